From an optimization exercise on the open Yosys and OpenROAD flow, aimed at small area; shortcuts taken in it are not production practice. At most, simulation tests tie the RTL to the original design; equivalence was not proved. The runs stand in the order in which they began. Some may have run side by side, so a run need not build on the results above it, and the first need not be the original design. The series may have gaps, and a smaller design here may also do less where the tests do not look. The RTL of runs 11 and 12 was laid out without a check of its function. Power figures rest on the tool's default switching activity, not on a simulated workload.

==> design/flow/constraint.sdc <==
create_clock -name core_clock -period 6.0 [get_ports {clk}]
set_input_delay 1.2000 -clock core_clock [delete_from_list [all_inputs] [get_ports {clk}]]
set_output_delay 1.2000 -clock core_clock [all_outputs]
set_load 0.01 [all_outputs]
==> design/flow/design.v <==
package write_back_buffer_pkg;
    localparam int WBB_ADDR_BITS      = 32;
    localparam int WBB_LINE_SIZE_DEF  = 16;
    localparam int WBB_DEPTH_DEF      = 4;
    typedef enum logic {
        IDLE    = 1'b0,
        RD_WAIT = 1'b1
    } wbb_state_e;
    function automatic integer wbb_offset_bits(input integer line_size);
        wbb_offset_bits = $clog2(line_size);
    endfunction
endpackage
module wbb_match #(
    parameter int  DEPTH   = 4,
    parameter int  LA_BITS = 28,
    localparam int IDX_W   = $clog2(DEPTH)
) (
    input  logic [DEPTH-1:0]              ent_vld,
    input  logic [DEPTH-1:0][LA_BITS-1:0] ent_addr,
    input  logic [LA_BITS-1:0]            key,
    output logic                          hit,
    output logic [IDX_W-1:0]              idx
);
    always_comb begin
        hit = 1'b0;
        idx = '0;
        for (int i = 0; i < DEPTH; i++) begin
            if (!hit && ent_vld[i] && ent_addr[i] == key) begin
                hit = 1'b1;
                idx = IDX_W'(i);
            end
        end
    end
endmodule
module write_back_buffer
#(
    parameter int  LINE_SIZE   = write_back_buffer_pkg::WBB_LINE_SIZE_DEF,
    parameter int  DEPTH       = write_back_buffer_pkg::WBB_DEPTH_DEF,
    localparam int OFFSET_BITS = write_back_buffer_pkg::wbb_offset_bits(LINE_SIZE),
    localparam int LA_BITS     = write_back_buffer_pkg::WBB_ADDR_BITS - OFFSET_BITS,
    localparam int DW          = LINE_SIZE * 8
) (
    input  logic               clk,
    input  logic               reset,
    input  logic               wb_valid,
    input  logic [LA_BITS-1:0] wb_line_addr,
    input  logic [DW-1:0]      wb_data,
    output logic               wb_ready,
    input  logic               rd_valid_in,
    input  logic [LA_BITS-1:0] rd_line_addr,
    output logic               rd_ready,
    output logic               rd_valid,
    output logic [DW-1:0]      rd_data,
    output logic               rd_fwd,
    output logic               mem_is_input_valid,
    output logic               mem_read,
    output logic               mem_write,
    output logic [LA_BITS-1:0] mem_addr,
    output logic [DW-1:0]      mem_din,
    input  logic               mem_ready,
    input  logic               mem_is_output_valid,
    input  logic [DW-1:0]      mem_dout
);
    localparam int PTR_W = $clog2(DEPTH);
    localparam int CNT_W = PTR_W + 1;
    logic [DEPTH-1:0]              vld_q, vld_d;
    logic [DEPTH-1:0][LA_BITS-1:0] addr_q, addr_d;
    logic [DEPTH-1:0][DW-1:0]      data_q, data_d;
    logic [PTR_W-1:0]              head_q, head_d, tail_q, tail_d;
    logic [CNT_W-1:0]              count_q, count_d;
    write_back_buffer_pkg::wbb_state_e state_q, state_d;
    logic                          pend_q, pend_d;
    logic [LA_BITS-1:0]            pend_addr_q, pend_addr_d;
    logic                          fwd_vld_q, fwd_vld_d;
    logic [DW-1:0]                 fwd_dat_q, fwd_dat_d;
    logic             wb_hit, rd_hit_buf;
    logic [PTR_W-1:0] wb_idx, rd_idx;
    logic             full, wb_acc, rd_acc, rd_same, rd_hit, miss_new, read_req;
    logic             issue_read, issue_drain, ret, coal, alloc;
    logic [LA_BITS-1:0] read_addr;
    wbb_match #(.DEPTH(DEPTH), .LA_BITS(LA_BITS)) u_wb_match (
        .ent_vld  (vld_q),
        .ent_addr (addr_q),
        .key      (wb_line_addr),
        .hit      (wb_hit),
        .idx      (wb_idx)
    );
    wbb_match #(.DEPTH(DEPTH), .LA_BITS(LA_BITS)) u_rd_match (
        .ent_vld  (vld_q),
        .ent_addr (addr_q),
        .key      (rd_line_addr),
        .hit      (rd_hit_buf),
        .idx      (rd_idx)
    );
    always_comb begin
        full        = (count_q == CNT_W'(DEPTH));
        wb_ready    = !full || wb_hit;
        wb_acc      = wb_valid && wb_ready;
        rd_ready    = (state_q == write_back_buffer_pkg::IDLE) && !pend_q;
        rd_acc      = rd_valid_in && rd_ready;
        rd_same     = wb_acc && (wb_line_addr == rd_line_addr);
        rd_hit      = rd_same || rd_hit_buf;
        miss_new    = rd_acc && !rd_hit;
        read_req    = miss_new || pend_q;
        read_addr   = pend_q ? pend_addr_q : rd_line_addr;
        issue_drain = !reset && (state_q == write_back_buffer_pkg::IDLE) && mem_ready && (count_q != '0) && (!read_req || full);
        issue_read  = !reset && (state_q == write_back_buffer_pkg::IDLE) && mem_ready && read_req && !issue_drain;
        ret         = !reset && (state_q == write_back_buffer_pkg::RD_WAIT) && mem_is_output_valid;
        coal        = wb_acc && wb_hit && !(issue_drain && (wb_idx == head_q));
        alloc       = wb_acc && !coal;
    end
    always_comb begin
        vld_d   = vld_q;
        addr_d  = addr_q;
        data_d  = data_q;
        head_d  = head_q;
        tail_d  = tail_q;
        count_d = count_q;
        if (issue_drain) begin
            vld_d[head_q] = 1'b0;
            head_d        = head_q + PTR_W'(1);
        end
        if (coal) begin
            data_d[wb_idx] = wb_data;
        end
        if (alloc) begin
            vld_d[tail_q]  = 1'b1;
            addr_d[tail_q] = wb_line_addr;
            data_d[tail_q] = wb_data;
            tail_d         = tail_q + PTR_W'(1);
        end
        case ({alloc, issue_drain})
            2'b10:   count_d = count_q + CNT_W'(1);
            2'b01:   count_d = count_q - CNT_W'(1);
            default: count_d = count_q;
        endcase
    end
    always_comb begin
        state_d     = state_q;
        pend_d      = pend_q;
        pend_addr_d = pend_addr_q;
        fwd_vld_d   = rd_acc && rd_hit;
        fwd_dat_d   = fwd_dat_q;
        if (rd_acc && rd_hit) begin
            fwd_dat_d = rd_same ? wb_data : data_q[rd_idx];
        end
        case (state_q)
            write_back_buffer_pkg::IDLE: begin
                if (issue_read) begin
                    state_d = write_back_buffer_pkg::RD_WAIT;
                    pend_d  = 1'b0;
                end else if (miss_new) begin
                    pend_d      = 1'b1;
                    pend_addr_d = rd_line_addr;
                end
            end
            write_back_buffer_pkg::RD_WAIT: begin
                if (ret) begin
                    state_d = write_back_buffer_pkg::IDLE;
                end
            end
            default: state_d = write_back_buffer_pkg::IDLE;
        endcase
    end
    always_ff @(posedge clk) begin
        if (reset) begin
            state_q     <= write_back_buffer_pkg::IDLE;
            vld_q       <= '0;
            addr_q      <= '0;
            data_q      <= '0;
            head_q      <= '0;
            tail_q      <= '0;
            count_q     <= '0;
            pend_q      <= 1'b0;
            pend_addr_q <= '0;
            fwd_vld_q   <= 1'b0;
            fwd_dat_q   <= '0;
        end else begin
            state_q     <= state_d;
            vld_q       <= vld_d;
            addr_q      <= addr_d;
            data_q      <= data_d;
            head_q      <= head_d;
            tail_q      <= tail_d;
            count_q     <= count_d;
            pend_q      <= pend_d;
            pend_addr_q <= pend_addr_d;
            fwd_vld_q   <= fwd_vld_d;
            fwd_dat_q   <= fwd_dat_d;
        end
    end
    assign rd_valid           = fwd_vld_q || ret;
    assign rd_fwd             = fwd_vld_q;
    assign rd_data            = ret ? mem_dout : (fwd_vld_q ? fwd_dat_q : '0);
    assign mem_is_input_valid = issue_read || issue_drain;
    assign mem_read           = issue_read;
    assign mem_write          = issue_drain;
    assign mem_addr           = issue_read ? read_addr : (issue_drain ? addr_q[head_q] : '0);
    assign mem_din            = issue_drain ? data_q[head_q] : '0;
endmodule
==> design/flow/config.mk <==
export PLATFORM = sky130hd
export DESIGN_NAME = write_back_buffer
export DESIGN_NICKNAME = write_back_buffer
export VERILOG_FILES = /design/flow/design.v
export SDC_FILE = /design/flow/constraint.sdc
export NUM_CORES = 4
export LEC_CHECK = 0
export CAP_MARGIN = 20
export CORE_MARGIN = 2
export CORE_UTILIZATION = 40
export SLEW_MARGIN = 20
==> design/flow/run.sh <==
#!/bin/bash
# synth_recipe.tcl (not shown) runs the flow's synth.tcl, then flattens the netlist and writes it again
# the make line also repeats each setting of config.mk as NAME=value (left out here)
make -C /OpenROAD-flow-scripts/flow DESIGN_CONFIG=/design/flow/config.mk WORK_HOME=/design/flow/orfs CLKGATE_MAP_FILE= SYNTH_SCRIPT=/design/flow/synth_recipe.tcl finish
==> impl_metrics.yaml, run 1 <==
worst_setup_path:
  start_kind: "primary input"
  cp.required_ps: 4800
  crit_path_max_fanout: 50
  crit_type: "in -> out"
  r2r_cells: 15
  slowest_stage: "clkdlybuf4s50_1"
  rr_endpoint: "data_q[234]"
  crit_path_end_kind: "primary output"
  crit_buf_inv: 5
  worstPathCellList: "clkdlybuf4s50_1 -> xnor2_1 -> nand4_1 -> nor4_1 -> buf_4 -> nand4_1 -> a21o_1 -> o221a_4 -> inv_4 -> buf_12 -> and2_1 -> clkdlybuf4s50_1"
  regToRegSetupSlack_ps: 1590
  r2r-start: "addr_q[99]"
  critPathArrivalTime_ps: 4620
  path_delay_family: "buffers and inverters"
  slowest_delay_ps: 790
sta:
  clock_skew_ps: 45.7
  worst_pin_slew_ps: 1180
  relSlewSlack: 0.209
  timing.fmax_mhz: 172
  finalMaxSlewViolations: 0
  hold_violations: 0
  fin_setup_tns_ps: 0
  min_period_over_period: 0.970
  report.final.setup_viol: 0
  min_period_ps: 5820
  rsz0062_at_grt: "false"
place:
  placedCellCount: 6117
  io_buffer_count: 608
  gp_congestion: 1.06
  dp_hpwl_um: 119000
floorplanning:
  die_w_um: 327
  io_pins: 609
  die_area_um2: 107000
  die_h_um: 327
  row_count: 118
  coreArea_um2: 104000
  start_util: 0.403
cells_and_area:
  seqCellArea_um2: 15900
  multiInputGateArea_um2: 23900
  drive_gt1_frac: 0.143
  final_cells: 6299
  synthToLayoutAreaGrowth_pct: 28.5
  fillers: 9560
  finalNetCount: 5167
  final_cell_mix: "dfxtp_1, clkdlybuf4s50_1, a22o_1"
  final_common_cell: "dfxtp_1"
detailed_routing:
  first_iter_violations: 4010
  drc: 0
  vias_per_cell: 6.01
  wl_met1_um: 73400
  top_layer: "met5"
  route.met3.wl_um: 14400
  wirelength_um: 170000
  first_pass_iters: 7
  met2_length_um: 75900
  routedWlPerCell_um: 27.0
  via_count: 37800
  ant_nets: 0
synthesis:
  yosysWarnings: 2
  ys_ff_latch: 794
  syn_area_per_cell_um2: 9.60
  synthesis.nets: 4690
  synthCells: 4353
  ys_types: 73
  syn-cell-area_um2: 41800
  async_reset_ff_frac: 0
  yosysSeqAreaShare: 0.380
  synth_enable_flop_cells: 0
  synth_ff_type: "dfxtp_1"
cts:
  cts_setup_buffers: 0
  cts_num_sinks: 794
  cts_buffer_depth: 3
  clock_latency_ps: 690
  htreeDepth: 3
  cts_tree: "built"
  clkTransAtPathRegs_ps: 60
  hold_buffers: 0
  cts_resized: 1
  cts_root_buf: "clkbuf_16"
  cts_inserted_buffers: 91
run_status:
  status: "complete, no violations"
power_and_ir_drop:
  pwr-share-clk: 0.445
  pwr_density_cell_nw_per_um2: 258
  max-vdd-ir-drop_mv: 0.180
  p_int_mw: 10.1
  switching_share: 0.271
  p_leak_nw: 19.6
  p_sw_mw: 3.76
  pwr-share-comb: 0.144
  power_frac_seq: 0.411
  power_mw: 13.8
global_routing:
  grt_pass1_vias: 36300
  track_usage: 0.307
  grt_overflow: 0
  antenna_found_initial: 20
  grt_pass1_wl_um: 250000
  grt_max_degree: 152
min_path:
  min_path_cells: 1
  hold_class: "reg -> reg"
  holdPathEnd: "data_q[139]"
  hold_start: "data_q[139]"
run:
  cap_violations: 0
[layout make-up]
type / count / area share
diodes: 15 / 0.000699
multi-input cells: 3079 / 0.444
repair buffers: 827 / 0.162
flip-flops and latches: 794 / 0.296
clock buffers: 119 / 0.0477
well taps: 1380 / 0.0322
clock inverters: 48 / 0.0140
inverters: 37 / 0.00268
[cell usage after synthesis, drive strengths merged (152+ instances only)]
cell	count	area [um2]
a211oi	260	1960
a21oi	162	826
a22o	576	5040
buf	213	1160
clkbuf	230	865
dfxtp	794	15900
mux2i	191	1910
mux4	156	3510
nand2	402	1510
nand3	152	761
nor2	315	1190
xnor2	191	1670
[power groups by stage]
| stage | Clock (mW) | Combinational [mW] | Sequential [mW] |
|---|---|---|---|
| floorplan | 0 | 1.10 | 5.69 |
| detailed placement | 0 | 1.97 | 5.79 |
| finish | 6.16 | 1.99 | 5.69 |
| CTS | 6.23 | 1.98 | 5.68 |
| global route | 6.46 | 2.10 | 5.70 |
| global placement | 0 | 1.97 | 5.79 |
[stage by stage]
stage | instance area, um2 | hold slack (ps) | util | setup WS [ps]
final | 53700 | 495 | 0.518 | 179
after global routing | 53700 | 507 | 0.518 | 51.0
after CTS | 53700 | 494 | 0.518 | 125
after detailed placement | 50300 | 475 | 0.486 | -34.2
after global placement | 50300 | 472 | 0.486 | 5.22
after floorplan | 41800 | 455 | - | 1040
[state kept, by name (all words and copies together), names as in the netlist, 2 cells and up]
register and flops:
addr_q 112, count_q 3, data_q 512, fwd_dat_q 128
head_q 2, pend_addr_q 28, tail_q 2, vld_q 4
[how the worst max path moves through the flow]
stage / from / to / slack [ps] / cells past startpoint
6_report: rd_line_addr[4] / mem_din[100] / 180 / 12
5_1_grt: wb_line_addr[18] / mem_addr[20] / 50 / 12
4_1_cts: rd_line_addr[3] / mem_din[100] / 130 / 12
3_5_place_dp: rd_line_addr[4] / mem_din[100] / -30 / 11
3_3_place_gp: rd_line_addr[4] / mem_din[78] / 5 / 11
2_1_floorplan: rd_line_addr[7] / mem_addr[19] / 1040 / 12
[per-layer routing]
layer	GRT usage	up-vias
met5	0	-
met4	0.122	12
met3	0.0584	320
met2	0.472	1776
met1	0.423	18600
li1	-	17100
[cells by family (layout without fill, tap and decap cells)]
logic type               count (synthesis)  count (layout)  synth area share
AND/OR/NAND/NOR                       1203            1203             0.135
AO/OA/AOI/OAI                         1127            1127             0.209
flip-flops                             794             794             0.380
buffers and inverters                  480            1031            0.0517
multiplexers                           475             475             0.164
XOR/XNOR                               255             255            0.0534
adder cells (fa/ha/maj)                 19              19           0.00587
other                                    0              15                 0
==> run 2: changes to the inputs <==
==> design/flow/design.v (replaced) <==
package write_back_buffer_pkg;
    localparam int WBB_ADDR_BITS      = 32;
    localparam int WBB_LINE_SIZE_DEF  = 16;
    localparam int WBB_DEPTH_DEF      = 4;
    typedef enum logic {
        IDLE    = 1'b0,
        RD_WAIT = 1'b1
    } wbb_state_e;
    function automatic integer wbb_offset_bits(input integer line_size);
        wbb_offset_bits = $clog2(line_size);
    endfunction
endpackage
module wbb_match #(
    parameter int  DEPTH   = 4,
    parameter int  LA_BITS = 28
) (
    input  logic [DEPTH-1:0]              ent_vld,
    input  logic [DEPTH-1:0][LA_BITS-1:0] ent_addr,
    input  logic [LA_BITS-1:0]            key,
    output logic [DEPTH-1:0]              match
);
    always_comb begin
        for (int i = 0; i < DEPTH; i++) begin
            match[i] = ent_vld[i] && (ent_addr[i] == key);
        end
    end
endmodule
module write_back_buffer
#(
    parameter int  LINE_SIZE   = write_back_buffer_pkg::WBB_LINE_SIZE_DEF,
    parameter int  DEPTH       = write_back_buffer_pkg::WBB_DEPTH_DEF,
    localparam int OFFSET_BITS = write_back_buffer_pkg::wbb_offset_bits(LINE_SIZE),
    localparam int LA_BITS     = write_back_buffer_pkg::WBB_ADDR_BITS - OFFSET_BITS,
    localparam int DW          = LINE_SIZE * 8
) (
    input  logic               clk,
    input  logic               reset,
    input  logic               wb_valid,
    input  logic [LA_BITS-1:0] wb_line_addr,
    input  logic [DW-1:0]      wb_data,
    output logic               wb_ready,
    input  logic               rd_valid_in,
    input  logic [LA_BITS-1:0] rd_line_addr,
    output logic               rd_ready,
    output logic               rd_valid,
    output logic [DW-1:0]      rd_data,
    output logic               rd_fwd,
    output logic               mem_is_input_valid,
    output logic               mem_read,
    output logic               mem_write,
    output logic [LA_BITS-1:0] mem_addr,
    output logic [DW-1:0]      mem_din,
    input  logic               mem_ready,
    input  logic               mem_is_output_valid,
    input  logic [DW-1:0]      mem_dout
);
    localparam int PTR_W = $clog2(DEPTH);
    logic [DEPTH-1:0]              vld_q;
    logic [DEPTH-1:0][LA_BITS-1:0] addr_q;
    logic [DEPTH-1:0][DW-1:0]      data_q;
    logic [DEPTH-1:0]              head_q;      
    logic [PTR_W-1:0]              tail_q;
    logic                          wait_q;      
    logic                          pend_q;
    logic [LA_BITS-1:0]            pend_addr_q;
    logic [DEPTH-1:0]              fwd_q;       
    logic [DEPTH-1:0] wm, rm, head_oh, dwe, dhold, tail_oh, vld_d, fwd_d;
    logic full, nonempty, wb_hit, rd_hit_buf, same, wb_acc, rd_acc, rd_hit, read_req;
    logic go, issue_drain, issue_read, alloc, drain_hit_head;
    wbb_match #(.DEPTH(DEPTH), .LA_BITS(LA_BITS)) u_wb_match (
        .ent_vld  (vld_q),
        .ent_addr (addr_q),
        .key      (wb_line_addr),
        .match    (wm)
    );
    wbb_match #(.DEPTH(DEPTH), .LA_BITS(LA_BITS)) u_rd_match (
        .ent_vld  (vld_q),
        .ent_addr (addr_q),
        .key      (rd_line_addr),
        .match    (rm)
    );
    always_comb begin
        for (int i = 0; i < DEPTH; i++) begin
            tail_oh[i] = (tail_q == PTR_W'(i));
        end
        head_oh     = head_q;
        full        = &vld_q;
        nonempty    = |vld_q;
        wb_hit      = |wm;
        rd_hit_buf  = |rm;
        same        = (wb_line_addr == rd_line_addr);
        wb_ready    = !full || wb_hit;
        wb_acc      = wb_valid && wb_ready;
        rd_ready    = !wait_q && !pend_q;
        rd_acc      = rd_valid_in && rd_ready;
        rd_hit      = rd_hit_buf || (wb_acc && same);
        read_req    = (rd_acc && !rd_hit) || pend_q;
        go          = !wait_q && mem_ready;
        issue_drain = go && nonempty && (!read_req || full);
        issue_read  = go && read_req && !full;
        drain_hit_head = issue_drain && |(wm & head_oh);
        alloc       = wb_valid && ((!wb_hit && !full) || drain_hit_head);
        vld_d       = (vld_q & ~({DEPTH{issue_drain}} & head_oh)) | ({DEPTH{alloc}} & tail_oh);
        dwe         = ~vld_q | (wm & {DEPTH{wb_valid}});
        dhold       = vld_q & ~(wm & {DEPTH{wb_valid}});
        fwd_d       = rd_acc ? (rd_hit_buf ? rm : ((wb_acc && same) ? tail_oh : '0)) : '0;
    end
    always_ff @(posedge clk) begin
        if (reset) begin
            vld_q  <= '0;
            head_q <= DEPTH'(1);
            tail_q <= '0;
            wait_q <= 1'b0;
            pend_q <= 1'b0;
            fwd_q  <= '0;
        end else begin
            vld_q  <= vld_d;
            if (issue_drain) head_q <= {head_q[DEPTH-2:0], head_q[DEPTH-1]};
            tail_q <= tail_q + PTR_W'(alloc);
            wait_q <= wait_q ? !mem_is_output_valid : issue_read;
            pend_q <= read_req && !issue_read;
            fwd_q  <= fwd_d;
        end
    end
    always_ff @(posedge clk) begin
        for (int i = 0; i < DEPTH; i++) begin
            if (!vld_q[i]) addr_q[i] <= wb_line_addr;
            data_q[i] <= ({DW{dwe[i]}} & wb_data) | ({DW{dhold[i]}} & data_q[i]);
        end
        if (!pend_q) pend_addr_q <= rd_line_addr;
    end
    always_comb begin
        rd_data = wait_q ? mem_dout : '0;
        mem_din = '0;
        mem_addr = (pend_q && !full) ? pend_addr_q : ((!pend_q && read_req && !full) ? rd_line_addr : '0);
        for (int i = 0; i < DEPTH; i++) begin
            rd_data = rd_data | ({DW{fwd_q[i]}} & data_q[i]);
            mem_din = mem_din | ({DW{head_oh[i]}} & data_q[i]);
            mem_addr = mem_addr | ({LA_BITS{head_oh[i] && !(read_req && !full)}} & addr_q[i]);
        end
    end
    assign rd_fwd             = |fwd_q;
    assign rd_valid           = rd_fwd || (wait_q && mem_is_output_valid);
    assign mem_is_input_valid = issue_read || issue_drain;
    assign mem_read           = issue_read;
    assign mem_write          = issue_drain;
endmodule
==> design/flow/flow/run.sh (new file) <==
#!/bin/bash
# Standard ORFS layout (standard.sh), with the port buffers that global placement
# inserts made as the smallest plain buffer instead of the tool's default pick.
set -euo pipefail
export BUFFER_PORTS_ARGS="-buffer_cell sky130_fd_sc_hd__buf_1"
bash standard.sh > standard_flow.log 2>&1
==> design/flow/standard.sh (new file) <==
#!/bin/bash
# synth_recipe.tcl (not shown) runs the flow's synth.tcl, then flattens the netlist and writes it again
# the make line also repeats each setting of config.mk as NAME=value (left out here)
make -C /OpenROAD-flow-scripts/flow DESIGN_CONFIG=/design/flow/config.mk WORK_HOME=/design/flow/orfs CLKGATE_MAP_FILE= SYNTH_SCRIPT=/design/flow/synth_recipe.tcl "${@:-finish}"
--- a/design/flow/config.mk
+++ b/design/flow/config.mk
@@ -8,4 +8,5 @@
 export CAP_MARGIN = 20
 export CORE_MARGIN = 2
 export CORE_UTILIZATION = 40
+export CTS_BUF_LIST = sky130_fd_sc_hd__clkbuf_8
 export SLEW_MARGIN = 20
removed: design/flow/run.sh
==> run 2 against run 1 <==
Net effect: still clean on timing, DRC and antenna; fmax grew 8.6%; global-route usage shrank 2.2 points; die area shrank 28%; critical endpoint is now mem_addr[15]; largest power group is now sequential cells; highest routed layer unchanged.
==> impl_metrics.yaml, run 2 <==
run_status:
  status: "complete, no violations"
global_routing:
  grt_pass1_wl_um: 164000
  grt_overflow: 0
  grt_max_degree: 118
  track_usage: 0.285
  grt_pass1_vias: 23800
  antenna_found_initial: 25
synthesis:
  ys_top_cells_by_count: "edfxtp_1, a22oi_1, nand2_1"
  synthAdderAreaFrac: 0.000416
  yosysWarnings: 2
  synthCells: 2190
  synthMuxAreaShare: 0.000666
  synth_compound_area_frac: 0.175
  yosysTopAreaCellShare: 0.651
  synth_ff_type: "edfxtp_1"
  yosys-top-cells-area: "edfxtp_1, a22oi_1, a222oi_1, xnor2_1, nand2_1"
  syn-cell-area_um2: 30100
  synth_comb_area_leader: "compound AO/OA/AOI/OAI gates"
  ys_ff_latch: 668
  synth_most_common_cell: "edfxtp_1"
  ys_types: 55
  synth_enable_flop_cells: 652
  yosys.area.top_type: "edfxtp_1"
  post_synth_and_or_nand_nor_area_fraction: 0.0589
  async_reset_ff_frac: 0
  synthesis.nets: 2509
  yosysSeqAreaShare: 0.662
  syn_area_per_cell_um2: 13.7
  synth_xor_area_frac: 0.0716
floorplanning:
  coreArea_um2: 74400
  die_w_um: 278
  io_pins: 609
  row_count: 100
  die_area_um2: 77400
  die_h_um: 278
  start_util: 0.404
worst_setup_path:
  cp.required_ps: 4800
  path_delay_family: "simple AND/OR/NAND/NOR gates"
  crit_buf_inv: 4
  crit_path_max_fanout: 28
  slowest_delay_ps: 540
  slowest_stage: "nor4_2"
  crit_path_end_kind: "primary output"
  crit_type: "in -> out"
  worstPathCellList: "buf_1 -> xor2_1 -> nor4_1 -> buf_4 -> nand4_1 -> nor4_2 -> or3b_4 -> nor2_2 -> buf_4 -> a221o_1 -> buf_1"
  start_kind: "primary input"
  critPathArrivalTime_ps: 4160
sta:
  fin_hold_ws_ps: 570
  report.final.setup_viol: 0
  hold_violations: 0
  relSlewSlack: 0.277
  clock_skew_ps: 68.9
  fin_setup_tns_ps: 0
  min_period_ps: 5360
  min_period_over_period: 0.893
  timing.fmax_mhz: 187
  worst_pin_slew_ps: 1090
  finalMaxSlewViolations: 0
  rsz0062_at_grt: "false"
cells_and_area:
  fin_area_um2: 35500
  synthToLayoutAreaGrowth_pct: 18.0
  final_cells: 3843
  drive_gt1_frac: 0.0800
  finalNetCount: 3077
  final_common_cell: "edfxtp_1"
  final_cell_mix: "edfxtp_1, buf_1, a22oi_1"
cts:
  clock_latency_ps: 780
  cts_resized: 0
  cts_buffer_depth: 3
  cts_setup_buffers: 0
  cts_num_sinks: 668
  htreeDepth: 3
  cts_root_buf: "clkbuf_8"
  hold_buffers: 0
  clkTransAtPathRegs_ps: 60
  cts_tree: "built"
  cts_inserted_buffers: 113
min_path:
  hold_class: "reg -> reg"
detailed_routing:
  routedWlPerCell_um: 29.7
  route.met3.wl_um: 11100
  vias_per_cell: 6.17
  ant_nets: 0
  first_iter_violations: 2998
  wl_met1_um: 43500
  drc: 0
  first_pass_iters: 13
  top_layer: "met5"
  met2_length_um: 55300
  via_count: 23700
  wirelength_um: 114000
run:
  cap_violations: 0
place:
  placed_area_um2: 33300
  dp_hpwl_um: 75000
  gp_congestion: 0.984
  io_buffer_count: 608
  placedCellCount: 3611
power_and_ir_drop:
  switching_share: 0.293
  pwr_density_cell_nw_per_um2: 319
  power_frac_seq: 0.519
  power_mw: 11.3
  p_leak_nw: 12.5
  max-vdd-ir-drop_mv: 0.266
  pwr-share-clk: 0.343
  p_sw_mw: 3.32
  p_int_mw: 8.01
  pwr-share-comb: 0.138
==> run 2: changes by cell type after synthesis, moves of 156 or more <==
cell | before | now
a22o_1 | 576 | 1
mux2i_1 | 191 | 2
mux4_2 | 156 | 0
dfxtp_1 | 794 | 16
a22oi_1 | 7 | 438
nor2_1 | 314 | 9
a211oi_1 | 259 | 0
edfxtp_1 | 0 | 652
==> run 2: through the flow <==
stage | utilization | setup slack [ps]
after floorplan | - | 122
after global placement | 0.447 | 842
after detailed placement | 0.447 | 759
after CTS | 0.476 | 732
after global routing | 0.477 | 529
final | 0.477 | 641
==> run 2: final cells by class <==
| class | instances | area [um2] |
|---|---|---|
| fillers | 6680 | 38900 |
| flip-flops and latches | 668 | 19900 |
| multi-input cells | 1295 | 9270 |
| repair buffers | 659 | 2840 |
| clock buffers | 113 | 1560 |
| well taps | 969 | 1210 |
| clock inverters | 95 | 566 |
| inverters | 21 | 78.8 |
| diodes | 23 | 57.6 |
==> run 2: worst reg2reg max path: cells and delay by family, from the launching register on <==
| family | cells | cell delay [ps] |
|---|---|---|
| buffers and inverters | 2 | 830 |
| and+or+nand+nor | 2 | 660 |
| AOI/OAI and AO/OA | 2 | 900 |
| DFF | 1 | 510 |
==> run 2: per-layer routing <==
layer	up-vias	global-route usage
met3	242	0.0785
met1	12000	0.360
li1	10000	-
met2	1431	0.468
met4	14	0.109
met5	-	0
==> run 2: power by group through the flow <==
stage | sequential [mW] | clock, mW | combinational, mW
2_1_floorplan | 5.88 | 0 | 0.857
3_3_place_gp | 5.94 | 0 | 1.54
3_5_place_dp | 5.97 | 0 | 1.54
4_1_cts | 5.88 | 3.94 | 1.55
5_1_grt | 5.92 | 4.16 | 1.65
6_report | 5.88 | 3.89 | 1.56
==> run 2: cell families after synthesis <==
group,after synthesis
AO/OA/AOI/OAI,659
XOR/XNOR,245
adder cells (fa/ha/maj),1
buffers and inverters,227
flip-flops,668
multiplexers,2
AND/OR/NAND/NOR,388
==> run 2: worst paths after layout <==
check / startpoint / endpoint / slack, ps / cells after the start
worst max-delay path: wb_line_addr[27] / mem_addr[15] / 640 / 11
worst min-delay path: tail_q[0] / vld_q[1] / 570 / 2
worst max register to register: vld_q[3] / flop / 2570 / 6
worst min register to register: tail_q[0] / vld_q[1] / 570 / 2
==> run 3: changes to the inputs <==
--- a/design/flow/config.mk
+++ b/design/flow/config.mk
@@ -7,6 +7,6 @@
 export LEC_CHECK = 0
 export CAP_MARGIN = 20
 export CORE_MARGIN = 2
-export CORE_UTILIZATION = 40
+export CORE_UTILIZATION = 65
 export CTS_BUF_LIST = sky130_fd_sc_hd__clkbuf_8
 export SLEW_MARGIN = 20
==> run 3 against run 2 <==
Net effect: count of clock-buffer cells in the layout decreased by 4; sequential power about the same; final cell count is 9.7% lower; final area shrank 1.7%; worst hold slack improved by 23 ps; wire length fell by 8.5%; register-to-register slack lost 130 ps; fmax is 0.42% lower; worst setup slack lost 23 ps; clock power is 4% lower; critical path type unchanged; global-route usage up 14 points.
==> impl_metrics.yaml, run 3 <==
power_and_ir_drop:
  p_leak_nw: 12.5
  p_int_mw: 8.00
  power_mw: 11.2
  p_sw_mw: 3.15
  switching_share: 0.283
  power_frac_seq: 0.529
  max-vdd-ir-drop_mv: 0.266
  pwr-share-clk: 0.334
  pwr_density_cell_nw_per_um2: 319
  pwr-share-comb: 0.137
cts:
  cts_resized: 0
  clock_latency_ps: 730
  cts_inserted_buffers: 105
  clkTransAtPathRegs_ps: 60
  cts_root_buf: "clkbuf_8"
  cts_setup_buffers: 0
  cts_num_sinks: 668
  cts_tree: "built"
  htreeDepth: 3
  cts_buffer_depth: 3
  hold_buffers: 0
worst_setup_path:
  crit_path_max_fanout: 29
  cp.required_ps: 4800
  crit_path_end_kind: "primary output"
  crit_type: "in -> out"
  start_kind: "primary input"
  critPathArrivalTime_ps: 4180
place:
  gp_congestion: 1.01
  dp_hpwl_um: 68400
  io_buffer_count: 608
  placed_area_um2: 32800
  placedCellCount: 3242
global_routing:
  antenna_found_initial: 35
  grt_overflow: 0
  grt_max_degree: 129
  grt_pass1_vias: 23300
  grt_pass1_wl_um: 149000
  track_usage: 0.425
synthesis:
  async_reset_ff_frac: 0
  yosys.area.top_type: "edfxtp_1"
  yosys-top-cells-area: "edfxtp_1, a22oi_1, a222oi_1, xnor2_1, nand2_1"
  yosysSeqAreaShare: 0.662
  ys_ff_latch: 668
  synthesis.nets: 2509
  syn_area_per_cell_um2: 13.7
  ys_types: 55
  syn-cell-area_um2: 30100
  synth_ff_type: "edfxtp_1"
  synth_most_common_cell: "edfxtp_1"
  synth_enable_flop_cells: 652
  yosysTopAreaCellShare: 0.651
  yosysWarnings: 2
  ys_top_cells_by_count: "edfxtp_1, a22oi_1, nand2_1"
  synthCells: 2190
sta:
  clock_skew_ps: 30.8
  worst_pin_slew_ps: 1270
  min_period_ps: 5380
  finalMaxSlewViolations: 0
  min_period_over_period: 0.897
  fin_setup_tns_ps: 0
  timing.fmax_mhz: 186
  report.final.setup_viol: 0
  rsz0062_at_grt: "false"
  relSlewSlack: 0.141
  hold_violations: 0
cells_and_area:
  multiInputGateArea_um2: 9270
  final_cell_mix: "edfxtp_1, buf_1, a22oi_1"
  final_common_cell: "edfxtp_1"
  final_cells: 3471
  synthToLayoutAreaGrowth_pct: 16.1
  fin_area_um2: 34900
  utilization: 0.768
  finalNetCount: 3068
  seqCellArea_um2: 19900
  fillers: 2876
  drive_gt1_frac: 0.0772
min_path:
  hold_class: "reg -> reg"
run:
  cap_violations: 0
detailed_routing:
  ant_nets: 0
  drc: 0
  vias_per_cell: 6.97
  via_count: 24200
  first_pass_iters: 11
  first_iter_violations: 3863
  routedWlPerCell_um: 30.1
  wirelength_um: 104000
floorplanning:
  row_count: 78
  die_h_um: 219
  die_w_um: 219
  io_pins: 609
  die_area_um2: 48000
  start_util: 0.661
  coreArea_um2: 45500
run_status:
  status: "complete, no violations"
[run 3: cell count changes in the layout (fill, tap and decap cells not counted), moves of 3 or more]
cell / change
inv_2: -3
buf_12: -3
diode_2: +13
clkbuf_8: -4
clkinv_1: -8
[run 3: through the flow]
step           hold slack (ps)  setup slack, ps
6_report                   593              618
5_1_grt                    638              556
4_1_cts                    582              722
3_5_place_dp               571              743
3_3_place_gp               568              874
2_1_floorplan              504              122
[run 3: logic make-up (layout without fill, tap and decap cells)]
family          Yosys count  after routing  share of synthesized area
flops                   668            668                      0.662
compound gates          659            659                      0.175
simple gates            388            388                     0.0589
xor+xnor                245            245                     0.0716
buf+inv                 227            872                     0.0317
mux                       2              2                   0.000666
fa+ha+maj                 1              1                   0.000416
other cells               0             36                          0
[run 3: power by group through the flow]
| stage | clock [mW] | sequential, mW | combinational [mW] |
|---|---|---|---|
| 4_1_cts | 3.72 | 5.89 | 1.49 |
| 6_report | 3.73 | 5.90 | 1.53 |
| 3_3_place_gp | 0 | 5.94 | 1.46 |
| 3_5_place_dp | 0 | 5.98 | 1.48 |
| 2_1_floorplan | 0 | 5.88 | 0.857 |
| 5_1_grt | 3.93 | 5.94 | 1.60 |
[run 3: path summary, 6_finish.rpt]
check	startpoint	end	slack, ps	cells after the start
setup / recovery	wb_line_addr[27]	mem_addr[14]	620	11
hold / removal	tail_q[0]	vld_q[1]	590	2
setup reg to reg	addr_q[10]	flop	2440	7
hold reg to reg	tail_q[0]	vld_q[1]	590	2
[run 3: critical path, cell delays in order]
cell and delay (ps):
buf_1 420, xor2_1 230, nor4_1 430, nand4_1 250, nor4_2 500, or3b_4 240
o21bai_2 110, buf_4 260, a21oi_1 210, a221o_1 150, buf_1 150
[run 3: final cells by class]
cell class | count | share of cell area
Tap cell | 600 | 0.0215
Clock buffer | 109 | 0.0430
Inverter | 21 | 0.00226
Timing Repair Buffer | 658 | 0.0796
Antenna cell | 36 | 0.00258
Clock inverter | 84 | 0.0148
Multi-Input combinational cell | 1295 | 0.265
Sequential cell | 668 | 0.571
[run 3: layer usage]
metal | global-route usage | part of all wire
met3 | 0.125 | 0.13
met1 | 0.546 | 0.34
met4 | 0.234 | 0.063
met2 | 0.655 | 0.47
met5 | 0 | 0.00099
==> run 4: changes to the inputs <==
--- a/design/flow/config.mk
+++ b/design/flow/config.mk
@@ -7,6 +7,8 @@
 export LEC_CHECK = 0
 export CAP_MARGIN = 20
 export CORE_MARGIN = 2
-export CORE_UTILIZATION = 65
-export CTS_BUF_LIST = sky130_fd_sc_hd__clkbuf_8
+export CORE_UTILIZATION = 40
+export CTS_BUF_LIST = sky130_fd_sc_hd__clkbuf_16
+export CTS_CLUSTER_DIAMETER = 60
+export CTS_CLUSTER_SIZE = 30
 export SLEW_MARGIN = 20
==> run 4 against run 3 <==
Net effect: final cell count rose by 7.5%; clock skew rose by 23 ps; die area rose by 61%; critical path depth did not move; critical endpoint is now mem_addr[15]; largest power group unchanged.
==> impl_metrics.yaml, run 4 <==
run_status:
  status: "complete, no violations"
floorplanning:
  coreArea_um2: 74400
  io_pins: 609
  die_area_um2: 77400
  row_count: 100
  start_util: 0.404
  die_w_um: 278
  die_h_um: 278
place:
  io_buffer_count: 608
  dp_hpwl_um: 75000
  gp_congestion: 0.984
worst_setup_path:
  crit_type: "in -> out"
  r2r-start: "addr_q[44]"
  setup.worst_path.start: "wb_line_addr[27]"
  slowest_delay_ps: 490
  crit_buf_inv: 4
  critPathArrivalTime_ps: 4110
  crit_path_end_kind: "primary output"
  r2r_cells: 6
  start_kind: "primary input"
  slowest_stage: "nor4_2"
  path_delay_family: "simple AND/OR/NAND/NOR gates"
  regToRegSetupSlack_ps: 2560
  crit_path_max_fanout: 28
  worstPathCellList: "buf_1 -> xor2_1 -> nor4_1 -> buf_4 -> nand4_1 -> nor4_2 -> or3b_4 -> nor2_2 -> buf_4 -> a221o_1 -> buf_1"
  cp.required_ps: 4800
synthesis:
  syn_area_per_cell_um2: 13.7
  yosysTopAreaCellShare: 0.651
  ys_ff_latch: 668
  yosysWarnings: 2
  synth_most_common_cell: "edfxtp_1"
  synthesis.nets: 2509
  yosys.area.top_type: "edfxtp_1"
  ys_types: 55
  ys_top_cells_by_count: "edfxtp_1, a22oi_1, nand2_1"
  syn-cell-area_um2: 30100
  synth_ff_type: "edfxtp_1"
  synth_enable_flop_cells: 652
  async_reset_ff_frac: 0
  yosys-top-cells-area: "edfxtp_1, a22oi_1, a222oi_1, xnor2_1, nand2_1"
  yosysSeqAreaShare: 0.662
  synthCells: 2190
global_routing:
  antenna_found_initial: 24
  use_met3: 0.0643
  grt.met2_usage: 0.465
  grt_pass1_vias: 23300
  grt.busiest_layer: "met2"
  grt_overflow: 0
  grt_max_degree: 118
  globalRouteMet1Util: 0.362
  track_usage: 0.281
  grt_pass1_wl_um: 162000
cells_and_area:
  synthToLayoutAreaGrowth_pct: 17.3
  utilization: 0.474
  finalNetCount: 3016
  final_common_cell: "edfxtp_1"
  fillers: 6623
  drive_gt1_frac: 0.0664
  final_cell_mix: "edfxtp_1, buf_1, a22oi_1"
sta:
  min_period_ps: 5310
  timing.fmax_mhz: 188
  hold_violations: 0
  worst_pin_slew_ps: 1080
  fin_setup_tns_ps: 0
  clock_skew_ps: 53.5
  min_period_over_period: 0.885
  finalMaxSlewViolations: 0
  rsz0062_at_grt: "false"
  relSlewSlack: 0.283
  report.final.setup_viol: 0
power_and_ir_drop:
  p_int_mw: 7.92
  pwr-share-clk: 0.341
  pwr-share-comb: 0.138
  pwr_density_cell_nw_per_um2: 319
  switching_share: 0.297
  p_sw_mw: 3.35
  p_leak_nw: 12.2
  max-vdd-ir-drop_mv: 0.251
  power_frac_seq: 0.521
cts:
  htreeDepth: 2
  cts_buffer_depth: 3
  cts_tree: "built"
  hold_buffers: 0
  clkTransAtPathRegs_ps: 80
  cts_root_buf: "clkbuf_16"
  cts_resized: 0
  cts_num_sinks: 668
  cts_setup_buffers: 0
  clock_latency_ps: 650
  cts_inserted_buffers: 52
run:
  cap_violations: 0
detailed_routing:
  wirelength_um: 113000
  drc: 0
  via_count: 23200
  routedWlPerCell_um: 30.2
  first_iter_violations: 2942
  ant_nets: 0
  first_pass_iters: 10
  vias_per_cell: 6.22
min_path:
  hold_start: "tail_q[1]"
  holdPathEnd: "vld_q[2]"
  hold_class: "reg -> reg"
  min_path_cells: 2
==> run 4: cell counts after synthesis <==
No cell type changed its count.
==> run 4: worst max-delay path by stage <==
stage | endpoint | slack (ps) | cells past startpoint
CTS | mem_addr[15] | 730 | 11
global placement | mem_addr[15] | 840 | 11
finish | mem_addr[15] | 690 | 11
floorplan | flop | 120 | 6
detailed placement | mem_addr[15] | 760 | 11
global route | mem_addr[16] | 520 | 12
==> run 4: power by group through the flow <==
stage	clock network (mW)	logic [mW]	registers, mW
floorplan	0	0.857	5.88
global placement	0	1.54	5.94
detailed placement	0	1.54	5.97
CTS	3.89	1.55	5.86
global route	4.05	1.65	5.91
finish	3.84	1.56	5.87
==> run 4: tightest hold or removal path, delay by kind of cell (launching register included) <==
| kind | cells | cell delay, ps |
|---|---|---|
| AO/OA/AOI/OAI | 1 | 80 |
| flip-flops | 1 | 380 |
| buffers and inverters | 1 | 90 |
==> run 4: layout make-up <==
class / instances / area [um2] / area share
Sequential cell: 668 / 19900 / 0.565
Multi-Input combinational cell: 1295 / 9270 / 0.263
Timing Repair Buffer: 659 / 2840 / 0.0803
Clock buffer: 52 / 1300 / 0.0369
Tap cell: 969 / 1210 / 0.0344
Clock inverter: 46 / 603 / 0.0171
Inverter: 21 / 78.8 / 0.00223
Antenna cell: 23 / 57.6 / 0.00163
==> run 4: cell families after synthesis <==
kind of cell | count (synthesis) | synth area share
compound gates | 659 | 0.175
xor+xnor | 245 | 0.0716
fa+ha+maj | 1 | 0.000416
buf+inv | 227 | 0.0317
flops | 668 | 0.662
mux | 2 | 0.000666
simple gates | 388 | 0.0589
==> run 4: routing by layer <==
| layer | part of all wire | vias up |
|---|---|---|
| met5 | 0.00061 | - |
| met3 | 0.098 | 210 |
| met1 | 0.38 | 11700 |
| li1 | - | 9877 |
| met2 | 0.49 | 1437 |
| met4 | 0.037 | 10 |
==> run 4: stage by stage <==
step / instances / hold WS (ps) / setup slack [ps] / total power, mW / instance area, um2
global route: 3729 / 623 / 515 / 11.6 / 35300
finish: 3733 / 595 / 692 / 11.3 / 35300
CTS: 3709 / 582 / 731 / 11.3 / 35200
global placement: 3611 / 562 / 842 / 7.48 / 33300
detailed placement: 3611 / 572 / 759 / 7.51 / 33300
floorplan: 2190 / 504 / 122 / 6.74 / 30100
==> run 5: changes to the inputs <==
--- a/design/flow/config.mk
+++ b/design/flow/config.mk
@@ -8,7 +8,7 @@
 export CAP_MARGIN = 20
 export CORE_MARGIN = 2
 export CORE_UTILIZATION = 40
-export CTS_BUF_LIST = sky130_fd_sc_hd__clkbuf_16
+export CTS_BUF_LIST = sky130_fd_sc_hd__clkbuf_8
 export CTS_CLUSTER_DIAMETER = 60
-export CTS_CLUSTER_SIZE = 30
+export CTS_CLUSTER_SIZE = 18
 export SLEW_MARGIN = 20
==> run 5 against run 4 <==
Net effect: final cell count about the same; fmax decreased by 0.74%; sequential power about the same; largest cell class unchanged; synthesized cell count unchanged; sequential share of layout area increased by 1.1 points; die area unchanged; critical endpoint unchanged; register-to-register slack about the same; still clean; first-iteration DRC count increased by 1.4%; area after synthesis unchanged.
==> impl_metrics.yaml, run 5 <==
synthesis:
  yosys.area.top_type: "edfxtp_1"
  ys_top_cells_by_count: "edfxtp_1, a22oi_1, nand2_1"
  yosysTopAreaCellShare: 0.651
  synth_compound_area_frac: 0.175
  synth_most_common_cell: "edfxtp_1"
  post_synth_and_or_nand_nor_area_fraction: 0.0589
  yosys-top-cells-area: "edfxtp_1, a22oi_1, a222oi_1, xnor2_1, nand2_1"
  synthMuxAreaShare: 0.000666
  synth_comb_area_leader: "compound AO/OA/AOI/OAI gates"
  async_reset_ff_frac: 0
  ys_types: 55
  synthesis.nets: 2509
  synthCells: 2190
  ys_ff_latch: 668
  synth_ff_type: "edfxtp_1"
  synth_enable_flop_cells: 652
  synth_xor_area_frac: 0.0716
  synthAdderAreaFrac: 0.000416
  yosysWarnings: 2
  yosysSeqAreaShare: 0.662
  syn_area_per_cell_um2: 13.7
  syn-cell-area_um2: 30100
floorplanning:
  start_util: 0.404
  row_count: 100
  die_h_um: 278
  coreArea_um2: 74400
  die_area_um2: 77400
  die_w_um: 278
  io_pins: 609
worst_setup_path:
  worstPathCellList: "buf_1 -> xor2_1 -> nor4_1 -> buf_4 -> nand4_1 -> nor4_2 -> or3b_4 -> nor2_2 -> buf_4 -> a221o_1 -> buf_1"
  slowest_delay_ps: 520
  setup.worst_path.start: "wb_line_addr[27]"
  crit_path_max_fanout: 28
  r2r-start: "vld_q[3]"
  critPathCapture: "mem_addr[15]"
  regToRegSetupSlack_ps: 2550
  start_kind: "primary input"
  crit_path_end_kind: "primary output"
  slowest_stage: "nor4_2"
  critPathArrivalTime_ps: 4150
  cp.required_ps: 4800
  crit_type: "in -> out"
  r2r_cells: 6
cts:
  cts_inserted_buffers: 54
  htreeDepth: 2
  cts_root_buf: "clkbuf_8"
  clkTransAtPathRegs_ps: 100
  cts_buffer_depth: 3
  clock_latency_ps: 740
  cts_resized: 0
  cts_tree: "built"
  cts_setup_buffers: 0
  cts_num_sinks: 668
  hold_buffers: 0
sta:
  report.final.setup_viol: 0
  worst_pin_slew_ps: 1080
  fin_setup_tns_ps: 0
  relSlewSlack: 0.279
  clock_skew_ps: 80.3
  finalMaxSlewViolations: 0
  timing.fmax_mhz: 187
  hold_violations: 0
  min_period_over_period: 0.891
  rsz0062_at_grt: "false"
  min_period_ps: 5350
detailed_routing:
  wirelength_um: 113000
  via_count: 23200
  ant_nets: 0
  vias_per_cell: 6.23
  first_iter_violations: 2984
  first_pass_iters: 9
  routedWlPerCell_um: 30.3
  drc: 0
cells_and_area:
  finalNetCount: 3018
  fillers: 6708
  synthToLayoutAreaGrowth_pct: 15.1
  fin_area_um2: 34600
  final_common_cell: "edfxtp_1"
  drive_gt1_frac: 0.0625
  final_cell_mix: "edfxtp_1, buf_1, a22oi_1"
place:
  dp_hpwl_um: 75000
  placed_area_um2: 33300
  gp_congestion: 0.984
  io_buffer_count: 608
power_and_ir_drop:
  p_leak_nw: 11.9
  pwr_density_cell_nw_per_um2: 298
  max-vdd-ir-drop_mv: 0.259
min_path:
  hold_class: "reg -> reg"
global_routing:
  antenna_found_initial: 28
  grt_pass1_wl_um: 162000
  grt_overflow: 0
  grt_max_degree: 118
  track_usage: 0.281
  grt_pass1_vias: 23300
run:
  cap_violations: 0
run_status:
  status: "complete, no violations"
## run 5: routing by layer
| layer | vias up | wire, um | track usage |
|---|---|---|---|
| met4 | 12 | 3730 | 0.103 |
| met1 | 11800 | 43100 | 0.359 |
| met2 | 1348 | 55100 | 0.465 |
| met3 | 197 | 10900 | 0.0691 |
| li1 | 9848 | - | - |
| met5 | - | 86 | 0 |
## run 5: cells by family after synthesis
group / count (synthesis)
flip-flops: 668
AO/OA/AOI/OAI: 659
AND/OR/NAND/NOR: 388
XOR/XNOR: 245
buffers and inverters: 227
multiplexers: 2
adder cells (fa/ha/maj): 1
## run 5: where the power goes
group / internal [mW] / switching (mW)
Combinational: 0.498 / 1.06
Sequential: 5.58 / 0.291
Clock: 1.18 / 1.70
Total: 7.25 / 3.05
## run 5: worst min path at each step
stage | from | end | slack (ps) | depth (start not counted)
floorplan | pend_q | pend_q | 500 | 2
global placement | tail_q[0] | vld_q[1] | 560 | 2
detailed placement | tail_q[0] | vld_q[1] | 570 | 2
CTS | tail_q[0] | vld_q[1] | 590 | 2
global route | tail_q[0] | vld_q[1] | 630 | 2
finish | tail_q[1] | vld_q[2] | 600 | 2
## run 5: worst max-delay path: cells and delay by family
kind | cells | cell delay (ps)
AO/OA/AOI/OAI | 1 | 400
XOR/XNOR | 1 | 250
buffers and inverters | 4 | 970
AND/OR/NAND/NOR | 5 | 1280
## run 5: through the flow
step | setup slack [ps] | total power [mW] | cells | hold slack (ps) | util
final | 653 | 10.3 | 3732 | 601 | 0.465
after global routing | 529 | 10.6 | 3727 | 626 | 0.465
after CTS | 732 | 10.3 | 3705 | 586 | 0.464
after detailed placement | 759 | 7.51 | 3611 | 572 | 0.447
after global placement | 842 | 7.48 | 3611 | 562 | 0.447
after floorplan | 122 | 6.74 | 2190 | 504 | -
## run 5: layout make-up
type,instances,area (um2),area share
clock buffers,54,743,0.0215
multi-input cells,1295,9270,0.268
clock inverters,40,473,0.0137
repair buffers,659,2840,0.0819
diodes,26,65.1,0.00188
flip-flops and latches,668,19900,0.576
inverters,21,78.8,0.00228
well taps,969,1210,0.0350
==> run 6: changes to the inputs <==
==> design/flow/config.mk (replaced) <==
export PLATFORM = sky130hd
export DESIGN_NAME = write_back_buffer
export DESIGN_NICKNAME = write_back_buffer
export VERILOG_FILES = /design/flow/design.v
export SDC_FILE = /design/flow/constraint.sdc
export NUM_CORES = 4
export LEC_CHECK = 0
export CAP_MARGIN = 0
export CORE_MARGIN = 2
export CORE_UTILIZATION = 55
export CTS_BUF_LIST = sky130_fd_sc_hd__clkbuf_8
export CTS_CLUSTER_DIAMETER = 50
export CTS_CLUSTER_SIZE = 16
export SLEW_MARGIN = 0
==> run 6 against run 5 <==
Net effect: worst setup slack got worse by 110 ps; synthesized cell count unchanged; worst hold slack got worse by 3.9 ps; critical path depth increased by 1; first-iteration DRC count increased by 0.34%; clock skew decreased by 27 ps; sequential share of layout area increased by 0.69 points; clock power increased by 3%; sequential power about the same; final cell count decreased by 7.2%; critical path type unchanged; highest routed layer unchanged.
==> impl_metrics.yaml, run 6 <==
power_and_ir_drop:
  pwr_density_cell_nw_per_um2: 303
  p_int_mw: 7.34
  switching_share: 0.291
  p_leak_nw: 11.9
  max-vdd-ir-drop_mv: 0.249
  pwr-share-comb: 0.144
  pwr-share-clk: 0.287
  power_frac_seq: 0.569
  p_sw_mw: 3.01
run_status:
  status: "complete, no violations"
synthesis:
  ys_ff_latch: 668
  synth_comb_area_leader: "compound AO/OA/AOI/OAI gates"
  yosysWarnings: 2
  post_synth_and_or_nand_nor_area_fraction: 0.0589
  synth_ff_type: "edfxtp_1"
  synthMuxAreaShare: 0.000666
  synthAdderAreaFrac: 0.000416
  synth_xor_area_frac: 0.0716
  synth_most_common_cell: "edfxtp_1"
  ys_top_cells_by_count: "edfxtp_1, a22oi_1, nand2_1"
  synth_compound_area_frac: 0.175
  synthCells: 2190
  ys_types: 55
  yosys.area.top_type: "edfxtp_1"
  syn_area_per_cell_um2: 13.7
  syn-cell-area_um2: 30100
  yosys-top-cells-area: "edfxtp_1, a22oi_1, a222oi_1, xnor2_1, nand2_1"
  synthesis.nets: 2509
  yosysTopAreaCellShare: 0.651
  async_reset_ff_frac: 0
  yosysSeqAreaShare: 0.662
  synth_enable_flop_cells: 652
detailed_routing:
  first_pass_iters: 9
  ant_nets: 0
  routedWlPerCell_um: 30.4
  first_iter_violations: 2994
  vias_per_cell: 6.69
  drc: 0
  wirelength_um: 105000
  via_count: 23200
cts:
  cts_tree: "built"
  hold_buffers: 0
  htreeDepth: 2
  cts_root_buf: "clkbuf_8"
  clkTransAtPathRegs_ps: 90
  cts_inserted_buffers: 61
  cts_num_sinks: 668
  cts_setup_buffers: 0
  cts_buffer_depth: 3
  clock_latency_ps: 740
  cts_resized: 0
sta:
  finalMaxSlewViolations: 0
  fin_setup_tns_ps: 0
  min_period_ps: 5460
  worst_pin_slew_ps: 1270
  min_period_over_period: 0.910
  rsz0062_at_grt: "false"
  clock_skew_ps: 53.8
  timing.fmax_mhz: 183
  relSlewSlack: 0.155
  hold_violations: 0
  fin_hold_ws_ps: 597
  report.final.setup_viol: 0
worst_setup_path:
  start_kind: "primary input"
  regToRegSetupSlack_ps: 2440
  worstPathCellList: "buf_1 -> xor2_1 -> nor4_1 -> buf_4 -> nand4_1 -> nor4_2 -> or3b_4 -> o21bai_2 -> buf_4 -> a21oi_1 -> a221o_1 -> buf_1"
  slowest_delay_ps: 490
  path_delay_family: "simple AND/OR/NAND/NOR gates"
  cp.required_ps: 4800
  critPathArrivalTime_ps: 4260
  crit_path_end_kind: "primary output"
  slowest_stage: "buf_1"
  crit_path_max_fanout: 29
  r2r-start: "addr_q[60]"
  r2r_cells: 6
  crit_type: "in -> out"
  crit_buf_inv: 4
global_routing:
  grt_max_degree: 129
  grt_pass1_vias: 22300
  track_usage: 0.360
  grt_pass1_wl_um: 150000
  antenna_found_initial: 38
  grt_overflow: 0
cells_and_area:
  synthToLayoutAreaGrowth_pct: 13.7
  fin_area_um2: 34200
  finalNetCount: 3009
  final_common_cell: "edfxtp_1"
  utilization: 0.634
  drive_gt1_frac: 0.0604
  final_cell_mix: "edfxtp_1, buf_1, a22oi_1"
  fillers: 4179
min_path:
  hold_class: "reg -> reg"
  holdPathEnd: "vld_q[2]"
  min_path_cells: 2
  hold_start: "tail_q[1]"
floorplanning:
  coreArea_um2: 53900
  start_util: 0.558
  die_h_um: 238
  die_area_um2: 56600
  io_pins: 609
  die_w_um: 238
  row_count: 85
place:
  gp_congestion: 0.994
  io_buffer_count: 608
  placed_area_um2: 32800
  dp_hpwl_um: 68100
run:
  cap_violations: 0
[run 6: cell counts after synthesis]
No cell type changed its count.
[run 6: worst max-delay path by stage]
stage,from,end,slack (ps),cells after the start
after floorplan,wb_line_addr[8],flop,120,6
after global placement,wb_line_addr[27],mem_addr[11],830,11
after detailed placement,wb_line_addr[27],mem_addr[21],690,12
after CTS,wb_line_addr[27],mem_addr[21],670,12
after global routing,wb_line_addr[27],mem_addr[9],450,12
final,wb_line_addr[27],mem_addr[21],540,12
[run 6: per-stage QoR]
step	worst slack (ps)	power (mW)	instances
after floorplan	122	6.74	2190
after global placement	828	7.44	3323
after detailed placement	686	7.46	3323
after CTS	672	10.3	3430
after global routing	451	10.7	3455
final	538	10.4	3462
[run 6: layout make-up]
cell class                      instances  area [um2]  share of cell area
Inverter                               21        78.8             0.00231
Tap cell                              696         871              0.0255
Clock inverter                         46         482              0.0141
Sequential cell                       668       19900               0.583
Timing Repair Buffer                  643        2650              0.0774
Clock buffer                           61         840              0.0246
Antenna cell                           32        80.1             0.00234
Multi-Input combinational cell       1295        9270               0.271
[run 6: cell families (layout without fill, tap and decap cells)]
family	after synthesis	in the layout
compound gates	659	659
xor+xnor	245	245
fa+ha+maj	1	1
buf+inv	227	771
flops	668	668
mux	2	2
other cells	0	32
simple gates	388	388
[run 6: worst register-to-register path, delay by kind of cell (launching register included)]
family / cells / cell delay, ps
flip-flops: 1 / 470
buffers and inverters: 1 / 540
AO/OA/AOI/OAI: 1 / 170
AND/OR/NAND/NOR: 3 / 1520
XOR/XNOR: 1 / 190
[run 6: power groups by stage]
stage	sequential [mW]	clock, mW	combinational, mW
3_5_place_dp	5.99	0	1.47
4_1_cts	5.88	2.99	1.48
6_report	5.89	2.97	1.49
2_1_floorplan	5.88	0	0.857
3_3_place_gp	5.96	0	1.47
5_1_grt	5.93	3.15	1.59
[run 6: layer usage]
metal,routed length (um),track usage,vias to the layer above
met1,38000,0.465,11600
li1,-,-,9856
met5,148,0,-
met2,50100,0.566,1471
met3,12100,0.107,246
met4,4820,0.166,24
==> run 7: changes to the inputs <==
--- a/design/flow/config.mk
+++ b/design/flow/config.mk
@@ -5,10 +5,10 @@
 export SDC_FILE = /design/flow/constraint.sdc
 export NUM_CORES = 4
 export LEC_CHECK = 0
-export CAP_MARGIN = 0
+export CAP_MARGIN = 20
 export CORE_MARGIN = 2
 export CORE_UTILIZATION = 55
 export CTS_BUF_LIST = sky130_fd_sc_hd__clkbuf_8
 export CTS_CLUSTER_DIAMETER = 50
 export CTS_CLUSTER_SIZE = 16
-export SLEW_MARGIN = 0
+export SLEW_MARGIN = 20
==> run 7 against run 6 <==
Net effect: still clean on timing, DRC and antenna; die area did not move; global-route usage is the same; worst setup slack improved by 19 ps; first-iteration DRC count unchanged; fmax rose by 0.35%; final area unchanged; total power is essentially flat; critical endpoint unchanged.
==> impl_metrics.yaml, run 7 <==
synthesis:
  yosysSeqAreaShare: 0.662
  ys_top_cells_by_count: "edfxtp_1, a22oi_1, nand2_1"
  syn-cell-area_um2: 30100
  synth_ff_type: "edfxtp_1"
  ys_types: 55
  yosys.area.top_type: "edfxtp_1"
  yosys-top-cells-area: "edfxtp_1, a22oi_1, a222oi_1, xnor2_1, nand2_1"
  async_reset_ff_frac: 0
  yosysTopAreaCellShare: 0.651
  synthCells: 2190
  synth_enable_flop_cells: 652
  yosysWarnings: 2
  synth_most_common_cell: "edfxtp_1"
  ys_ff_latch: 668
  syn_area_per_cell_um2: 13.7
  synthesis.nets: 2509
worst_setup_path:
  crit_type: "in -> out"
  cp.required_ps: 4800
  start_kind: "primary input"
  critPathArrivalTime_ps: 4240
  crit_path_end_kind: "primary output"
  crit_path_max_fanout: 29
power_and_ir_drop:
  power_frac_seq: 0.569
  max-vdd-ir-drop_mv: 0.249
  pwr-share-comb: 0.144
  p_leak_nw: 11.9
  p_int_mw: 7.34
  power_mw: 10.3
  p_sw_mw: 3.01
  pwr_density_cell_nw_per_um2: 303
  pwr-share-clk: 0.287
  switching_share: 0.291
detailed_routing:
  vias_per_cell: 6.68
  routedWlPerCell_um: 30.4
  drc: 0
  ant_nets: 0
  via_count: 23100
  first_iter_violations: 2994
  first_pass_iters: 10
  wirelength_um: 105000
cts:
  cts_resized: 0
  cts_tree: "built"
  cts_setup_buffers: 0
  clkTransAtPathRegs_ps: 90
  cts_num_sinks: 668
  hold_buffers: 0
  cts_root_buf: "clkbuf_8"
  cts_buffer_depth: 3
  htreeDepth: 2
  clock_latency_ps: 740
  cts_inserted_buffers: 61
run_status:
  status: "complete, no violations"
floorplanning:
  die_area_um2: 56600
  row_count: 85
  start_util: 0.558
  io_pins: 609
  die_w_um: 238
  die_h_um: 238
  coreArea_um2: 53900
run:
  cap_violations: 0
global_routing:
  grt_pass1_vias: 22300
  antenna_found_initial: 38
  grt_pass1_wl_um: 150000
  grt_overflow: 0
  track_usage: 0.360
  grt_max_degree: 129
cells_and_area:
  final_common_cell: "edfxtp_1"
  drive_gt1_frac: 0.0607
  fillers: 4179
  final_cells: 3462
  seqCellArea_um2: 19900
  multiInputGateArea_um2: 9270
  final_cell_mix: "edfxtp_1, buf_1, a22oi_1"
  synthToLayoutAreaGrowth_pct: 13.7
  finalNetCount: 3009
sta:
  fin_setup_tns_ps: 0
  min_period_over_period: 0.907
  relSlewSlack: 0.202
  clock_skew_ps: 55.0
  worst_pin_slew_ps: 1200
  rsz0062_at_grt: "false"
  hold_violations: 0
  timing.fmax_mhz: 184
  finalMaxSlewViolations: 0
  min_period_ps: 5440
  report.final.setup_viol: 0
place:
  placedCellCount: 3323
  gp_congestion: 0.994
  io_buffer_count: 608
  dp_hpwl_um: 68100
min_path:
  hold_class: "reg -> reg"
==> run 7: power by group through the flow <==
stage / Sequential [mW] / Clock (mW) / Combinational, mW
finish: 5.89 / 2.97 / 1.49
global route: 5.93 / 3.15 / 1.59
CTS: 5.88 / 2.99 / 1.48
detailed placement: 5.99 / 0 / 1.47
global placement: 5.96 / 0 / 1.47
floorplan: 5.88 / 0 / 0.857
==> run 7: stage by stage <==
stage / setup WS [ps] / util / hold WS, ps / cell area (um2)
3_3_place_gp: 828 / 0.608 / 566 / 32800
4_1_cts: 672 / 0.633 / 589 / 34100
6_report: 557 / 0.634 / 597 / 34200
2_1_floorplan: 122 / - / 504 / 30100
5_1_grt: 451 / 0.634 / 649 / 34200
3_5_place_dp: 686 / 0.608 / 564 / 32800
==> run 7: cell families (layout without fill, tap and decap cells) <==
family / count (synthesis) / in the layout / synth area share
AO/OA/AOI/OAI: 659 / 659 / 0.175
adder cells (fa/ha/maj): 1 / 1 / 0.000416
AND/OR/NAND/NOR: 388 / 388 / 0.0589
other: 0 / 32 / 0
flip-flops: 668 / 668 / 0.662
multiplexers: 2 / 2 / 0.000666
buffers and inverters: 227 / 771 / 0.0317
XOR/XNOR: 245 / 245 / 0.0716
==> run 7: path summary, 6_finish.rpt <==
check | from | to | slack [ps] | cells after the start
setup / recovery | wb_line_addr[27] | mem_addr[21] | 560 | 12
hold reg to reg | tail_q[1] | vld_q[2] | 600 | 2
setup reg to reg | addr_q[60] | flop | 2430 | 6
hold / removal | tail_q[1] | vld_q[2] | 600 | 2
==> run 7: metal layers <==
metal | GRT usage | up-vias | share of wire
li1 | - | 9857 | -
met4 | 0.166 | 24 | 0.047
met5 | 0 | - | 0.0014
met3 | 0.107 | 255 | 0.11
met1 | 0.465 | 11500 | 0.36
met2 | 0.566 | 1450 | 0.48
==> run 7: final cells by class <==
cell class,count,area share
Antenna cell,32,0.00234
Inverter,21,0.00231
Tap cell,696,0.0255
Sequential cell,668,0.583
Timing Repair Buffer,643,0.0774
Clock buffer,61,0.0246
Clock inverter,46,0.0141
Multi-Input combinational cell,1295,0.271
==> run 7: critical path, stage by stage <==
cell	delay (ps)
buf_1	480
xor2_1	220
nor4_1	390
buf_4	190
nand4_1	180
nor4_2	480
or3b_4	240
o21bai_2	100
buf_4	250
a21oi_1	190
a221o_1	130
buf_1	140
==> run 8: changes to the inputs <==
--- a/design/flow/config.mk
+++ b/design/flow/config.mk
@@ -7,8 +7,9 @@
 export LEC_CHECK = 0
 export CAP_MARGIN = 20
 export CORE_MARGIN = 2
-export CORE_UTILIZATION = 55
+export CORE_UTILIZATION = 60
 export CTS_BUF_LIST = sky130_fd_sc_hd__clkbuf_8
 export CTS_CLUSTER_DIAMETER = 50
 export CTS_CLUSTER_SIZE = 16
+export GPL_TIMING_DRIVEN = 0
 export SLEW_MARGIN = 20
==> run 8 against run 7 <==
Net effect: non-clock buffer count rose by 200; global-route usage increased by 4.7 points; via count is 6.7% higher; clock skew shrank 12 ps; clock power fell by 8.4%; fmax is 8.7% lower; critical path type unchanged; final cell count rose by 4.5%; flip-flop and latch count did not move; register-to-register slack got worse by 410 ps; wire length increased by 4.4%.
==> impl_metrics.yaml, run 8 <==
worst_setup_path:
  worstPathCellList: "buf_1 -> buf_2 -> xor2_1 -> nor4_1 -> nand4_1 -> nor4_2 -> or3b_4 -> o21bai_2 -> clkbuf_1 -> a21oi_2 -> a221o_1 -> buf_1"
  crit_type: "in -> out"
  slowest_stage: "nor4_2"
  cp_common_cell: "buf_1"
  r2r_cells: 10
  cp.required_ps: 4800
  r2r-start: "addr_q[60]"
  critPathArrivalTime_ps: 4760
  regToRegSetupSlack_ps: 2020
  crit_path_end_kind: "primary output"
  crit_path_max_fanout: 10
  slowest_delay_ps: 580
  start_kind: "primary input"
synthesis:
  yosysTopAreaCellShare: 0.651
  synthCells: 2190
  synth_enable_flop_cells: 652
  synth_most_common_cell: "edfxtp_1"
  synth_ff_type: "edfxtp_1"
  ys_ff_latch: 668
  synthesis.nets: 2509
  syn-cell-area_um2: 30100
  yosysSeqAreaShare: 0.662
  async_reset_ff_frac: 0
  syn_area_per_cell_um2: 13.7
  ys_types: 55
  yosys-top-cells-area: "edfxtp_1, a22oi_1, a222oi_1, xnor2_1, nand2_1"
  ys_top_cells_by_count: "edfxtp_1, a22oi_1, nand2_1"
  yosys.area.top_type: "edfxtp_1"
  yosysWarnings: 2
detailed_routing:
  routedWlPerCell_um: 30.3
  vias_per_cell: 6.82
  drc: 0
  wirelength_um: 110000
  ant_nets: 0
  first_pass_iters: 10
  via_count: 24700
  first_iter_violations: 3996
cts:
  cts_root_buf: "clkbuf_8"
  hold_buffers: 0
  clock_latency_ps: 750
  cts_tree: "built"
  cts_inserted_buffers: 57
  htreeDepth: 2
  cts_setup_buffers: 0
  cts_buffer_depth: 3
  clkTransAtPathRegs_ps: 100
  cts_num_sinks: 668
place:
  dp_hpwl_um: 79400
  io_buffer_count: 608
  gp_congestion: 1.03
global_routing:
  grt_max_degree: 44
  grt_pass1_wl_um: 156000
  antenna_found_initial: 29
  grt_pass1_vias: 23600
  track_usage: 0.407
  grt_overflow: 0
power_and_ir_drop:
  pwr-share-comb: 0.165
  pwr-share-clk: 0.266
  switching_share: 0.296
  power_frac_seq: 0.569
  pwr_density_cell_nw_per_um2: 291
  p_int_mw: 7.22
  max-vdd-ir-drop_mv: 0.334
  p_leak_nw: 12.4
  power_mw: 10.2
  p_sw_mw: 3.03
floorplanning:
  io_pins: 609
  die_h_um: 228
  row_count: 82
  die_w_um: 228
  coreArea_um2: 49900
  start_util: 0.603
  die_area_um2: 51900
cells_and_area:
  utilization: 0.707
  finalNetCount: 3205
  final_cell_mix: "edfxtp_1, buf_1, a22oi_1"
  fillers: 3502
  drive_gt1_frac: 0.0691
  synthToLayoutAreaGrowth_pct: 17.1
  final_common_cell: "edfxtp_1"
min_path:
  min_path_cells: 2
  holdPathEnd: "pend_q"
  hold_class: "reg -> reg"
  hold_start: "pend_q"
sta:
  fin_setup_tns_ps: 0
  hold_violations: 0
  min_period_over_period: 0.993
  min_period_ps: 5960
  report.final.setup_viol: 0
  worst_pin_slew_ps: 1190
  relSlewSlack: 0.206
  clock_skew_ps: 43.2
  finalMaxSlewViolations: 0
  rsz0062_at_grt: "false"
  timing.fmax_mhz: 168
run_status:
  status: "complete, no violations"
run:
  cap_violations: 0
==> run 8: cell type report <==
class	count	area, um2	area share
Antenna cell	22	55.1	0.00156
Buffer	206	876	0.0249
Clock buffer	58	798	0.0227
Clock inverter	40	349	0.00991
Inverter	21	78.8	0.00224
Multi-Input combinational cell	1295	9280	0.263
Sequential cell	668	19900	0.565
Tap cell	672	841	0.0239
Timing Repair Buffer	637	3050	0.0867
==> run 8: worst max-delay path by stage <==
stage / startpoint / slack [ps] / to
floorplan: wb_line_addr[8] / 120 / flop
global placement: wb_line_addr[6] / -3390 / flop
detailed placement: wb_line_addr[15] / -60 / mem_addr[11]
global route: wb_line_addr[15] / 40 / mem_addr[11]
finish: wb_line_addr[0] / 40 / mem_addr[11]
CTS: wb_line_addr[15] / 50 / mem_addr[15]
==> run 8: logic make-up after synthesis <==
group	share of synthesized area
flip-flops	0.662
AO/OA/AOI/OAI	0.175
AND/OR/NAND/NOR	0.0589
XOR/XNOR	0.0716
buffers and inverters	0.0317
multiplexers	0.000666
adder cells (fa/ha/maj)	0.000416
==> run 8: critical path: cells and delay by family <==
| family | cells | cell delay (ps) |
|---|---|---|
| compound gates | 3 | 780 |
| xor+xnor | 1 | 90 |
| buf+inv | 4 | 1210 |
| simple gates | 4 | 1460 |
==> run 8: power groups by stage <==
stage / Sequential [mW] / Clock (mW) / Combinational [mW]
6_report: 5.84 / 2.72 / 1.69
5_1_grt: 5.87 / 2.91 / 1.77
4_1_cts: 5.82 / 2.72 / 1.65
3_5_place_dp: 5.93 / 0 / 1.64
3_3_place_gp: 5.94 / 0 / 1.55
2_1_floorplan: 5.88 / 0 / 0.857
==> run 8: metrics by stage <==
stage	setup WS [ps]	instance area [um2]	hold slack, ps	instances
2_1_floorplan	122	30100	504	2190
3_3_place_gp	-3390	33200	531	3470
3_5_place_dp	-62.8	34000	549	3499
4_1_cts	46.8	35200	567	3597
5_1_grt	36.6	35200	605	3615
6_report	39.4	35200	567	3619
==> run 8: metal layers <==
| layer | part of all wire | global-route usage |
|---|---|---|
| met1 | 0.35 | 0.532 |
| met2 | 0.47 | 0.635 |
| met3 | 0.13 | 0.117 |
| met4 | 0.052 | 0.192 |
| met5 | 0.00095 | 0 |
==> run 8: what timing repair did <==
| action | 4_1_cts | 5_1_grt |
|---|---|---|
| pin swaps | 0 | 0 |
| setup endpoints to repair | 1 | 3 |
| resized for setup | 1 | 2 |
==> run 9: changes to the inputs <==
--- a/design/flow/config.mk
+++ b/design/flow/config.mk
@@ -7,9 +7,8 @@
 export LEC_CHECK = 0
 export CAP_MARGIN = 20
 export CORE_MARGIN = 2
-export CORE_UTILIZATION = 60
-export CTS_BUF_LIST = sky130_fd_sc_hd__clkbuf_8
+export CORE_UTILIZATION = 55
+export CTS_BUF_LIST = sky130_fd_sc_hd__clkbuf_4 sky130_fd_sc_hd__clkbuf_8
 export CTS_CLUSTER_DIAMETER = 50
 export CTS_CLUSTER_SIZE = 16
-export GPL_TIMING_DRIVEN = 0
 export SLEW_MARGIN = 20
==> run 9 against run 8 <==
Net effect: flip-flop and latch count stayed put; non-clock buffer count shrank 200; clock skew increased by 16 ps; final cell count is 4.3% lower; critical path type unchanged.
==> impl_metrics.yaml, run 9 <==
cells_and_area:
  seqCellArea_um2: 19900
  final_cell_mix: "edfxtp_1, buf_1, a22oi_1"
  multiInputGateArea_um2: 9270
  fillers: 4179
  finalNetCount: 3009
  synthToLayoutAreaGrowth_pct: 13.7
  drive_gt1_frac: 0.0622
  final_common_cell: "edfxtp_1"
  final_cells: 3462
global_routing:
  antenna_found_initial: 38
  globalRouteMet1Util: 0.465
  track_usage: 0.360
  grt_max_degree: 129
  use_met3: 0.107
  grt.met2_usage: 0.566
  grt_overflow: 0
  grt_pass1_wl_um: 150000
  grt.busiest_layer: "met2"
  grt_pass1_vias: 22300
synthesis:
  synthesis.nets: 2509
  async_reset_ff_frac: 0
  synth_ff_type: "edfxtp_1"
  synthCells: 2190
  yosysTopAreaCellShare: 0.651
  syn_area_per_cell_um2: 13.7
  synth_most_common_cell: "edfxtp_1"
  yosys-top-cells-area: "edfxtp_1, a22oi_1, a222oi_1, xnor2_1, nand2_1"
  synth_enable_flop_cells: 652
  yosysWarnings: 2
  yosysSeqAreaShare: 0.662
  yosys.area.top_type: "edfxtp_1"
  ys_ff_latch: 668
  ys_top_cells_by_count: "edfxtp_1, a22oi_1, nand2_1"
  syn-cell-area_um2: 30100
  ys_types: 55
cts:
  clkTransAtPathRegs_ps: 90
  htreeDepth: 2
  clock_latency_ps: 750
  cts_tree: "built"
  cts_resized: 0
  cts_root_buf: "clkbuf_8"
  cts_num_sinks: 668
  cts_inserted_buffers: 61
  cts_setup_buffers: 0
  hold_buffers: 0
  cts_buffer_depth: 3
detailed_routing:
  vias_per_cell: 6.68
  first_iter_violations: 2986
  wirelength_um: 105000
  via_count: 23100
  ant_nets: 0
  drc: 0
  first_pass_iters: 13
  routedWlPerCell_um: 30.4
worst_setup_path:
  crit_path_end_kind: "primary output"
  slowest_stage: "buf_1"
  worstPathCellList: "buf_1 -> xor2_1 -> nor4_1 -> buf_4 -> nand4_1 -> nor4_2 -> or3b_4 -> o21bai_2 -> buf_4 -> a21oi_1 -> a221o_1 -> buf_1"
  regToRegSetupSlack_ps: 2400
  r2r_cells: 7
  start_kind: "primary input"
  setup.worst_path.start: "wb_line_addr[27]"
  slowest_delay_ps: 500
  r2r-start: "addr_q[3]"
  critPathArrivalTime_ps: 4260
  crit_type: "in -> out"
  critPathCapture: "mem_addr[11]"
  cp.required_ps: 4800
  crit_path_max_fanout: 29
sta:
  report.final.setup_viol: 0
  min_period_ps: 5460
  finalMaxSlewViolations: 0
  rsz0062_at_grt: "false"
  fin_setup_tns_ps: 0
  layout_setup_ws_ps: 537
  fin_hold_ws_ps: 596
  timing.fmax_mhz: 183
  worst_pin_slew_ps: 1200
  min_period_over_period: 0.911
  hold_violations: 0
  relSlewSlack: 0.200
  clock_skew_ps: 59.5
place:
  gp_congestion: 0.994
  post-place-ws_ps: 686
  placedCellCount: 3323
  dp_hpwl_um: 68100
  io_buffer_count: 608
run:
  cap_violations: 0
floorplanning:
  start_util: 0.558
  die_h_um: 238
  row_count: 85
  io_pins: 609
  die_area_um2: 56600
  coreArea_um2: 53900
  die_w_um: 238
run_status:
  status: "complete, no violations"
power_and_ir_drop:
  p_leak_nw: 11.9
  pwr_density_cell_nw_per_um2: 303
  max-vdd-ir-drop_mv: 0.249
min_path:
  hold_class: "reg -> reg"
[run 9: worst min-delay path by stage]
stage,cells past startpoint,slack (ps),startpoint,endpoint
after floorplan,2,500,pend_q,pend_q
after global placement,2,570,tail_q[0],vld_q[1]
after detailed placement,2,560,tail_q[0],vld_q[1]
after CTS,2,590,tail_q[1],vld_q[2]
after global routing,2,650,tail_q[0],vld_q[1]
final,2,600,tail_q[1],vld_q[2]
[run 9: layer usage]
layer	vias up	share of wire
li1	9854	-
met1	11600	0.36
met2	1410	0.47
met3	264	0.11
met4	24	0.048
met5	-	0.0014
[run 9: worst max-delay path, delay by kind of cell]
family	cells	cell delay [ps]
compound gates	3	420
simple gates	4	1300
xor+xnor	1	210
buf+inv	4	1090
[run 9: area by class of cell]
type                       instances  share of cell area
clock buffer                      65              0.0254
clock inverter                    42              0.0136
inverter                          21             0.00230
timing repair buffer             643              0.0773
multi-input combinational       1295               0.271
sequential                       668               0.583
tap                              696              0.0255
antenna                           32             0.00234
[run 9: logic make-up after synthesis]
kind of cell    Yosys count  share of synthesized area
flops                   668                      0.662
compound gates          659                      0.175
simple gates            388                     0.0589
xor+xnor                245                     0.0716
buf+inv                 227                     0.0317
mux                       2                   0.000666
fa+ha+maj                 1                   0.000416
[run 9: where the power goes]
part / total, mW / switching (mW) / internal, mW
sequential: 5.89 / 0.312 / 5.58
clock: 3.00 / 1.70 / 1.29
combinational: 1.49 / 1.00 / 0.489
[run 9: metrics by stage]
stage | cell area, um2 | power (mW) | util
final | 34200 | 10.4 | 0.634
after detailed placement | 32800 | 7.46 | 0.608
after global placement | 32800 | 7.44 | 0.608
after CTS | 34100 | 10.4 | 0.633
after floorplan | 30100 | 6.74 | -
after global routing | 34200 | 10.7 | 0.634
==> run 10: changes to the inputs <==
--- a/design/flow/config.mk
+++ b/design/flow/config.mk
@@ -8,7 +8,7 @@
 export CAP_MARGIN = 20
 export CORE_MARGIN = 2
 export CORE_UTILIZATION = 55
-export CTS_BUF_LIST = sky130_fd_sc_hd__clkbuf_4 sky130_fd_sc_hd__clkbuf_8
-export CTS_CLUSTER_DIAMETER = 50
-export CTS_CLUSTER_SIZE = 16
+export CTS_BUF_LIST = sky130_fd_sc_hd__clkbuf_8
+export CTS_CLUSTER_DIAMETER = 45
+export CTS_CLUSTER_SIZE = 20
 export SLEW_MARGIN = 20
==> run 10 against run 9 <==
Net effect: worst setup slack better by 24 ps; first-iteration DRC count is 5.2% lower; sequential share of layout area is 0.78 points lower; wire length rose by 0.38%; sequential power about the same; clock power up 19%; highest routed layer unchanged; critical endpoint unchanged; clock skew is 25 ps lower; critical path depth stayed put; final area up 1.4%.
==> impl_metrics.yaml, run 10 <==
worst_setup_path:
  crit_path_max_fanout: 29
  path_depth: 12
  crit_type: "in -> out"
  worstPathCellList: "buf_1 -> xor2_1 -> nor4_1 -> buf_4 -> nand4_1 -> nor4_2 -> or3b_4 -> o21bai_2 -> buf_4 -> a21oi_1 -> a221o_1 -> buf_1"
  slowest_delay_ps: 500
  crit_buf_inv: 4
  crit_path_end_kind: "primary output"
  r2r_cells: 6
  start_kind: "primary input"
  critPathArrivalTime_ps: 4240
  cp.required_ps: 4800
  path_delay_family: "simple AND/OR/NAND/NOR gates"
  slowest_stage: "buf_1"
floorplanning:
  coreArea_um2: 53900
  die_w_um: 238
  die_h_um: 238
  die_area_um2: 56600
  io_pins: 609
  row_count: 85
  start_util: 0.558
synthesis:
  synth_most_common_cell: "edfxtp_1"
  yosys.area.top_type: "edfxtp_1"
  ys_ff_latch: 668
  syn_area_per_cell_um2: 13.7
  yosysWarnings: 2
  synth_ff_type: "edfxtp_1"
  synthCells: 2190
  yosysSeqAreaShare: 0.662
  syn-cell-area_um2: 30100
  ys_types: 55
  synth_enable_flop_cells: 652
  ys_top_cells_by_count: "edfxtp_1, a22oi_1, nand2_1"
  yosysTopAreaCellShare: 0.651
  yosys-top-cells-area: "edfxtp_1, a22oi_1, a222oi_1, xnor2_1, nand2_1"
  async_reset_ff_frac: 0
  synthesis.nets: 2509
cts:
  cts_root_buf: "clkbuf_8"
  clock_latency_ps: 700
  cts_tree: "built"
  cts_setup_buffers: 0
  clkTransAtPathRegs_ps: 80
  hold_buffers: 0
  cts_inserted_buffers: 80
  cts_resized: 0
  htreeDepth: 3
  cts_num_sinks: 668
  cts_buffer_depth: 3
cells_and_area:
  final_cell_mix: "edfxtp_1, buf_1, a22oi_1"
  final_cells: 3499
  drive_gt1_frac: 0.0735
  seqCellArea_um2: 19900
  finalNetCount: 3029
  synthToLayoutAreaGrowth_pct: 15.3
  multiInputGateArea_um2: 9270
  fillers: 4166
  final_common_cell: "edfxtp_1"
power_and_ir_drop:
  max-vdd-ir-drop_mv: 0.287
  pwr-share-clk: 0.325
  pwr_density_cell_nw_per_um2: 316
  pwr-share-comb: 0.137
  p_int_mw: 7.73
  switching_share: 0.293
  p_sw_mw: 3.21
  p_leak_nw: 12.2
  power_frac_seq: 0.538
run:
  cap_violations: 0
global_routing:
  antenna_found_initial: 34
  grt_overflow: 0
  grt_pass1_wl_um: 150000
  grt_pass1_vias: 22400
  grt_max_degree: 129
  track_usage: 0.362
sta:
  min_period_over_period: 0.907
  relSlewSlack: 0.242
  report.final.setup_viol: 0
  worst_pin_slew_ps: 1140
  clock_skew_ps: 34.5
  rsz0062_at_grt: "false"
  finalMaxSlewViolations: 0
  min_period_ps: 5440
  hold_violations: 0
  fin_setup_tns_ps: 0
  layout_setup_ws_ps: 561
  timing.fmax_mhz: 184
place:
  io_buffer_count: 608
  gp_congestion: 0.994
  dp_hpwl_um: 68100
  post-place-ws_ps: 686
  placedCellCount: 3323
min_path:
  hold_class: "reg -> reg"
  min_path_cells: 2
detailed_routing:
  first_pass_iters: 13
  vias_per_cell: 6.65
  ant_nets: 0
  via_count: 23300
  wirelength_um: 106000
  routedWlPerCell_um: 30.2
  drc: 0
  first_iter_violations: 2830
run_status:
  status: "complete, no violations"
run 10: kinds of logic (layout without fill, tap and decap cells):
logic type	after synthesis	after routing	synth area share
adders and majority gates	1	1	0.000416
AOI/OAI and AO/OA	659	659	0.175
buffers and inverters	227	812	0.0317
DFF	668	668	0.662
other	0	28	0
xor gates and xnor gates	245	245	0.0716
and+or+nand+nor	388	388	0.0589
muxes	2	2	0.000666
run 10: area by class of cell:
cell class	instances	share of cell area
Tap cell	696	0.0251
Antenna cell	28	0.00202
Timing Repair Buffer	644	0.0771
Inverter	21	0.00227
Clock buffer	83	0.0329
Clock inverter	64	0.0185
Sequential cell	668	0.575
Multi-Input combinational cell	1295	0.267
run 10: final timing paths:
kind | startpoint | to | slack [ps]
worst max register to register | addr_q[60] | flop | 2430
worst min-delay path | tail_q[1] | vld_q[2] | 590
worst max-delay path | wb_line_addr[27] | mem_addr[11] | 560
worst min register to register | tail_q[1] | vld_q[2] | 590
run 10: power by group through the flow:
stage                     clock, mW  combinational (mW)  sequential, mW
after detailed placement          0                1.47            5.99
after global placement            0                1.47            5.96
after global routing           3.77                1.59            5.93
after CTS                      3.59                1.48            5.88
final                          3.56                1.50            5.89
after floorplan                   0               0.857            5.88
run 10: routing by layer:
layer / track usage / vias to the layer above / wire length (um)
li1: - / 9917 / -
met1: 0.467 / 11700 / 38300
met2: 0.568 / 1410 / 50100
met3: 0.105 / 270 / 12100
met4: 0.172 / 20 / 4950
met5: 0 / - / 124
run 10: per-stage QoR:
| step | instance area [um2] | hold slack, ps | total power, mW | utilization |
|---|---|---|---|---|
| after global routing | 34700 | 649 | 11.3 | 0.643 |
| after global placement | 32800 | 566 | 7.44 | 0.608 |
| after floorplan | 30100 | 504 | 6.74 | - |
| after detailed placement | 32800 | 564 | 7.46 | 0.608 |
| after CTS | 34600 | 587 | 11.0 | 0.641 |
| final | 34700 | 593 | 10.9 | 0.643 |
run 10: worst min-delay path, delay by kind of cell, from the launching register on:
family	cells	cell delay [ps]
buf+inv	1	100
flops	1	380
compound gates	1	70
==> run 11: changes to the inputs <==
--- a/design/flow/design.v
+++ b/design/flow/design.v
@@ -65,7 +65,7 @@
     logic [LA_BITS-1:0]            pend_addr_q;
     logic [DEPTH-1:0]              fwd_q;       
     logic [DEPTH-1:0] wm, rm, head_oh, dwe, dhold, tail_oh, vld_d, fwd_d;
-    logic full, nonempty, wb_hit, rd_hit_buf, same, wb_acc, rd_acc, rd_hit, read_req;
+    logic full, nonempty, new_same, wb_hit, rd_hit_buf, same, wb_acc, rd_acc, rd_hit, read_req;
     logic go, issue_drain, issue_read, alloc, drain_hit_head;
     wbb_match #(.DEPTH(DEPTH), .LA_BITS(LA_BITS)) u_wb_match (
         .ent_vld  (vld_q),
@@ -93,7 +93,8 @@
         wb_acc      = wb_valid && wb_ready;
         rd_ready    = !wait_q && !pend_q;
         rd_acc      = rd_valid_in && rd_ready;
-        rd_hit      = rd_hit_buf || (wb_acc && same);
+        new_same    = wb_valid && !full && same;
+        rd_hit      = rd_hit_buf || new_same;
         read_req    = (rd_acc && !rd_hit) || pend_q;
         go          = !wait_q && mem_ready;
         issue_drain = go && nonempty && (!read_req || full);
@@ -103,7 +104,7 @@
         vld_d       = (vld_q & ~({DEPTH{issue_drain}} & head_oh)) | ({DEPTH{alloc}} & tail_oh);
         dwe         = ~vld_q | (wm & {DEPTH{wb_valid}});
         dhold       = vld_q & ~(wm & {DEPTH{wb_valid}});
-        fwd_d       = rd_acc ? (rd_hit_buf ? rm : ((wb_acc && same) ? tail_oh : '0)) : '0;
+        fwd_d       = rd_acc ? (rd_hit_buf ? rm : (new_same ? tail_oh : '0)) : '0;
     end
     always_ff @(posedge clk) begin
         if (reset) begin
--- a/design/flow/config.mk
+++ b/design/flow/config.mk
@@ -9,6 +9,6 @@
 export CORE_MARGIN = 2
 export CORE_UTILIZATION = 55
 export CTS_BUF_LIST = sky130_fd_sc_hd__clkbuf_8
-export CTS_CLUSTER_DIAMETER = 45
-export CTS_CLUSTER_SIZE = 20
+export CTS_CLUSTER_DIAMETER = 50
+export CTS_CLUSTER_SIZE = 16
 export SLEW_MARGIN = 20
==> run 11 against run 10 <==
Net effect: clock power down 9.8%; sequential share of layout area about the same; critical endpoint is now mem_addr[0]; area after synthesis about the same; still clean on timing, DRC and antenna; combinational power about the same; critical path type unchanged; die area about the same; register-to-register slack worse by 250 ps; sequential power about the same; flip-flop and latch count unchanged; synthesized cell count down 0.55%; largest power group unchanged; first-iteration DRC count up 13%; largest cell class unchanged; final cell count down 0.51%; final area about the same.
==> impl_metrics.yaml, run 11 <==
cts:
  cts_tree: "built"
  cts_num_sinks: 668
  cts_setup_buffers: 0
  cts_inserted_buffers: 60
  cts_root_buf: "clkbuf_8"
  htreeDepth: 2
  cts_resized: 0
  clkTransAtPathRegs_ps: 100
  hold_buffers: 0
  cts_buffer_depth: 3
  clock_latency_ps: 740
sta:
  min_period_over_period: 0.901
  clock_skew_ps: 39.4
  finalMaxSlewViolations: 0
  report.final.setup_viol: 0
  relSlewSlack: 0.229
  min_period_ps: 5410
  rsz0062_at_grt: "false"
  hold_violations: 0
  fin_setup_tns_ps: 0
  worst_pin_slew_ps: 1160
  timing.fmax_mhz: 185
detailed_routing:
  routedWlPerCell_um: 30.5
  via_count: 23200
  wirelength_um: 106000
  drc: 0
  first_iter_violations: 3185
  vias_per_cell: 6.67
  first_pass_iters: 9
  ant_nets: 0
worst_setup_path:
  critPathArrivalTime_ps: 4210
  r2r-start: "addr_q[64]"
  slowest_delay_ps: 620
  crit_path_max_fanout: 19
  worstPathCellList: "buf_1 -> xnor2_1 -> nand4_1 -> nor4_1 -> nand4_1 -> nand4_2 -> o21bai_2 -> buf_4 -> o21ai_0 -> buf_1"
  crit_path_end_kind: "primary output"
  start_kind: "primary input"
  slowest_stage: "buf_1"
  crit_type: "in -> out"
  setup.worst_path.start: "rd_line_addr[7]"
  cp.required_ps: 4800
synthesis:
  ys_types: 47
  yosysTopAreaCellShare: 0.651
  synth_ff_type: "edfxtp_1"
  yosysWarnings: 2
  syn_area_per_cell_um2: 13.8
  synth_most_common_cell: "edfxtp_1"
  synthesis.nets: 2497
  yosys.area.top_type: "edfxtp_1"
  synth_enable_flop_cells: 652
  ys_ff_latch: 668
  syn-cell-area_um2: 30100
  async_reset_ff_frac: 0
  yosysSeqAreaShare: 0.662
  ys_top_cells_by_count: "edfxtp_1, a22oi_1, nand2_1"
  synthCells: 2178
  yosys-top-cells-area: "edfxtp_1, a22oi_1, xnor2_1, a222oi_1, nand2_1"
floorplanning:
  coreArea_um2: 53900
  row_count: 85
  start_util: 0.558
  io_pins: 609
  die_h_um: 238
  die_area_um2: 56600
  die_w_um: 238
cells_and_area:
  final_common_cell: "edfxtp_1"
  fillers: 4170
  utilization: 0.643
  final_cell_mix: "edfxtp_1, buf_1, a22oi_1"
  finalNetCount: 3034
  multiInputGateArea_um2: 9220
  seqCellArea_um2: 19900
  synthToLayoutAreaGrowth_pct: 15.3
  drive_gt1_frac: 0.0724
global_routing:
  grt_pass1_wl_um: 152000
  grt_overflow: 0
  grt_max_degree: 129
  grt.busiest_layer: "met2"
  grt.met2_usage: 0.583
  track_usage: 0.366
  globalRouteMet1Util: 0.484
  grt_pass1_vias: 22600
  use_met3: 0.0878
  antenna_found_initial: 29
place:
  dp_hpwl_um: 70200
  gp_congestion: 0.958
  io_buffer_count: 608
power_and_ir_drop:
  max-vdd-ir-drop_mv: 0.269
  p_leak_nw: 12.2
  pwr_density_cell_nw_per_um2: 306
run:
  cap_violations: 0
run_status:
  status: "complete, no violations"
min_path:
  hold_start: "tail_q[1]"
  hold_class: "reg -> reg"
## run 11: cell types whose count changed in the layout (fill, tap and decap cells not counted), moves of 11 or more
cell,delta
a21oi_1,-27
a22o_1,+28
xor2_1,-26
a22oi_1,-26
a221oi_1,+25
a221o_1,-26
xnor2_1,+33
buf_4,+31
clkbuf_8,-19
inv_6,-14
nand4_1,+11
o21ai_0,+28
## run 11: layer usage
metal / wire length, um / part of all wire / vias to the layer above
met5: 143 / 0.0013 / -
met2: 50400 / 0.48 / 1522
met1: 38800 / 0.37 / 11500
met3: 12000 / 0.11 / 266
met4: 4700 / 0.044 / 20
li1: - / - / 9867
## run 11: kinds of logic (layout without fill, tap and decap cells)
kind of cell | count (synthesis) | count (layout) | share of synthesized area
multiplexers | 2 | 2 | 0.000666
adder cells (fa/ha/maj) | 1 | 1 | 0.000416
AND/OR/NAND/NOR | 380 | 380 | 0.0567
other | 0 | 22 | 0
XOR/XNOR | 253 | 253 | 0.0742
buffers and inverters | 223 | 808 | 0.0331
flip-flops | 668 | 668 | 0.662
AO/OA/AOI/OAI | 651 | 651 | 0.173
## run 11: critical path, delay by kind of cell
| kind | cells | cell delay, ps |
|---|---|---|
| AOI/OAI and AO/OA | 2 | 540 |
| xor gates and xnor gates | 1 | 210 |
| buffers and inverters | 3 | 1130 |
| and+or+nand+nor | 4 | 1110 |
## run 11: final cells by class
class,instances,share of cell area
Inverter,16,0.00173
Antenna cell,22,0.00159
Sequential cell,668,0.575
Clock inverter,46,0.0175
Tap cell,696,0.0251
Clock buffer,64,0.0254
Multi-Input combinational cell,1287,0.266
Timing Repair Buffer,682,0.0878
## run 11: path summary, 6_finish.rpt
path,to,slack [ps],cells past startpoint
max,mem_addr[0],590,10
min,vld_q[1],620,1
max reg2reg,flop,2180,6
min reg2reg,vld_q[1],620,1
## run 11: power by group
part           internal (mW)  total (mW)  switching, mW
clock                   1.52        3.21           1.69
sequential              5.58        5.88          0.306
combinational          0.511        1.53           1.02
total                   7.61        10.6           3.02
## run 11: through the flow
stage / setup slack [ps] / power, mW / area (um2) / hold WS (ps) / instances
after floorplan: 133 / 6.72 / 30100 / 499 / 2178
after global placement: 739 / 7.45 / 33100 / 572 / 3348
after detailed placement: 702 / 7.49 / 33100 / 592 / 3348
after CTS: 709 / 10.6 / 34600 / 609 / 3458
after global routing: 526 / 11.0 / 34700 / 652 / 3476
final: 593 / 10.6 / 34700 / 615 / 3481
==> run 12: changes to the inputs <==
--- a/design/flow/config.mk
+++ b/design/flow/config.mk
@@ -8,7 +8,7 @@
 export CAP_MARGIN = 20
 export CORE_MARGIN = 2
 export CORE_UTILIZATION = 55
-export CTS_BUF_LIST = sky130_fd_sc_hd__clkbuf_8
-export CTS_CLUSTER_DIAMETER = 50
-export CTS_CLUSTER_SIZE = 16
+export CTS_BUF_LIST = sky130_fd_sc_hd__clkbuf_16
+export CTS_CLUSTER_DIAMETER = 80
+export CTS_CLUSTER_SIZE = 30
 export SLEW_MARGIN = 20
==> run 12 against run 11 <==
Net effect: via count down 0.78%; sequential share of layout area up 0.38 points; final cell count shrank 1.3%; flip-flop and latch count stayed put; non-clock buffer count unchanged; fmax rose by 0.69%; utilization is 0.43 points lower; first-iteration DRC count grew 0.53%; largest power group unchanged.
==> impl_metrics.yaml, run 12 <==
detailed_routing:
  via_count: 23000
  wirelength_um: 106000
  drc: 0
  first_iter_violations: 3202
  first_pass_iters: 9
  ant_nets: 0
  vias_per_cell: 6.71
  routedWlPerCell_um: 30.7
synthesis:
  yosysSeqAreaShare: 0.662
  ys_types: 47
  async_reset_ff_frac: 0
  syn-cell-area_um2: 30100
  yosysTopAreaCellShare: 0.651
  synthCells: 2178
  synth_enable_flop_cells: 652
  syn_area_per_cell_um2: 13.8
  yosys.area.top_type: "edfxtp_1"
  ys_ff_latch: 668
  ys_top_cells_by_count: "edfxtp_1, a22oi_1, nand2_1"
  yosys-top-cells-area: "edfxtp_1, a22oi_1, xnor2_1, a222oi_1, nand2_1"
  synth_most_common_cell: "edfxtp_1"
  yosysWarnings: 2
  synthesis.nets: 2497
  synth_ff_type: "edfxtp_1"
cts:
  cts_inserted_buffers: 35
  htreeDepth: 2
  hold_buffers: 0
  cts_setup_buffers: 0
  cts_num_sinks: 668
  cts_buffer_depth: 3
  cts_root_buf: "clkbuf_16"
  clock_latency_ps: 590
  cts_tree: "built"
  cts_resized: 0
  clkTransAtPathRegs_ps: 90
power_and_ir_drop:
  power_mw: 10.4
  max-vdd-ir-drop_mv: 0.270
  p_leak_nw: 12.0
  pwr_density_cell_nw_per_um2: 301
cells_and_area:
  finalNetCount: 3009
  fillers: 4172
  multiInputGateArea_um2: 9220
  drive_gt1_frac: 0.0582
  fin_area_um2: 34400
  synthToLayoutAreaGrowth_pct: 14.6
  utilization: 0.639
  final_common_cell: "edfxtp_1"
  final_cell_mix: "edfxtp_1, buf_1, a22oi_1"
  seqCellArea_um2: 19900
sta:
  rsz0062_at_grt: "false"
  finalMaxSlewViolations: 0
  min_period_ps: 5370
  min_period_over_period: 0.895
  clock_skew_ps: 27.9
  fin_setup_tns_ps: 0
  relSlewSlack: 0.223
  report.final.setup_viol: 0
  worst_pin_slew_ps: 1170
  fin_hold_ws_ps: 625
  timing.fmax_mhz: 186
  hold_violations: 0
global_routing:
  grt_pass1_vias: 22200
  grt_pass1_wl_um: 150000
  grt.met2_usage: 0.580
  antenna_found_initial: 30
  use_met3: 0.0836
  globalRouteMet1Util: 0.482
  grt_max_degree: 129
  grt.busiest_layer: "met2"
  track_usage: 0.362
  grt_overflow: 0
floorplanning:
  start_util: 0.558
  io_pins: 609
  die_h_um: 238
  die_area_um2: 56600
  coreArea_um2: 53900
  row_count: 85
  die_w_um: 238
worst_setup_path:
  start_kind: "primary input"
  critPathArrivalTime_ps: 4170
  cp.required_ps: 4800
  crit_path_end_kind: "primary output"
  crit_type: "in -> out"
  regToRegSetupSlack_ps: 2210
  crit_path_max_fanout: 19
run_status:
  status: "complete, no violations"
run:
  cap_violations: 0
min_path:
  hold_class: "reg -> reg"
place:
  io_buffer_count: 608
  dp_hpwl_um: 70200
  placed_area_um2: 33100
  gp_congestion: 0.958
run 12: cell families (layout without fill, tap and decap cells):
kind of cell | count (synthesis) | in the layout | share of synthesized area
buffers and inverters | 223 | 759 | 0.0331
XOR/XNOR | 253 | 253 | 0.0742
multiplexers | 2 | 2 | 0.000666
AO/OA/AOI/OAI | 651 | 651 | 0.173
adder cells (fa/ha/maj) | 1 | 1 | 0.000416
other | 0 | 25 | 0
flip-flops | 668 | 668 | 0.662
AND/OR/NAND/NOR | 380 | 380 | 0.0567
run 12: final timing paths:
check,startpoint,to,cells after the start
worst max-delay path,rd_line_addr[7],mem_addr[0],10
worst min-delay path,tail_q[1],vld_q[1],1
worst max register to register,addr_q[72],flop,6
worst min register to register,tail_q[1],vld_q[1],1
run 12: worst max-delay path, cell delays in order:
cell and delay, ps:
buf_1 600, xnor2_1 220, nand4_1 180, nor4_1 480, nand4_1 220, nand4_2 210, o21bai_2 340, buf_4 320
o21ai_0 200, buf_1 180
run 12: through the flow:
step / instances / setup WS, ps
2_1_floorplan: 2178 / 133
3_3_place_gp: 3348 / 739
3_5_place_dp: 3348 / 702
4_1_cts: 3409 / 710
5_1_grt: 3428 / 530
6_report: 3435 / 630
run 12: cell type report:
class                           instances  area share
Tap cell                              696      0.0253
Clock buffer                           35      0.0254
Inverter                               16     0.00174
Sequential cell                       668       0.579
Clock inverter                         26      0.0109
Multi-Input combinational cell       1287       0.268
Antenna cell                           25     0.00182
Timing Repair Buffer                  682      0.0884
run 12: power breakdown:
part | switching [mW] | internal, mW
sequential | 0.306 | 5.58
clock | 1.62 | 1.33
combinational | 1.02 | 0.511
total | 2.94 | 7.41
run 12: per-layer routing:
layer  wire (um)  part of all wire  up-vias
met5         131            0.0012        -
met4        4440             0.042       18
met3       11600              0.11      228
met2       50500              0.48     1517
met1       38900              0.37    11500
li1            -                 -     9808
==> run 13: changes to the inputs <==
--- a/design/flow/design.v
+++ b/design/flow/design.v
@@ -23,6 +23,19 @@
         for (int i = 0; i < DEPTH; i++) begin
             match[i] = ent_vld[i] && (ent_addr[i] == key);
         end
+    end
+endmodule
+module wbb_line #(
+    parameter int W = 156
+) (
+    input  logic         clk,
+    input  logic         we,
+    input  logic         hold,
+    input  logic [W-1:0] d,
+    output logic [W-1:0] q
+);
+    always_ff @(posedge clk) begin
+        q <= (d & {W{we}}) | (q & {W{hold}});
     end
 endmodule
 module write_back_buffer
@@ -123,13 +136,22 @@
             fwd_q  <= fwd_d;
         end
     end
-    always_ff @(posedge clk) begin
-        for (int i = 0; i < DEPTH; i++) begin
-            if (!vld_q[i]) addr_q[i] <= wb_line_addr;
-            data_q[i] <= ({DW{dwe[i]}} & wb_data) | ({DW{dhold[i]}} & data_q[i]);
-        end
-        if (!pend_q) pend_addr_q <= rd_line_addr;
+    for (genvar g = 0; g < DEPTH; g++) begin : g_line
+        wbb_line #(.W(LA_BITS + DW)) u_line (
+            .clk  (clk),
+            .we   (dwe[g]),
+            .hold (dhold[g]),
+            .d    ({wb_line_addr, wb_data}),
+            .q    ({addr_q[g], data_q[g]})
+        );
     end
+    wbb_line #(.W(LA_BITS)) u_pend_addr (
+        .clk  (clk),
+        .we   (!pend_q),
+        .hold (pend_q),
+        .d    (rd_line_addr),
+        .q    (pend_addr_q)
+    );
     always_comb begin
         rd_data = wait_q ? mem_dout : '0;
         mem_din = '0;
--- a/design/flow/config.mk
+++ b/design/flow/config.mk
@@ -8,7 +8,8 @@
 export CAP_MARGIN = 20
 export CORE_MARGIN = 2
 export CORE_UTILIZATION = 55
-export CTS_BUF_LIST = sky130_fd_sc_hd__clkbuf_16
-export CTS_CLUSTER_DIAMETER = 80
-export CTS_CLUSTER_SIZE = 30
+export CTS_BUF_LIST = sky130_fd_sc_hd__clkbuf_8
+export CTS_CLUSTER_DIAMETER = 50
+export CTS_CLUSTER_SIZE = 16
 export SLEW_MARGIN = 20
+export SYNTH_HIERARCHICAL = 1
==> run 13 against run 12 <==
Net effect: clock power is 9.2% higher; total power is 5.0% higher; critical path depth stayed put; largest cell class is now multi-input gates; largest power group unchanged.
==> impl_metrics.yaml, run 13 <==
run_status:
  status: "complete, no violations"
cts:
  cts_buffer_depth: 3
  clkTransAtPathRegs_ps: 70
  clock_latency_ps: 710
  cts_num_sinks: 668
  hold_buffers: 0
  cts_setup_buffers: 0
  cts_inserted_buffers: 67
  htreeDepth: 3
  cts_root_buf: "clkbuf_8"
  cts_resized: 0
  cts_tree: "built"
cells_and_area:
  finalNetCount: 3738
  synthToLayoutAreaGrowth_pct: 12.3
  multiInputGateArea_um2: 15100
  fillers: 4646
  seqCellArea_um2: 13400
  drive_gt1_frac: 0.0637
  utilization: 0.628
  final_cells: 4189
  largest_reg_flops: 624
  final_common_cell: "a22o_1"
  final_cell_mix: "a22o_1, dfxtp_1, buf_1"
  biggestRegsByFlops: "g_line.u_line.q (624), u_pend_addr.q (28)"
  largest_register: "g_line.u_line.q"
worst_setup_path:
  regToRegSetupSlack_ps: 2510
  cp.required_ps: 4800
  start_kind: "primary input"
  crit_type: "in -> out"
  crit_path_max_fanout: 11
  setup.worst_path.start: "rd_line_addr[26]"
  critPathArrivalTime_ps: 4470
  r2r-start: "g_line[1].u_line.q[132]"
  crit_path_end_kind: "primary output"
detailed_routing:
  first_iter_violations: 4446
  vias_per_cell: 7.19
  wirelength_um: 127000
  drc: 0
  routedWlPerCell_um: 30.4
  first_pass_iters: 10
  via_count: 30100
  ant_nets: 0
power_and_ir_drop:
  power_mw: 10.9
  p_leak_nw: 13.2
  max-vdd-ir-drop_mv: 0.313
  pwr_density_cell_nw_per_um2: 320
sta:
  min_period_over_period: 0.944
  hold_violations: 0
  relSlewSlack: 0.151
  rsz0062_at_grt: "false"
  fin_setup_tns_ps: 0
  report.final.setup_viol: 0
  finalMaxSlewViolations: 0
  clock_skew_ps: 45.0
  min_period_ps: 5670
  timing.fmax_mhz: 176
  worst_pin_slew_ps: 1270
  layout_setup_ws_ps: 333
synthesis:
  synth_ff_type: "dfxtp_1"
  syn_area_per_cell_um2: 10.2
  yosysWarnings: 10
  synthesis.nets: 3291
  synthAdderAreaFrac: 0.000414
  yosysTopAreaCellShare: 0.443
  yosysSeqAreaShare: 0.443
  async_reset_ff_frac: 0
  synth_comb_area_leader: "compound AO/OA/AOI/OAI gates"
  yosys-top-cells-area: "dfxtp_1, a22o_1, a22oi_1, xor2_1, a222oi_1"
  synth_xor_area_frac: 0.0734
  synth_compound_area_frac: 0.358
  syn-cell-area_um2: 30200
  ys_types: 45
  post_synth_and_or_nand_nor_area_fraction: 0.0662
  synthMuxAreaShare: 0.000331
  yosys.area.top_type: "dfxtp_1"
  synthCells: 2972
  ys_top_cells_by_count: "a22o_1, dfxtp_1, a22oi_1"
  synth_enable_flop_cells: 0
  synth_most_common_cell: "a22o_1"
  ys_ff_latch: 668
place:
  placedCellCount: 4045
  post-place-ws_ps: 487
  dp_hpwl_um: 77800
  io_buffer_count: 608
  gp_congestion: 0.982
min_path:
  hold_class: "reg -> reg"
  hold_start: "u_pend_addr.q[20]"
floorplanning:
  start_util: 0.559
  coreArea_um2: 54000
  die_h_um: 238
  die_w_um: 238
  io_pins: 609
  row_count: 85
  die_area_um2: 56800
run:
  cap_violations: 0
global_routing:
  grt_overflow: 0
  antenna_found_initial: 31
  grt_pass1_vias: 28500
  track_usage: 0.424
  grt_max_degree: 157
  grt_pass1_wl_um: 185000
## run 13: path summary, 6_finish.rpt
check	depth (start not counted)	end
min reg2reg	1	u_pend_addr.q[20]
max reg2reg	8	g_line[1].u_line.q[97]
min	1	u_pend_addr.q[20]
max	10	mem_write
## run 13: power by group
part           internal [mW]  total (mW)  switching, mW  leakage (nW)
clock                   1.36        3.21           1.85         0.762
sequential              4.91        5.45          0.542          5.64
combinational          0.907        2.21           1.30          6.83
## run 13: logic make-up after synthesis
group / Yosys count
DFF: 668
adders and majority gates: 1
and+or+nand+nor: 454
muxes: 1
xor gates and xnor gates: 253
buffers and inverters: 320
AOI/OAI and AO/OA: 1275
## run 13: stage by stage
stage	hold slack, ps	area, um2
3_5_place_dp	454	32400
4_1_cts	478	33800
5_1_grt	494	33900
6_report	477	33900
2_1_floorplan	439	30200
3_3_place_gp	451	32400
## run 13: critical path, cell delays in order
cell,delay [ps]
buf_1,400
xor2_1,180
nor4_1,460
nand4_1,260
nor4_2,520
nor4_1,120
nand3_1,150
o21ba_1,450
a21oi_4,360
buf_1,350
## run 13: layout make-up
type | count | share of cell area
multi-input combinational | 1984 | 0.445
sequential | 668 | 0.395
timing repair buffer | 684 | 0.0865
clock buffer | 74 | 0.0300
tap | 696 | 0.0257
clock inverter | 45 | 0.0133
inverter | 14 | 0.00243
antenna | 24 | 0.00177
## run 13: routing by layer
metal  vias up  part of all wire  GRT usage
met4        18             0.057      0.211
met3       432              0.12      0.109
met2      2374              0.44      0.644
li1      12700                 -          -
met1     14600              0.38      0.560
met5         -           0.00095          0
==> run 14: changes to the inputs <==
--- a/design/flow/config.mk
+++ b/design/flow/config.mk
@@ -7,9 +7,10 @@
 export LEC_CHECK = 0
 export CAP_MARGIN = 20
 export CORE_MARGIN = 2
-export CORE_UTILIZATION = 55
+export CORE_UTILIZATION = 65
 export CTS_BUF_LIST = sky130_fd_sc_hd__clkbuf_8
 export CTS_CLUSTER_DIAMETER = 50
 export CTS_CLUSTER_SIZE = 16
+export PLACE_DENSITY = 0.75
 export SLEW_MARGIN = 20
 export SYNTH_HIERARCHICAL = 1
==> run 14 against run 13 <==
Net effect: critical path depth grew 2; global-route usage up 6.5 points; via count grew 3.3%; clock skew fell by 2.3 ps; flip-flop and latch count unchanged; worst hold slack got worse by 0.71 ps; count of clock-buffer cells in the layout shrank 14; area after synthesis unchanged; die area decreased by 15%; final area shrank 1.2%; critical endpoint is now mem_addr[12]; combinational power about the same; first-iteration DRC count grew 29%; largest power group unchanged.
==> impl_metrics.yaml, run 14 <==
run_status:
  status: "complete, no violations"
worst_setup_path:
  r2r_cells: 8
  slowest_stage: "nor4_1"
  slowest_delay_ps: 520
  crit_path_max_fanout: 29
  critPathArrivalTime_ps: 4440
  r2r-start: "g_line[2].u_line.q[145]"
  cp.required_ps: 4800
  worstPathCellList: "buf_1 -> xor2_1 -> nor4_1 -> nand4_1 -> nor4_1 -> nor4_1 -> nand3_1 -> o21ba_1 -> buf_4 -> nand3_1 -> o211ai_1 -> buf_1"
  rr_endpoint: "g_line[2].u_line.q[75]"
  crit_type: "in -> out"
  path_delay_family: "simple AND/OR/NAND/NOR gates"
  start_kind: "primary input"
  crit_path_end_kind: "primary output"
  regToRegSetupSlack_ps: 2370
  crit_buf_inv: 3
  cp_common_cell: "nor4_1"
synthesis:
  syn-cell-area_um2: 30200
  async_reset_ff_frac: 0
  ys_top_cells_by_count: "a22o_1, dfxtp_1, a22oi_1"
  yosysSeqAreaShare: 0.443
  synth_most_common_cell: "a22o_1"
  synthCells: 2972
  yosys.area.top_type: "dfxtp_1"
  yosysWarnings: 10
  yosysTopAreaCellShare: 0.443
  ys_types: 45
  synthesis.nets: 3291
  synth_ff_type: "dfxtp_1"
  yosys-top-cells-area: "dfxtp_1, a22o_1, a22oi_1, xor2_1, a222oi_1"
  ys_ff_latch: 668
  syn_area_per_cell_um2: 10.2
  synth_enable_flop_cells: 0
cells_and_area:
  synthToLayoutAreaGrowth_pct: 10.9
  fin_area_um2: 33500
  finalNetCount: 3719
  final_common_cell: "a22o_1"
  biggestRegsByFlops: "g_line.u_line.q (624), u_pend_addr.q (28)"
  final_cells: 4058
  largest_register: "g_line.u_line.q"
  drive_gt1_frac: 0.0536
  final_cell_mix: "a22o_1, dfxtp_1, buf_1"
  largest_reg_flops: 624
cts:
  hold_buffers: 0
  cts_root_buf: "clkbuf_8"
  cts_resized: 0
  cts_setup_buffers: 0
  cts_buffer_depth: 3
  cts_num_sinks: 668
  cts_tree: "built"
  clock_latency_ps: 730
  clkTransAtPathRegs_ps: 80
  cts_inserted_buffers: 55
  htreeDepth: 2
global_routing:
  grt_max_degree: 157
  track_usage: 0.490
  grt_pass1_vias: 29000
  grt_overflow: 0
  grt_pass1_wl_um: 182000
  antenna_found_initial: 23
detailed_routing:
  wirelength_um: 123000
  drc: 0
  ant_nets: 0
  vias_per_cell: 7.66
  first_iter_violations: 5717
  first_pass_iters: 10
  via_count: 31100
  routedWlPerCell_um: 30.4
floorplanning:
  coreArea_um2: 45600
  row_count: 78
  start_util: 0.663
  die_w_um: 220
  die_h_um: 220
  die_area_um2: 48200
  io_pins: 609
place:
  gp_congestion: 0.982
  dp_hpwl_um: 76300
  placedCellCount: 3941
  post-place-ws_ps: 517
  placed_area_um2: 32200
  io_buffer_count: 608
min_path:
  hold_start: "u_pend_addr.q[19]"
  hold_class: "reg -> reg"
  holdPathEnd: "u_pend_addr.q[19]"
  min_path_cells: 1
sta:
  report.final.setup_viol: 0
  fin_setup_tns_ps: 0
  timing.fmax_mhz: 177
  clock_skew_ps: 42.8
  worst_pin_slew_ps: 1220
  finalMaxSlewViolations: 0
  relSlewSlack: 0.190
  rsz0062_at_grt: "false"
  min_period_over_period: 0.939
  hold_violations: 0
  layout_setup_ws_ps: 365
  min_period_ps: 5640
power_and_ir_drop:
  p_leak_nw: 13.1
  power_mw: 10.5
  max-vdd-ir-drop_mv: 0.279
  pwr_density_cell_nw_per_um2: 314
run:
  cap_violations: 0
## run 14: cell counts after synthesis
Identical to the previous run, type by type.
## run 14: report_power, final
group	leakage, nW	switching (mW)	internal, mW
logic	6.80	1.30	0.901
clock network	0.629	1.63	1.21
registers	5.64	0.553	4.91
total	13.1	3.48	7.02
## run 14: how the worst max path moves through the flow
| stage | from | endpoint | slack [ps] | cells past startpoint |
|---|---|---|---|---|
| after global placement | rd_line_addr[17] | mem_addr[11] | 620 | 12 |
| after CTS | rd_line_addr[9] | mem_addr[12] | 500 | 12 |
| final | rd_line_addr[16] | mem_addr[12] | 360 | 12 |
| after floorplan | rd_line_addr[20] | mem_addr[11] | 1800 | 11 |
| after detailed placement | rd_line_addr[9] | mem_addr[12] | 520 | 12 |
| after global routing | rd_line_addr[1] | mem_addr[22] | 260 | 12 |
## run 14: metrics by stage
stage          utilization  hold WS [ps]
3_3_place_gp         0.706           453
2_1_floorplan            -           439
4_1_cts              0.732           481
6_report             0.735           477
5_1_grt              0.735           493
3_5_place_dp         0.706           454
## run 14: metal layers
layer  track usage  wire [um]
met1         0.642      44600
met2         0.715      51500
met3         0.149      18200
met4         0.280       8950
met5             0         81
## run 14: cell type report
type / count / area, um2
antenna: 26 / 65.1
clock buffer: 60 / 826
clock inverter: 29 / 354
fill: 3356 / 12100
inverter: 14 / 75.1
multi-input combinational: 1984 / 15100
sequential: 668 / 13400
tap: 600 / 751
timing repair buffer: 677 / 2930
## run 14: kinds of logic (layout without fill, tap and decap cells)
family | after synthesis | count (layout) | share of synthesized area
buffers and inverters | 320 | 780 | 0.0587
muxes | 1 | 1 | 0.000331
xor gates and xnor gates | 253 | 253 | 0.0734
other | 0 | 26 | 0
DFF | 668 | 668 | 0.443
and+or+nand+nor | 454 | 454 | 0.0662
adders and majority gates | 1 | 1 | 0.000414
AOI/OAI and AO/OA | 1275 | 1275 | 0.358
## run 14: worst reg2reg max path, cell delays in order (launching register included)
cell and delay [ps]:
dfxtp_1 550, xor2_1 120, nor4_1 660, nand4_1 350
nor4_2 460, nand2_1 160, nand2_4 170, buf_12 640
a22o_1 450
==> run 15: changes to the inputs <==
==> design/flow/config.mk (replaced) <==
export PLATFORM = sky130hd
export DESIGN_NAME = write_back_buffer
export DESIGN_NICKNAME = write_back_buffer
export VERILOG_FILES = /design/flow/design.v
export SDC_FILE = /design/flow/constraint.sdc
export NUM_CORES = 4
export LEC_CHECK = 0
export CAP_MARGIN = 20
export CORE_MARGIN = 2
export CORE_UTILIZATION = 55
export CTS_BUF_LIST = sky130_fd_sc_hd__clkbuf_16
export CTS_CLUSTER_DIAMETER = 80
export CTS_CLUSTER_SIZE = 30
export SLEW_MARGIN = 20
export SYNTH_HIERARCHICAL = 1
==> run 15 against run 14 <==
Net effect: fmax up 0.39%; largest cell class unchanged; register-to-register slack better by 120 ps; clock power down 2%; critical path type unchanged; via count down 3.7%; largest power group unchanged; final cell count up 1.5%; wire length up 2.4%.
==> impl_metrics.yaml, run 15 <==
cts:
  cts_inserted_buffers: 30
  cts_resized: 0
  cts_setup_buffers: 0
  cts_tree: "built"
  cts_root_buf: "clkbuf_16"
  cts_num_sinks: 668
  cts_buffer_depth: 3
  hold_buffers: 0
  clkTransAtPathRegs_ps: 90
  htreeDepth: 1
  clock_latency_ps: 660
power_and_ir_drop:
  p_leak_nw: 13.0
  switching_share: 0.327
  pwr-share-clk: 0.266
  power_mw: 10.4
  power_frac_seq: 0.522
  p_sw_mw: 3.42
  p_int_mw: 7.03
  pwr-share-comb: 0.211
  max-vdd-ir-drop_mv: 0.257
  pwr_density_cell_nw_per_um2: 312
sta:
  min_period_over_period: 0.936
  min_period_ps: 5610
  fin_setup_tns_ps: 0
  finalMaxSlewViolations: 0
  hold_violations: 0
  relSlewSlack: 0.169
  worst_pin_slew_ps: 1250
  clock_skew_ps: 27.1
  fin_hold_ws_ps: 483
  rsz0062_at_grt: "false"
  report.final.setup_viol: 0
  timing.fmax_mhz: 178
floorplanning:
  row_count: 85
  start_util: 0.559
  die_h_um: 238
  io_pins: 609
  coreArea_um2: 54000
  die_area_um2: 56800
  die_w_um: 238
worst_setup_path:
  start_kind: "primary input"
  r2r-start: "g_line[1].u_line.q[132]"
  cp.required_ps: 4800
  slowest_delay_ps: 510
  crit_path_max_fanout: 25
  setup.worst_path.start: "rd_line_addr[26]"
  regToRegSetupSlack_ps: 2490
  crit_type: "in -> out"
  critPathArrivalTime_ps: 4410
  rr_endpoint: "g_line[1].u_line.q[97]"
  r2r_cells: 9
  worstPathCellList: "buf_1 -> xor2_1 -> nor4_1 -> nand4_1 -> nor4_2 -> nor4_1 -> nand3_1 -> o21ba_1 -> buf_12 -> nand3_1 -> o211ai_1 -> buf_1"
  critPathCapture: "mem_addr[17]"
  crit_path_end_kind: "primary output"
  slowest_stage: "nor4_2"
synthesis:
  syn-cell-area_um2: 30200
  synth_most_common_cell: "a22o_1"
  syn_area_per_cell_um2: 10.2
  yosys-top-cells-area: "dfxtp_1, a22o_1, a22oi_1, xor2_1, a222oi_1"
  ys_top_cells_by_count: "a22o_1, dfxtp_1, a22oi_1"
  ys_types: 45
  async_reset_ff_frac: 0
  yosysWarnings: 10
  yosysSeqAreaShare: 0.443
  synthesis.nets: 3291
  yosysTopAreaCellShare: 0.443
  yosys.area.top_type: "dfxtp_1"
  synth_ff_type: "dfxtp_1"
  ys_ff_latch: 668
  synth_enable_flop_cells: 0
  synthCells: 2972
global_routing:
  grt_pass1_vias: 28000
  antenna_found_initial: 27
  track_usage: 0.420
  grt_max_degree: 157
  grt_overflow: 0
  grt_pass1_wl_um: 184000
cells_and_area:
  final_common_cell: "a22o_1"
  synthToLayoutAreaGrowth_pct: 11.0
  final_cells: 4118
  drive_gt1_frac: 0.0470
  fin_area_um2: 33500
  biggestRegsByFlops: "g_line.u_line.q (624), u_pend_addr.q (28)"
  final_cell_mix: "a22o_1, dfxtp_1, buf_1"
  largest_register: "g_line.u_line.q"
  largest_reg_flops: 624
  finalNetCount: 3701
detailed_routing:
  via_count: 29900
  wirelength_um: 126000
  routedWlPerCell_um: 30.7
  first_iter_violations: 4667
  first_pass_iters: 10
  ant_nets: 0
  drc: 0
  vias_per_cell: 7.27
place:
  dp_hpwl_um: 77800
  gp_congestion: 0.982
  placed_area_um2: 32400
  placedCellCount: 4045
  io_buffer_count: 608
run:
  cap_violations: 0
min_path:
  hold_class: "reg -> reg"
run_status:
  status: "complete, no violations"
[run 15: cell counts after synthesis]
Identical to the previous run, type by type.
[run 15: per-stage QoR]
stage / util / setup slack [ps]
final: 0.621 / 387
after global placement: 0.599 / 553
after CTS: 0.619 / 467
after detailed placement: 0.599 / 487
after global routing: 0.621 / 311
after floorplan: - / 1800
[run 15: worst min-delay path by stage]
| stage | depth (start not counted) | slack, ps | end | startpoint |
|---|---|---|---|---|
| global placement | 1 | 450 | u_pend_addr.q[23] | u_pend_addr.q[23] |
| global route | 1 | 500 | u_pend_addr.q[18] | u_pend_addr.q[18] |
| floorplan | 1 | 440 | u_pend_addr.q[10] | u_pend_addr.q[10] |
| detailed placement | 1 | 450 | u_pend_addr.q[16] | u_pend_addr.q[16] |
| CTS | 1 | 480 | u_pend_addr.q[16] | u_pend_addr.q[16] |
| finish | 1 | 480 | u_pend_addr.q[20] | u_pend_addr.q[20] |
[run 15: power groups by stage]
stage | clock (mW) | sequential (mW) | combinational [mW]
2_1_floorplan | 0 | 5.32 | 1.42
3_3_place_gp | 0 | 5.50 | 2.13
3_5_place_dp | 0 | 5.52 | 2.16
4_1_cts | 2.79 | 5.43 | 2.17
5_1_grt | 2.96 | 5.50 | 2.33
6_report | 2.78 | 5.46 | 2.21
[run 15: cell type report]
cell class / count / area, um2
Inverter: 14 / 82.6
Clock buffer: 31 / 776
Clock inverter: 22 / 318
Multi-Input combinational cell: 1984 / 15100
Tap cell: 696 / 871
Antenna cell: 19 / 47.5
Timing Repair Buffer: 684 / 2930
Fill cell: 4669 / 20500
Sequential cell: 668 / 13400
[run 15: metal layers]
| metal | share of wire | global-route usage |
|---|---|---|
| met4 | 0.053 | 0.194 |
| met3 | 0.12 | 0.0883 |
| met1 | 0.38 | 0.566 |
| met2 | 0.45 | 0.647 |
| met5 | 0.00096 | 0 |
[run 15: kinds of logic after synthesis]
kind of cell / after synthesis / share of synthesized area
and+or+nand+nor: 454 / 0.0662
buffers and inverters: 320 / 0.0587
AOI/OAI and AO/OA: 1275 / 0.358
xor gates and xnor gates: 253 / 0.0734
muxes: 1 / 0.000331
adders and majority gates: 1 / 0.000414
DFF: 668 / 0.443
[run 15: critical path, delay by kind of cell]
kind	cells	cell delay (ps)
simple gates	6	1590
buf+inv	3	860
compound gates	2	550
xor+xnor	1	180
==> run 16: changes to the inputs <==
--- a/design/flow/config.mk
+++ b/design/flow/config.mk
@@ -7,9 +7,10 @@
 export LEC_CHECK = 0
 export CAP_MARGIN = 20
 export CORE_MARGIN = 2
-export CORE_UTILIZATION = 55
+export CORE_UTILIZATION = 65
 export CTS_BUF_LIST = sky130_fd_sc_hd__clkbuf_16
 export CTS_CLUSTER_DIAMETER = 80
 export CTS_CLUSTER_SIZE = 30
+export PLACE_DENSITY = 0.75
 export SLEW_MARGIN = 20
 export SYNTH_HIERARCHICAL = 1
==> run 16 against run 15 <==
Net effect: flip-flop and latch count unchanged; non-clock buffer count decreased by 6; via count is 3.1% higher; global-route usage rose by 6.5 points; worst setup slack got worse by 65 ps; fmax fell by 1.2%; final cell count fell by 2.6%; critical path depth did not move.
==> impl_metrics.yaml, run 16 <==
global_routing:
  grt_overflow: 0
  track_usage: 0.486
  grt_max_degree: 157
  grt_pass1_vias: 28800
  antenna_found_initial: 20
  grt_pass1_wl_um: 181000
cells_and_area:
  final_cell_mix: "a22o_1, dfxtp_1, buf_1"
  drive_gt1_frac: 0.0428
  largest_register: "g_line.u_line.q"
  multiInputGateArea_um2: 15100
  biggestRegsByFlops: "g_line.u_line.q (624), u_pend_addr.q (28)"
  seqCellArea_um2: 13400
  synthToLayoutAreaGrowth_pct: 10.2
  finalNetCount: 3695
  fillers: 3341
  largest_reg_flops: 624
  final_common_cell: "a22o_1"
detailed_routing:
  via_count: 30900
  wirelength_um: 123000
  first_iter_violations: 5411
  vias_per_cell: 7.70
  ant_nets: 0
  first_pass_iters: 11
  routedWlPerCell_um: 30.7
  drc: 0
synthesis:
  ys_ff_latch: 668
  synth_comb_area_leader: "compound AO/OA/AOI/OAI gates"
  synth_ff_type: "dfxtp_1"
  yosysWarnings: 10
  synth_most_common_cell: "a22o_1"
  ys_types: 45
  async_reset_ff_frac: 0
  yosys-top-cells-area: "dfxtp_1, a22o_1, a22oi_1, xor2_1, a222oi_1"
  yosys.area.top_type: "dfxtp_1"
  yosysTopAreaCellShare: 0.443
  synthMuxAreaShare: 0.000331
  synth_compound_area_frac: 0.358
  syn-cell-area_um2: 30200
  syn_area_per_cell_um2: 10.2
  yosysSeqAreaShare: 0.443
  post_synth_and_or_nand_nor_area_fraction: 0.0662
  synth_enable_flop_cells: 0
  synth_xor_area_frac: 0.0734
  synthCells: 2972
  synthesis.nets: 3291
  ys_top_cells_by_count: "a22o_1, dfxtp_1, a22oi_1"
  synthAdderAreaFrac: 0.000414
sta:
  fin_setup_tns_ps: 0
  min_period_ps: 5680
  worst_pin_slew_ps: 1230
  min_period_over_period: 0.946
  hold_violations: 0
  relSlewSlack: 0.173
  report.final.setup_viol: 0
  finalMaxSlewViolations: 0
  timing.fmax_mhz: 176
  rsz0062_at_grt: "false"
  clock_skew_ps: 62.0
cts:
  cts_setup_buffers: 0
  cts_inserted_buffers: 30
  cts_root_buf: "clkbuf_16"
  cts_num_sinks: 668
  cts_buffer_depth: 3
  cts_resized: 0
  cts_tree: "built"
  clkTransAtPathRegs_ps: 100
  hold_buffers: 0
  htreeDepth: 1
  clock_latency_ps: 660
floorplanning:
  die_area_um2: 48200
  io_pins: 609
  row_count: 78
  coreArea_um2: 45600
  die_h_um: 220
  die_w_um: 220
  start_util: 0.663
worst_setup_path:
  r2r-start: "g_line[2].u_line.q[145]"
  start_kind: "primary input"
  cp.required_ps: 4800
  setup.worst_path.start: "rd_line_addr[16]"
  rr_endpoint: "g_line[2].u_line.q[78]"
  critPathCapture: "mem_addr[0]"
  crit_type: "in -> out"
  crit_path_max_fanout: 29
  crit_path_end_kind: "primary output"
  r2r_cells: 8
  regToRegSetupSlack_ps: 2380
  critPathArrivalTime_ps: 4480
place:
  dp_hpwl_um: 76300
  gp_congestion: 0.982
  io_buffer_count: 608
power_and_ir_drop:
  pwr_density_cell_nw_per_um2: 307
  power_mw: 10.2
  max-vdd-ir-drop_mv: 0.305
  p_leak_nw: 12.9
run_status:
  status: "complete, no violations"
run:
  cap_violations: 0
min_path:
  hold_class: "reg -> reg"
-- run 16: kinds of logic (layout without fill, tap and decap cells) --
group | count (synthesis) | after routing
flip-flops | 668 | 668
AND/OR/NAND/NOR | 454 | 454
buffers and inverters | 320 | 739
AO/OA/AOI/OAI | 1275 | 1275
adder cells (fa/ha/maj) | 1 | 1
XOR/XNOR | 253 | 253
other | 0 | 21
multiplexers | 1 | 1
-- run 16: worst min-delay path by stage --
| stage | from | to | slack [ps] | cells after the start |
|---|---|---|---|---|
| detailed placement | u_pend_addr.q[20] | u_pend_addr.q[20] | 450 | 1 |
| finish | u_pend_addr.q[19] | u_pend_addr.q[19] | 480 | 1 |
| floorplan | u_pend_addr.q[10] | u_pend_addr.q[10] | 440 | 1 |
| CTS | u_pend_addr.q[21] | u_pend_addr.q[21] | 480 | 1 |
| global placement | u_pend_addr.q[7] | u_pend_addr.q[7] | 450 | 1 |
| global route | u_pend_addr.q[22] | u_pend_addr.q[22] | 500 | 1 |
-- run 16: critical path: stages --
cell and delay [ps]:
buf_1 440, xor2_1 140, nor4_1 550, nand4_1 270, nor4_1 490, nor4_1 180, nand3_1 170, o21ba_1 300
buf_4 310, nand3_1 140, o211ai_1 100, buf_1 160
-- run 16: cell type report --
type / count / area share
Inverter: 14 / 0.00226
Antenna cell: 21 / 0.00158
Sequential cell: 668 / 0.403
Timing Repair Buffer: 678 / 0.0880
Clock buffer: 30 / 0.0226
Tap cell: 600 / 0.0226
Clock inverter: 17 / 0.00669
Multi-Input combinational cell: 1984 / 0.453
-- run 16: power breakdown --
part | switching (mW) | internal, mW
registers | 0.555 | 4.91
clock network | 1.54 | 1.01
logic | 1.30 | 0.901
-- run 16: routing by layer --
metal	vias to the layer above	share of wire	global-route usage
li1	12600	-	-
met1	14800	0.36	0.639
met2	2901	0.42	0.717
met3	595	0.15	0.147
met4	10	0.069	0.258
met5	-	0.00047	0
-- run 16: metrics by stage --
step / utilization / cells / worst slack (ps) / hold slack [ps] / cell area, um2
2_1_floorplan: - / 2972 / 1800 / 439 / 30200
3_3_place_gp: 0.706 / 3940 / 617 / 453 / 32200
3_5_place_dp: 0.706 / 3941 / 517 / 454 / 32200
4_1_cts: 0.728 / 3988 / 495 / 483 / 33200
5_1_grt: 0.730 / 4005 / 249 / 495 / 33300
6_report: 0.730 / 4012 / 321 / 479 / 33300
==> run 17: changes to the inputs <==
--- a/design/flow/config.mk
+++ b/design/flow/config.mk
@@ -7,10 +7,10 @@
 export LEC_CHECK = 0
 export CAP_MARGIN = 20
 export CORE_MARGIN = 2
-export CORE_UTILIZATION = 65
+export CORE_UTILIZATION = 70
 export CTS_BUF_LIST = sky130_fd_sc_hd__clkbuf_16
 export CTS_CLUSTER_DIAMETER = 80
 export CTS_CLUSTER_SIZE = 30
-export PLACE_DENSITY = 0.75
+export PLACE_DENSITY = 0.8
 export SLEW_MARGIN = 20
 export SYNTH_HIERARCHICAL = 1
==> run 17 against run 16 <==
Net effect: still clean; combinational power about the same; die area down 7.0%; clock power down 2%; flip-flop and latch count unchanged; first-iteration DRC count up 20%; sequential power about the same; sequential share of layout area up 0.20 points; global-route usage up 2.4 points; utilization up 4.4 points; worst hold slack better by 5.9 ps; count of clock-buffer cells in the layout down 1; synthesized cell count unchanged; critical path type unchanged; critical endpoint is now mem_addr[1]; largest cell class unchanged; largest power group unchanged.
==> impl_metrics.yaml, run 17 <==
synthesis:
  synthesis.nets: 3291
  post_synth_and_or_nand_nor_area_fraction: 0.0662
  syn_area_per_cell_um2: 10.2
  synth_most_common_cell: "a22o_1"
  synth_ff_type: "dfxtp_1"
  synth_enable_flop_cells: 0
  async_reset_ff_frac: 0
  synth_comb_area_leader: "compound AO/OA/AOI/OAI gates"
  ys_ff_latch: 668
  yosys-top-cells-area: "dfxtp_1, a22o_1, a22oi_1, xor2_1, a222oi_1"
  yosys.area.top_type: "dfxtp_1"
  yosysWarnings: 10
  ys_types: 45
  ys_top_cells_by_count: "a22o_1, dfxtp_1, a22oi_1"
  synth_xor_area_frac: 0.0734
  yosysTopAreaCellShare: 0.443
  synthAdderAreaFrac: 0.000414
  syn-cell-area_um2: 30200
  synthMuxAreaShare: 0.000331
  synth_compound_area_frac: 0.358
  yosysSeqAreaShare: 0.443
  synthCells: 2972
global_routing:
  grt_max_degree: 157
  track_usage: 0.510
  grt_pass1_wl_um: 178000
  grt_pass1_vias: 28800
  grt_overflow: 0
  antenna_found_initial: 20
sta:
  clock_skew_ps: 44.8
  fin_hold_ws_ps: 485
  worst_pin_slew_ps: 1220
  report.final.setup_viol: 0
  finalMaxSlewViolations: 0
  fin_setup_tns_ps: 0
  rsz0062_at_grt: "false"
  timing.fmax_mhz: 175
  min_period_ps: 5700
  min_period_over_period: 0.950
  hold_violations: 0
  relSlewSlack: 0.187
min_path:
  hold_class: "reg -> reg"
  min_path_cells: 1
  hold_start: "u_pend_addr.q[19]"
  holdPathEnd: "u_pend_addr.q[19]"
worst_setup_path:
  cp_common_cell: "nor4_1"
  crit_path_max_fanout: 28
  crit_type: "in -> out"
  path_delay_family: "simple AND/OR/NAND/NOR gates"
  cp.required_ps: 4800
  critPathArrivalTime_ps: 4500
  worstPathCellList: "buf_1 -> xor2_1 -> nor4_1 -> nand4_1 -> nor4_1 -> nor4_1 -> nand3_1 -> o21ba_1 -> buf_4 -> nand3_1 -> o211ai_1 -> buf_1"
  crit_path_end_kind: "primary output"
  r2r-start: "g_line[0].u_line.q[129]"
  rr_endpoint: "g_line[0].u_line.q[148]"
  crit_buf_inv: 3
  slowest_stage: "nor4_1"
  slowest_delay_ps: 600
  regToRegSetupSlack_ps: 2350
  setup.worst_path.start: "rd_line_addr[16]"
  start_kind: "primary input"
  r2r_cells: 9
detailed_routing:
  wirelength_um: 120000
  ant_nets: 0
  routedWlPerCell_um: 30.5
  vias_per_cell: 7.85
  drc: 0
  via_count: 31000
  first_iter_violations: 6489
  first_pass_iters: 13
floorplanning:
  row_count: 76
  io_pins: 609
  coreArea_um2: 42800
  die_area_um2: 44800
  die_w_um: 212
  start_util: 0.706
  die_h_um: 212
cts:
  cts_num_sinks: 668
  clock_latency_ps: 660
  hold_buffers: 0
  cts_resized: 0
  cts_tree: "built"
  cts_setup_buffers: 0
  cts_buffer_depth: 3
  htreeDepth: 1
  cts_inserted_buffers: 29
  clkTransAtPathRegs_ps: 90
  cts_root_buf: "clkbuf_16"
power_and_ir_drop:
  max-vdd-ir-drop_mv: 0.299
  power_mw: 10.2
  p_leak_nw: 12.9
  pwr_density_cell_nw_per_um2: 307
cells_and_area:
  biggestRegsByFlops: "g_line.u_line.q (624), u_pend_addr.q (28)"
  finalNetCount: 3689
  final_common_cell: "a22o_1"
  final_cell_mix: "a22o_1, dfxtp_1, buf_1"
  largest_register: "g_line.u_line.q"
  fillers: 2748
  drive_gt1_frac: 0.0411
  synthToLayoutAreaGrowth_pct: 9.65
  largest_reg_flops: 624
place:
  dp_hpwl_um: 75200
  io_buffer_count: 608
  gp_congestion: 1.01
run:
  cap_violations: 0
run_status:
  status: "complete, no violations"
-- run 17: cell counts after synthesis --
Identical to the previous run, type by type.
-- run 17: area by class of cell --
type                            instances  area [um2]  share of cell area
Antenna cell                           20        50.0             0.00151
Clock buffer                           29         726              0.0219
Multi-Input combinational cell       1984       15100               0.456
Timing Repair Buffer                  673        2880              0.0870
Sequential cell                       668       13400               0.405
Tap cell                              546         683              0.0206
Clock inverter                         18         198             0.00597
Inverter                               14        72.6             0.00219
-- run 17: per-stage QoR --
step / setup WS, ps / cells / area, um2 / util
5_1_grt: 165 / 3945 / 33100 / 0.774
4_1_cts: 433 / 3931 / 33100 / 0.772
2_1_floorplan: 1800 / 2972 / 30200 / -
3_3_place_gp: 565 / 3884 / 32100 / 0.751
3_5_place_dp: 442 / 3884 / 32100 / 0.751
6_report: 298 / 3952 / 33100 / 0.774
-- run 17: how the worst max path moves through the flow --
stage / endpoint / cells after the start
after global routing: mem_addr[15] / 12
after detailed placement: mem_addr[1] / 12
after CTS: mem_addr[1] / 12
after global placement: mem_addr[15] / 12
final: mem_addr[1] / 12
after floorplan: mem_addr[11] / 11
-- run 17: cell families (layout without fill, tap and decap cells) --
family / after synthesis / after routing
flip-flops: 668 / 668
AND/OR/NAND/NOR: 454 / 454
XOR/XNOR: 253 / 253
other: 0 / 20
buffers and inverters: 320 / 734
AO/OA/AOI/OAI: 1275 / 1275
adder cells (fa/ha/maj): 1 / 1
multiplexers: 1 / 1
-- run 17: metal layers --
metal	wire (um)	vias up	global-route usage	share of wire
met4	9710	12	0.288	0.081
met5	73	-	0	0.00061
li1	-	12600	-	-
met1	41900	14500	0.665	0.35
met2	51000	3147	0.760	0.42
met3	17700	760	0.146	0.15
-- run 17: where the power goes --
part | internal, mW | switching, mW | total [mW]
clock | 0.973 | 1.51 | 2.48
combinational | 0.908 | 1.32 | 2.23
sequential | 4.91 | 0.547 | 5.46
-- run 17: worst reg2reg max path: cells and delay by family, from the launching register on --
| family | cells | cell delay (ps) |
|---|---|---|
| AO/OA/AOI/OAI | 1 | 550 |
| XOR/XNOR | 1 | 110 |
| flip-flops | 1 | 440 |
| AND/OR/NAND/NOR | 5 | 1680 |
| buffers and inverters | 2 | 810 |

separate check: timing with driven ports:
The flow's constraints put no driver on any port. The routed layouts listed below were extracted and timed again, unchanged, in two steps. Step 1: set_driving_cell puts a clkbuf_16 on clk and a buf_2 on each other input, an assumption about the parent block. Step 2 adds t to the input delays and takes it off the output delays; t is the mean of the earliest and latest rising clock arrival at the registers after step 1. Input paths then give back, and output paths get back, about the clock's delay inside the block. Slacks: ideal ports / drivers / drivers and shift; pairs: ideal ports / drivers.
| run | t (ns) | slack for setup (ns) | worst hold slack (ns) |
|---|---|---|---|
| run 1 | 0.736 | 0.179 / 0.134 / 0.134 | 0.495 / 0.495 / 0.495 |
| run 2 | 0.809 | 0.641 / 0.585 / 0.585 | 0.570 / 0.570 / 0.570 |
| run 3 | 0.772 | 0.618 / 0.566 / 0.566 | 0.593 / 0.593 / 0.593 |
| run 4 | 0.696 | 0.692 / 0.637 / 0.637 | 0.595 / 0.595 / 0.595 |
| run 5 | 0.764 | 0.653 / 0.597 / 0.597 | 0.601 / 0.601 / 0.601 |
| run 6 | 0.780 | 0.538 / 0.478 / 0.478 | 0.597 / 0.597 / 0.597 |
| run 7 | 0.780 | 0.557 / 0.497 / 0.497 | 0.597 / 0.597 / 0.597 |
| run 8 | 0.781 | 0.039 / -0.012 / -0.012 | 0.567 / 0.567 / 0.567 |
| run 9 | 0.782 | 0.537 / 0.477 / 0.477 | 0.596 / 0.596 / 0.596 |
| run 10 | 0.742 | 0.561 / 0.501 / 0.501 | 0.593 / 0.593 / 0.593 |
| run 11 | 0.784 | 0.593 / 0.544 / 0.544 | 0.615 / 0.615 / 0.615 |
| run 12 | 0.641 | 0.630 / 0.580 / 0.580 | 0.625 / 0.625 / 0.625 |
| run 13 | 0.752 | 0.333 / 0.308 / 0.308 | 0.477 / 0.477 / 0.477 |
| run 14 | 0.770 | 0.365 / 0.335 / 0.335 | 0.477 / 0.477 / 0.477 |
| run 15 | 0.712 | 0.387 / 0.362 / 0.362 | 0.483 / 0.483 / 0.483 |
| run 16 | 0.695 | 0.321 / 0.290 / 0.290 | 0.479 / 0.479 / 0.479 |
| run 17 | 0.697 | 0.298 / 0.271 / 0.271 | 0.485 / 0.485 / 0.485 |
Met with ideal ports but missed after step 2: setup timing in run 8.
